From an optimization exercise on the open Yosys and OpenROAD flow, aimed at small area, a short achievable clock period and few clock cycles; shortcuts taken in it are not production practice.
Where RTL was checked, it was by simulation tests only, not by an equivalence proof against the original.
Order is by start time. A run may have started before the one above it ended, and the first run may already hold edits.
Not every run is shown, and edits may drop behaviour that the tests do not exercise.
No functional check of the RTL was part of run 3.
Power figures rest on the tool's default switching activity, not on a simulated workload.

[design/flow/design.v]
module multi_filter_processing_element #(
    parameter int DATA_WIDTH      = 16,
    parameter int PSUM_WIDTH      = 32,
    parameter int IFMAP_DEPTH     = 32,
    parameter int MAX_FILTER_SIZE = 8,
    parameter int NUM_FILTERS     = 4,
    parameter int STRIDE_WIDTH    = 3
) (
    input  logic                               clk,
    input  logic                               rst,
    input  logic                               start,
    input  logic [STRIDE_WIDTH-1:0]            stride_in,
    input  logic [$clog2(MAX_FILTER_SIZE):0]   filter_size_in,
    input  logic [$clog2(IFMAP_DEPTH):0]       ifmap_size_in,
    input  logic [$clog2(NUM_FILTERS):0]       num_filters_in,
    output logic                               ready,
    output logic                               done,
    output logic                               cfg_err,
    input  logic [DATA_WIDTH-1:0]              filter_data,
    input  logic                               filter_valid,
    output logic                               filter_ren,
    input  logic [DATA_WIDTH-1:0]              ifmap_data,
    input  logic                               ifmap_valid,
    output logic                               ifmap_ren,
    input  logic [PSUM_WIDTH-1:0]              psum_in_data,
    input  logic                               psum_in_valid,
    output logic                               psum_in_ren,
    output logic [PSUM_WIDTH-1:0]              psum_out_data,
    output logic                               psum_out_valid,
    input  logic                               psum_out_ready
);
    localparam int FS_W = $clog2(MAX_FILTER_SIZE) + 1;
    localparam int IS_W = $clog2(IFMAP_DEPTH) + 1;
    localparam int NF_W = $clog2(NUM_FILTERS) + 1;
    localparam int IA_W = $clog2(IFMAP_DEPTH);
    localparam int FA_W = $clog2(NUM_FILTERS * MAX_FILTER_SIZE);
    localparam int AW   = IS_W + 2;
    typedef enum logic [2:0] {
        S_IDLE, S_LD_FLT, S_LD_IF, S_MAC, S_ACC_IN, S_OUT, S_DONE
    } state_t;
    state_t r_state, w_state_nxt;
    logic [DATA_WIDTH-1:0]   r_filter [NUM_FILTERS*MAX_FILTER_SIZE];
    logic [DATA_WIDTH-1:0]   r_ifmap  [IFMAP_DEPTH];
    logic [STRIDE_WIDTH-1:0] r_stride;
    logic [FS_W-1:0]         r_fs, r_k;
    logic [IS_W-1:0]         r_is, r_ld_addr, r_win_base;
    logic [NF_W-1:0]         r_nf, r_f;
    logic [PSUM_WIDTH-1:0]   r_acc, r_psum_out;
    logic                    r_psum_valid, r_cfg_err;
    logic                          w_legal, w_flt_xfer, w_if_xfer, w_pin_xfer;
    logic                          w_k_last, w_f_last, w_win_last, w_ld_if_last;
    logic [FA_W-1:0]               w_flt_addr;
    logic [IA_W-1:0]               w_if_addr;
    logic signed [DATA_WIDTH-1:0]  w_if_word, w_flt_word;
    logic signed [2*DATA_WIDTH-1:0] w_prod;
    logic [PSUM_WIDTH-1:0]         w_prod_ext, w_acc_base, w_mac_next, w_psum_next;
    assign w_legal = (stride_in != '0)
                  && (filter_size_in != '0)
                  && (filter_size_in <= FS_W'(MAX_FILTER_SIZE))
                  && (IS_W'(filter_size_in) <= ifmap_size_in)
                  && (ifmap_size_in <= IS_W'(IFMAP_DEPTH))
                  && (num_filters_in != '0)
                  && (num_filters_in <= NF_W'(NUM_FILTERS));
    assign w_flt_xfer   = (r_state == S_LD_FLT) && filter_valid;
    assign w_if_xfer    = (r_state == S_LD_IF)  && ifmap_valid;
    assign w_pin_xfer   = (r_state == S_ACC_IN) && psum_in_valid;
    assign w_k_last     = (r_k == r_fs - FS_W'(1));
    assign w_f_last     = (r_f == r_nf - NF_W'(1));
    assign w_ld_if_last = (r_ld_addr == r_is - IS_W'(1));
    assign w_win_last   = (AW'(r_win_base) + AW'(r_stride) + AW'(r_fs)) > AW'(r_is);
    assign w_flt_addr = FA_W'(r_f) * FA_W'(MAX_FILTER_SIZE) + FA_W'(r_k);
    assign w_if_addr  = IA_W'(r_win_base) + IA_W'(r_k);
    assign w_if_word  = r_ifmap[w_if_addr];
    assign w_flt_word = r_filter[w_flt_addr];
    assign w_prod     = w_if_word * w_flt_word;
    assign w_prod_ext = PSUM_WIDTH'(w_prod);
    assign w_acc_base = (r_k == '0) ? '0 : r_acc;
    assign w_mac_next  = w_acc_base + w_prod_ext;
    assign w_psum_next = r_acc + psum_in_data;
    always_ff @(posedge clk) begin
        if (rst) begin
            r_state <= S_IDLE;
        end else begin
            r_state <= w_state_nxt;
        end
    end
    always_comb begin
        w_state_nxt = r_state;
        case (r_state)
            S_IDLE:   if (start && w_legal) w_state_nxt = S_LD_FLT;
            S_LD_FLT: if (w_flt_xfer && w_k_last && w_f_last) w_state_nxt = S_LD_IF;
            S_LD_IF:  if (w_if_xfer && w_ld_if_last) w_state_nxt = S_MAC;
            S_MAC:    if (w_k_last) w_state_nxt = S_ACC_IN;
            S_ACC_IN: if (psum_in_valid) w_state_nxt = S_OUT;
            S_OUT:    if (psum_out_ready) w_state_nxt = (w_f_last && w_win_last) ? S_DONE : S_MAC;
            S_DONE:   w_state_nxt = S_IDLE;
            default:  w_state_nxt = S_IDLE;
        endcase
    end
    always_ff @(posedge clk) begin
        if (w_flt_xfer) r_filter[w_flt_addr] <= filter_data;
        if (w_if_xfer)  r_ifmap[r_ld_addr[IA_W-1:0]] <= ifmap_data;
    end
    always_ff @(posedge clk) begin
        if (rst) begin
            r_stride     <= '0;
            r_fs         <= '0;
            r_is         <= '0;
            r_nf         <= '0;
            r_k          <= '0;
            r_f          <= '0;
            r_ld_addr    <= '0;
            r_win_base   <= '0;
            r_acc        <= '0;
            r_psum_out   <= '0;
            r_psum_valid <= 1'b0;
            r_cfg_err    <= 1'b0;
        end else begin
            r_cfg_err <= (r_state == S_IDLE) && start && !w_legal;
            case (r_state)
                S_IDLE: begin
                    if (start && w_legal) begin
                        r_stride   <= stride_in;
                        r_fs       <= filter_size_in;
                        r_is       <= ifmap_size_in;
                        r_nf       <= num_filters_in;
                        r_k        <= '0;
                        r_f        <= '0;
                        r_ld_addr  <= '0;
                        r_win_base <= '0;
                    end
                end
                S_LD_FLT: begin
                    if (w_flt_xfer) begin
                        if (w_k_last) begin
                            r_k <= '0;
                            r_f <= w_f_last ? '0 : r_f + NF_W'(1);
                        end else begin
                            r_k <= r_k + FS_W'(1);
                        end
                    end
                end
                S_LD_IF: begin
                    if (w_if_xfer) r_ld_addr <= r_ld_addr + IS_W'(1);
                end
                S_MAC: begin
                    r_acc <= w_mac_next;
                    r_k   <= w_k_last ? '0 : r_k + FS_W'(1);
                end
                S_ACC_IN: begin
                    if (w_pin_xfer) begin
                        r_psum_out   <= w_psum_next;
                        r_psum_valid <= 1'b1;
                    end
                end
                S_OUT: begin
                    if (psum_out_ready) begin
                        r_psum_valid <= 1'b0;
                        if (w_f_last) begin
                            r_f        <= '0;
                            r_win_base <= r_win_base + IS_W'(r_stride);
                        end else begin
                            r_f <= r_f + NF_W'(1);
                        end
                    end
                end
                default: ;
            endcase
        end
    end
    assign ready          = (r_state == S_IDLE);
    assign done           = (r_state == S_DONE);
    assign cfg_err        = r_cfg_err;
    assign filter_ren     = (r_state == S_LD_FLT);
    assign ifmap_ren      = (r_state == S_LD_IF);
    assign psum_in_ren    = (r_state == S_ACC_IN);
    assign psum_out_data  = r_psum_out;
    assign psum_out_valid = r_psum_valid;
endmodule
[design/flow/run.sh]
#!/bin/bash
# synth_recipe.tcl (not shown) runs the flow's synth.tcl, then flattens the netlist and writes it again
# the make line also repeats each setting of config.mk as NAME=value (left out here)
make -C /OpenROAD-flow-scripts/flow DESIGN_CONFIG=/design/flow/config.mk WORK_HOME=/design/flow/orfs CLKGATE_MAP_FILE= SYNTH_SCRIPT=/design/flow/synth_recipe.tcl finish
[design/flow/config.mk]
export PLATFORM = sky130hd
export DESIGN_NAME = multi_filter_processing_element
export DESIGN_NICKNAME = multi_filter_processing_element
export VERILOG_FILES = /design/flow/design.v
export SDC_FILE = /design/flow/constraint.sdc
export NUM_CORES = 4
export LEC_CHECK = 0
export CAP_MARGIN = 20
export CORE_MARGIN = 2
export CORE_UTILIZATION = 40
export SLEW_MARGIN = 20
[design/flow/constraint.sdc]
create_clock -name core_clock -period 10.0 [get_ports {clk}]
set_input_delay 2.0000 -clock core_clock [delete_from_list [all_inputs] [get_ports {clk}]]
set_output_delay 2.0000 -clock core_clock [all_outputs]
set_load 0.01 [all_outputs]
==> results of run 1 <==
## layer usage
metal / track usage [%] / part of all wire, % / vias to the layer above
met4: 5.39 / 2.5 / 10
met3: 4.47 / 7.4 / 218
met2: 31.2 / 47 / 1067
li1: - / - / 15000
met1: 28.0 / 43 / 17500
met5: 0 / 0.047 / -
## placed cells by master, fill, tap and decap left out, types with 12 or more instances in the layout
cell type and instances:
sky130_fd_sc_hd__fa_1 298, sky130_fd_sc_hd__buf_4 149, sky130_fd_sc_hd__nor3_1 98, sky130_fd_sc_hd__xnor2_1 59, sky130_fd_sc_hd__o21ai_0 67, sky130_fd_sc_hd__nand3b_1 12
sky130_fd_sc_hd__or3_1 15, sky130_fd_sc_hd__a21o_1 36, sky130_fd_sc_hd__a31oi_1 35, sky130_fd_sc_hd__o221ai_1 26, sky130_fd_sc_hd__nor3b_1 25, sky130_fd_sc_hd__a21oi_1 159
sky130_fd_sc_hd__o21a_1 18, sky130_fd_sc_hd__nand2b_1 61, sky130_fd_sc_hd__clkinv_1 31, sky130_fd_sc_hd__clkbuf_16 116, sky130_fd_sc_hd__clkinv_2 20, sky130_fd_sc_hd__ha_1 162
sky130_fd_sc_hd__nor2_1 214, sky130_fd_sc_hd__dfxtp_1 101, sky130_fd_sc_hd__o22ai_1 43, sky130_fd_sc_hd__mux4_2 194, sky130_fd_sc_hd__nand3_1 28, sky130_fd_sc_hd__nand2_1 265
sky130_fd_sc_hd__clkbuf_1 18, sky130_fd_sc_hd__clkdlybuf4s50_1 101, sky130_fd_sc_hd__a211oi_1 27, sky130_fd_sc_hd__edfxtp_1 1024, sky130_fd_sc_hd__xor2_1 30, sky130_fd_sc_hd__and3_1 12
sky130_fd_sc_hd__nor2_2 55, sky130_fd_sc_hd__buf_2 23, sky130_fd_sc_hd__inv_1 408, sky130_fd_sc_hd__mux2i_1 64, sky130_fd_sc_hd__nor2b_1 76, sky130_fd_sc_hd__and2_1 25
## cell type report
cell class / instances / area share (%)
Multi-Input combinational cell: 2292 / 34.1
Inverter: 412 / 2.37
Timing Repair Buffer: 284 / 3.79
Tap cell: 1890 / 3.63
Sequential cell: 1128 / 50.4
Clock buffer: 134 / 4.56
Clock inverter: 81 / 1.20
## worst register-to-register path, delay by kind of cell (launching register included)
family / cells / cell delay [ns]
AO/OA/AOI/OAI: 7 / 2.09
XOR/XNOR: 1 / 0.18
adder cells (fa/ha/maj): 9 / 4.32
buffers and inverters: 7 / 0.94
flip-flops: 1 / 0.45
multiplexers: 3 / 1.25
AND/OR/NAND/NOR: 1 / 0.12
## metrics by stage
stage	utilization (%)	hold WS, ns
after floorplan	-	0.444
after global placement	43.4	0.440
after detailed placement	43.4	0.446
after CTS	46.0	0.456
after global routing	46.0	0.477
final	46.0	0.450
## state kept, by name, summed over array words and instances, names as in the netlist
signal / cells
r_win_base: 6
r_is: 6
r_acc: 32
r_f: 3
r_nf: 3
r_ld_addr: 6
r_filter: 512
r_cfg_err: 1
r_fs: 4
r_psum_valid: 1
r_stride: 3
r_psum_out: 32
r_k: 4
r_state: 3
r_ifmap: 512
## cell families after synthesis
group	share of synthesized area, %
AND/OR/NAND/NOR	7.72
AO/OA/AOI/OAI	6.04
multiplexers	9.08
flip-flops	57.4
buffers and inverters	4.24
adder cells (fa/ha/maj)	14.0
XOR/XNOR	1.48
## final timing paths
path,startpoint,end,slack [ns],cells after the start
worst min register to register,r_psum_out[3],r_psum_out[3],0.45,2
worst max-delay path,r_win_base[0],r_acc[29],0.53,28
worst min-delay path,r_psum_out[3],r_psum_out[3],0.45,2
worst max register to register,r_win_base[0],r_acc[29],0.53,28
==> run summary, run 1 <==
# TYPE chip_impl_metric gauge
chip_impl_info{name="outcome",value="no timing/DRC/antenna violations"} 1
chip_impl_metric{name="dp_cells",unit=""} 6005
chip_impl_metric{name="multi_input_gate_area_in_the_final_layout",unit="sq um"} 22200
chip_impl_metric{name="path_buf_inv",unit=""} 7
chip_impl_metric{name="ant_nets",unit=""} 0
chip_impl_info{name="min_path_type",value="reg2reg"} 1
chip_impl_metric{name="synth.yosys.seq_area_share",unit="%"} 57.4
chip_impl_metric{name="final_hold_viol_count",unit=""} 0
chip_impl_metric{name="cts-buffers-inserted",unit=""} 116
chip_impl_metric{name="place_worst_setup_slack",unit="ns"} 0.442
chip_impl_metric{name="ctsHoldBuffers",unit=""} 0
chip_impl_metric{name="cts_repair_resize_count",unit=""} 0
chip_impl_metric{name="floorplan.die.width",unit="um"} 382
chip_impl_info{name="cts_tree",value="done"} 1
chip_impl_metric{name="wire_length_of_the_first_global_routing_pass",unit="mm"} 219
chip_impl_info{name="critPathKind",value="reg2reg"} 1
chip_impl_metric{name="antenna_diode_instance_count",unit=""} 0
chip_impl_metric{name="yosysUniqueCellTypes",unit=""} 91
chip_impl_metric{name="cts.clk_slew.worst_paths",unit="ns"} 0.06
chip_impl_info{name="grt_setup_unrepaired",value="false"} 1
chip_impl_metric{name="finalClockSkew",unit="ns"} 0.0614
chip_impl_metric{name="port_buffer_count",unit=""} 125
chip_impl_metric{name="asyncSetResetFlopFracSynth",unit="%"} 0
chip_impl_metric{name="grt_max_degree",unit=""} 104
chip_impl_metric{name="gr-total-overflow",unit=""} 0
chip_impl_metric{name="postCtsSetupRepairBufs",unit=""} 0
chip_impl_metric{name="worst_ep_arrival_time",unit="ns"} 10.11
chip_impl_info{name="synth_top_cells_by_area",value="sky130_fd_sc_hd__edfxtp_1 (54%), sky130_fd_sc_hd__fa_1 (10%), sky130_fd_sc_hd__mux4_2 (7.6%), sky130_fd_sc_hd__dfxtp_1 (3.6%), sky130_fd_sc_hd__ha_1 (3.6%)"} 1
chip_impl_metric{name="final_setup_violating_endpoints",unit=""} 0
chip_impl_metric{name="synth.ff_latch_count",unit=""} 1128
chip_impl_metric{name="timing.critical_path.fanout_max",unit=""} 16
chip_impl_metric{name="fillCellCount",unit=""} 12500
chip_impl_info{name="yosysMostFrequentCell",value="sky130_fd_sc_hd__edfxtp_1"} 1
chip_impl_metric{name="synthesis.area_per_instance",unit="sq um"} 14.2
chip_impl_metric{name="timing.max_slew.rel_slack",unit="%"} 22.8
chip_impl_metric{name="place_congestion",unit=""} 0.866
chip_impl_metric{name="drt-pass1-iter-count",unit=""} 6
chip_impl_metric{name="area_delta_synth_final",unit="%"} 14.0
chip_impl_metric{name="worstSkewPairLatency",unit="ns"} 0.76
chip_impl_metric{name="yosys_warnings",unit=""} 1
chip_impl_metric{name="layout_worst_path_cycle_share",unit="%"} 94.7
chip_impl_info{name="clk_root_buffer_cell",value="sky130_fd_sc_hd__clkbuf_16"} 1
chip_impl_metric{name="min_period",unit="ns"} 9.47
chip_impl_metric{name="final.setup.worst_slack",unit="ns"} 0.526
chip_impl_info{name="prevailing_post_synth_register_cell",value="sky130_fd_sc_hd__edfxtp_1"} 1
chip_impl_metric{name="grt_antenna_before_repair",unit=""} 8
chip_impl_info{name="worst_setup_path_end_kind",value="flip-flop"} 1
chip_impl_metric{name="dieHeight",unit="um"} 382
chip_impl_metric{name="synth_edf_count",unit=""} 1024
chip_impl_info{name="slowest_cp_cell",value="sky130_fd_sc_hd__fa_4"} 1
chip_impl_metric{name="groute.usage.overall",unit="%"} 19.9
chip_impl_metric{name="worst_slew_pin_slew",unit="ns"} 1.16
chip_impl_metric{name="rows",unit=""} 138
chip_impl_metric{name="finalNetCount",unit=""} 4784
chip_impl_metric{name="post_layout_nonfiller_instances",unit=""} 6221
chip_impl_info{name="crit_path_start_kind",value="flip-flop"} 1
chip_impl_metric{name="route.detailed.wl_per_inst",unit="um"} 23.4
chip_impl_metric{name="cts_num_sinks",unit=""} 1128
chip_impl_metric{name="timing_max_transition_violations_final",unit=""} 0
chip_impl_metric{name="io-pin-count",unit=""} 126
chip_impl_metric{name="cp_slowest_stage_delay",unit="ns"} 1.07
chip_impl_metric{name="placeable_area",unit="sq um"} 142000
chip_impl_metric{name="drt_drc_violations_left",unit=""} 0
chip_impl_metric{name="sequential_cell_area",unit="sq um"} 32800
chip_impl_metric{name="clk_path_buf_depth",unit=""} 3
chip_impl_metric{name="viasPerCell",unit=""} 5.43
chip_impl_metric{name="final_design_area_no_fill",unit="sq um"} 65200
chip_impl_metric{name="synth_top_area_share",unit="%"} 53.7
chip_impl_metric{name="detail_route.iter0.violations",unit=""} 3040
chip_impl_info{name="cpLargestDelayFamily",value="adder cells"} 1
chip_impl_metric{name="area_of_the_mapped_netlist",unit="sq um"} 57200
chip_impl_metric{name="final.setup.tns",unit="ns"} 0
chip_impl_metric{name="num_vias",unit=""} 33800
chip_impl_metric{name="number_of_global_route_vias_before_repair",unit=""} 34100
chip_impl_metric{name="worst-endpoint-required",unit="ns"} 10.63
chip_impl_metric{name="syn_inst",unit=""} 4022
chip_impl_info{name="synth.cells.most_frequent",value="sky130_fd_sc_hd__edfxtp_1 (1024), sky130_fd_sc_hd__inv_1 (408), sky130_fd_sc_hd__fa_1 (299)"} 1
chip_impl_metric{name="detail_route.wirelength",unit="mm"} 146
chip_impl_metric{name="post-dp-hpwl",unit="mm"} 97.0
chip_impl_metric{name="total_die_area",unit="sq um"} 146000
chip_impl_metric{name="start_util",unit="%"} 40.4
chip_impl_metric{name="htreeDepth",unit=""} 3
chip_impl_metric{name="post_route_cells_drive_above_1_share",unit="%"} 15.3
chip_impl_metric{name="clock.fmax",unit="GHz"} 0.106
chip_impl_info{name="synth_area_leader_cell",value="sky130_fd_sc_hd__edfxtp_1"} 1
chip_impl_metric{name="place_area",unit="sq um"} 61500
chip_impl_metric{name="mappedNetlistNets",unit=""} 4572
chip_impl_metric{name="maxCapViolCount",unit=""} 0
Testbench counts, summed over its fixed seeds: cycles 26,980.
Power of run 1 is not shown: default switching activity piles up to over one toggle a cycle in this logic, so the estimate is an artifact.
--- run 2: outline of the changes from run 1 ---
design/flow/design.v: 179 -> 6388 lines; modules unchanged: 0
  multi_filter_processing_element: edited, 179 -> 284 lines
  mfpe_dot: new, 6104 lines, shown in part
==> module multi_filter_processing_element as of run 2 <==
module multi_filter_processing_element #(
    parameter int DATA_WIDTH      = 16,
    parameter int PSUM_WIDTH      = 32,
    parameter int IFMAP_DEPTH     = 32,
    parameter int MAX_FILTER_SIZE = 8,
    parameter int NUM_FILTERS     = 4,
    parameter int STRIDE_WIDTH    = 3
) (
    input  logic                               clk,
    input  logic                               rst,
    input  logic                               start,
    input  logic [STRIDE_WIDTH-1:0]            stride_in,
    input  logic [$clog2(MAX_FILTER_SIZE):0]   filter_size_in,
    input  logic [$clog2(IFMAP_DEPTH):0]       ifmap_size_in,
    input  logic [$clog2(NUM_FILTERS):0]       num_filters_in,
    output logic                               ready,
    output logic                               done,
    output logic                               cfg_err,
    input  logic [DATA_WIDTH-1:0]              filter_data,
    input  logic                               filter_valid,
    output logic                               filter_ren,
    input  logic [DATA_WIDTH-1:0]              ifmap_data,
    input  logic                               ifmap_valid,
    output logic                               ifmap_ren,
    input  logic [PSUM_WIDTH-1:0]              psum_in_data,
    input  logic                               psum_in_valid,
    output logic                               psum_in_ren,
    output logic [PSUM_WIDTH-1:0]              psum_out_data,
    output logic                               psum_out_valid,
    input  logic                               psum_out_ready
);
    localparam int DW   = DATA_WIDTH;
    localparam int PW   = PSUM_WIDTH;
    localparam int MF   = MAX_FILTER_SIZE;
    localparam int NFM  = NUM_FILTERS;
    localparam int FS_W = $clog2(MAX_FILTER_SIZE) + 1;
    localparam int IS_W = $clog2(IFMAP_DEPTH) + 1;
    localparam int NF_W = $clog2(NUM_FILTERS) + 1;
    localparam int LW   = $clog2(MAX_FILTER_SIZE);       
    localparam int FW   = $clog2(NUM_FILTERS);           
    localparam int NW_W = IS_W + 1;                      
    localparam int NL   = 4;                             
    localparam int NC   = MF / NL;                       
    localparam int CW   = (NC > 1) ? $clog2(NC) : 1;
    localparam int LSH  = $clog2(NL);
    logic [STRIDE_WIDTH-1:0] r_s;
    logic [FS_W-1:0]         r_fs;
    logic [IS_W-1:0]         r_is;
    logic [NF_W-1:0]         r_nf;
    logic [CW-1:0]           r_c0;
    logic                    r_active, r_done, r_cfg_err, r_fin;
    logic w_legal, w_start_ok;
    assign w_legal = (stride_in != '0)
                  && (filter_size_in != '0)
                  && (filter_size_in <= FS_W'(MF))
                  && (IS_W'(filter_size_in) <= ifmap_size_in)
                  && (ifmap_size_in <= IS_W'(IFMAP_DEPTH))
                  && (num_filters_in != '0)
                  && (num_filters_in <= NF_W'(NFM));
    assign w_start_ok = !r_active && start && w_legal;
    logic [DW-1:0]   r_fm [NFM][MF];
    logic [LW-1:0]   r_wp;           
    logic [NF_W-1:0] r_lf;           
    logic            w_flt_xfer;
    logic [LW:0]     w_lane0;        
    assign w_lane0    = (LW+1)'(MF) - (LW+1)'(r_fs);
    assign filter_ren = r_active && (r_lf != r_nf);
    assign w_flt_xfer = filter_ren && filter_valid;
    always_ff @(posedge clk) begin
        if (w_flt_xfer) r_fm[r_lf[FW-1:0]][r_wp] <= filter_data;
    end
    always_ff @(posedge clk) begin
        if (w_start_ok) begin
            r_wp <= LW'(MF - filter_size_in);
            r_lf <= '0;
        end else if (w_flt_xfer) begin
            if (r_wp == LW'(MF - 1)) begin
                r_wp <= w_lane0[LW-1:0];
                r_lf <= r_lf + NF_W'(1);
            end else begin
                r_wp <= r_wp + LW'(1);
            end
        end
    end
    logic [DW-1:0]   r_b  [MF];
    logic [DW-1:0]   r_sn [MF];
    logic [IS_W-1:0] r_nacc;         
    logic [NW_W-1:0] r_need;         
    logic            r_snv, r_sn_last;
    logic            w_win_rdy, w_if_xfer, w_snap_ld, w_lastuse;
    logic [NW_W-1:0] w_need_nxt;
    assign w_win_rdy  = r_active && (NW_W'(r_nacc) == r_need);
    assign ifmap_ren  = r_active && (r_nacc != r_is) && !(w_win_rdy && r_snv);
    assign w_if_xfer  = ifmap_ren && ifmap_valid;
    assign w_snap_ld  = w_win_rdy && (!r_snv || w_lastuse);
    assign w_need_nxt = r_need + NW_W'(r_s);
    always_ff @(posedge clk) begin
        if (w_if_xfer) begin
            for (int i = 0; i < MF - 1; i++) r_b[i] <= r_b[i+1];
            r_b[MF-1] <= ifmap_data;
        end
        if (w_snap_ld) begin
            for (int i = 0; i < MF; i++) r_sn[i] <= (i >= w_lane0) ? r_b[i] : '0;
            r_sn_last <= (w_need_nxt > NW_W'(r_is));
        end
    end
    always_ff @(posedge clk) begin
        if (rst) begin
            r_snv <= 1'b0;
        end else if (w_start_ok) begin
            r_snv <= 1'b0;
        end else if (w_snap_ld) begin
            r_snv <= 1'b1;
        end else if (w_lastuse) begin
            r_snv <= 1'b0;
        end
    end
    always_ff @(posedge clk) begin
        if (w_start_ok) begin
            r_nacc <= '0;
            r_need <= NW_W'(filter_size_in);
        end else begin
            if (w_if_xfer) r_nacc <= r_nacc + IS_W'(1);
            if (w_snap_ld) r_need <= w_need_nxt;
        end
    end
    logic [FW-1:0]  r_f;
    logic [CW-1:0]  r_c;
    logic           w_stall, w_iss, w_c_last, w_f_last;
    assign w_c_last  = (r_c == CW'(NC - 1));
    assign w_f_last  = ({1'b0, r_f} == NF_W'(r_nf - NF_W'(1)));
    assign w_iss     = r_active && r_snv && (NF_W'(r_f) < r_lf) && !w_stall;
    assign w_lastuse = w_iss && w_c_last && w_f_last;
    always_ff @(posedge clk) begin
        if (w_start_ok) begin
            r_f <= '0;
            r_c <= CW'((MF - filter_size_in) >> LSH);
        end else if (w_iss) begin
            if (w_c_last) begin
                r_c <= r_c0;
                r_f <= w_f_last ? '0 : r_f + FW'(1);
            end else begin
                r_c <= r_c + CW'(1);
            end
        end
    end
    logic                  r_opv, r_opfirst, r_oplast, r_opjl;
    logic [NL*DW-1:0]      r_opa, r_opb;
    logic                  r_tv, r_tfirst, r_tlast, r_tjl;
    always_ff @(posedge clk) begin
        if (rst) begin
            r_opv <= 1'b0;
            r_tv  <= 1'b0;
        end else if (w_start_ok) begin
            r_opv <= 1'b0;
            r_tv  <= 1'b0;
        end else if (!w_stall) begin
            r_opv <= w_iss;
            r_tv  <= r_opv;
        end
    end
    always_ff @(posedge clk) begin
        if (!w_stall) begin
            for (int j = 0; j < NL; j++) begin
                r_opa[j*DW +: DW] <= r_sn[r_c * NL + j];
                r_opb[j*DW +: DW] <= r_fm[r_f][r_c * NL + j];
            end
            r_opfirst <= (r_c == r_c0);
            r_oplast  <= w_c_last;
            r_opjl    <= w_c_last && w_f_last && r_sn_last;
            r_tfirst  <= r_opfirst;
            r_tlast   <= r_oplast;
            r_tjl     <= r_opjl;
        end
    end
    logic [PW-1:0]   r_pb0, r_pb1;
    logic [1:0]      r_pbc;
    logic [NW_W-1:0] r_pneed;
    logic [FW-1:0]   r_pf;
    logic            w_push, w_pop;
    assign psum_in_ren = r_active && (r_pneed <= NW_W'(r_is)) && (r_pbc != 2'd2);
    assign w_push      = psum_in_ren && psum_in_valid;
    always_ff @(posedge clk) begin
        if (rst) begin
            r_pbc <= '0;
        end else if (w_start_ok) begin
            r_pbc <= '0;
        end else begin
            r_pbc <= r_pbc + {1'b0, w_push} - {1'b0, w_pop};
        end
    end
    always_ff @(posedge clk) begin
        if (w_pop) begin
            r_pb0 <= (r_pbc == 2'd2) ? r_pb1 : psum_in_data;
        end else if (w_push && r_pbc == 2'd0) begin
            r_pb0 <= psum_in_data;
        end
        if (w_push && (r_pbc == 2'd2 || (r_pbc == 2'd1 && !w_pop))) r_pb1 <= psum_in_data;
    end
    always_ff @(posedge clk) begin
        if (w_start_ok) begin
            r_pneed <= NW_W'(filter_size_in);
            r_pf    <= '0;
        end else if (w_push) begin
            if ({1'b0, r_pf} == NF_W'(r_nf - NF_W'(1))) begin
                r_pf    <= '0;
                r_pneed <= r_pneed + NW_W'(r_s);
            end else begin
                r_pf <= r_pf + FW'(1);
            end
        end
    end
    logic [PW-1:0] r_acc, r_o;
    logic          r_ov, r_olast;
    logic          w_fire, w_ohs;
    logic [PW-1:0] w_y, w_base;
    assign w_stall = r_tv && !((!r_tfirst || r_pbc != 2'd0) && (!r_tlast || !r_ov || psum_out_ready));
    assign w_fire  = r_tv && !w_stall;
    assign w_pop   = w_fire && r_tfirst;
    assign w_ohs   = r_ov && psum_out_ready;
    assign w_base  = r_tfirst ? r_pb0 : r_acc;
    mfpe_dot u_dot (
        .clk  (clk),
        .en   (!w_stall),
        .a    (r_opa),
        .b    (r_opb),
        .base (w_base),
        .s    (w_y)
    );
    always_ff @(posedge clk) begin
        if (w_fire && !r_tlast) r_acc <= w_y;
        if (w_fire && r_tlast) begin
            r_o     <= w_y;
            r_olast <= r_tjl;
        end
    end
    always_ff @(posedge clk) begin
        if (rst) begin
            r_ov <= 1'b0;
        end else if (w_fire && r_tlast) begin
            r_ov <= 1'b1;
        end else if (w_ohs) begin
            r_ov <= 1'b0;
        end
    end
    logic w_last_hs, w_if_all, w_fin;
    assign w_last_hs = w_ohs && r_olast;
    assign w_if_all  = (r_nacc == r_is) || (w_if_xfer && (r_nacc + IS_W'(1) == r_is));
    assign w_fin     = r_active && (w_last_hs || r_fin) && w_if_all;
    always_ff @(posedge clk) begin
        if (rst) begin
            r_active  <= 1'b0;
            r_done    <= 1'b0;
            r_cfg_err <= 1'b0;
            r_fin     <= 1'b0;
        end else begin
            r_cfg_err <= !r_active && start && !w_legal;
            r_done    <= w_fin;
            if (w_start_ok) begin
                r_active <= 1'b1;
                r_fin    <= 1'b0;
            end else if (w_fin) begin
                r_active <= 1'b0;
                r_fin    <= 1'b0;
            end else if (w_last_hs) begin
                r_fin    <= 1'b1;
            end
        end
    end
    always_ff @(posedge clk) begin
        if (w_start_ok) begin
            r_s  <= stride_in;
            r_fs <= filter_size_in;
            r_is <= ifmap_size_in;
            r_nf <= num_filters_in;
            r_c0 <= CW'((MF - filter_size_in) >> LSH);
        end
    end
    assign ready          = !r_active;
    assign done           = r_done;
    assign cfg_err        = r_cfg_err;
    assign psum_out_data  = r_o;
    assign psum_out_valid = r_ov;
endmodule
==> module mfpe_dot as of run 2, first 108 of 6104 lines <==
module mfpe_dot (
    input  logic        clk,
    input  logic        en,
    input  logic [63:0] a,
    input  logic [63:0] b,
    input  logic [31:0] base,
    output logic [31:0] s
);
    logic [127:0] r_t;
    logic pp1;
    logic pp2;
    logic pp3;
    logic pp4;
    logic pp5;
    logic pp6;
    logic pp7;
    logic pp8;
    logic pp9;
    logic pp10;
    logic pp11;
    logic pp12;
    logic pp13;
    logic pp14;
    logic pp15;
    logic pp16;
    logic pp17;
    logic pp18;
    logic pp19;
    logic pp20;
    logic pp21;
    logic pp22;
    logic pp23;
    logic pp24;
    logic pp25;
    logic pp26;
    logic pp27;
    logic pp28;
    logic pp29;
    logic pp30;
    logic pp31;
    logic pp32;
    logic pp33;
    logic pp34;
    logic pp35;
    logic pp36;
    logic pp37;
    logic pp38;
    logic pp39;
    logic pp40;
    logic pp41;
    logic pp42;
    logic pp43;
    logic pp44;
    logic pp45;
    logic pp46;
    logic pp47;
    logic pp48;
    logic pp49;
    logic pp50;
    logic pp51;
    logic pp52;
    logic pp53;
    logic pp54;
    logic pp55;
    logic pp56;
    logic pp57;
    logic pp58;
    logic pp59;
    logic pp60;
    logic pp61;
    logic pp62;
    logic pp63;
    logic pp64;
    logic pp65;
    logic pp66;
    logic pp67;
    logic pp68;
    logic pp69;
    logic pp70;
    logic pp71;
    logic pp72;
    logic pp73;
    logic pp74;
    logic pp75;
    logic pp76;
    logic pp77;
    logic pp78;
    logic pp79;
    logic pp80;
    logic pp81;
    logic pp82;
    logic pp83;
    logic pp84;
    logic pp85;
    logic pp86;
    logic pp87;
    logic pp88;
    logic pp89;
    logic pp90;
    logic pp91;
    logic pp92;
    logic pp93;
    logic pp94;
    logic pp95;
    logic pp96;
    logic pp97;
    logic pp98;
    logic pp99;
==> run 2 against run 1 <==
Net effect:
- utilization down 1.1 points
- global-route usage up 2.3 points
- synthesized cell count up 39%
- critical path type is now in2reg
==> run summary, run 2 <==
# TYPE chip_impl_metric gauge
chip_impl_info{name="clk_root_buffer_cell",value="sky130_fd_sc_hd__clkbuf_16"} 1
chip_impl_metric{name="min_period",unit="ns"} 5.56
chip_impl_metric{name="clock.fmax",unit="GHz"} 0.180
chip_impl_metric{name="post-dp-hpwl",unit="mm"} 145
chip_impl_metric{name="placeable_area",unit="sq um"} 190000
chip_impl_metric{name="viasPerCell",unit=""} 5.24
chip_impl_metric{name="cts_repair_resize_count",unit=""} 0
chip_impl_metric{name="place_worst_setup_slack",unit="ns"} 3.59
chip_impl_metric{name="num_vias",unit=""} 43900
chip_impl_metric{name="place_congestion",unit=""} 0.969
chip_impl_metric{name="cts.clk_slew.worst_paths",unit="ns"} 0.06
chip_impl_metric{name="cts-buffers-inserted",unit=""} 131
chip_impl_metric{name="synthesis.area_per_instance",unit="sq um"} 13.7
chip_impl_metric{name="synth_edf_count",unit=""} 1189
chip_impl_metric{name="detail_route.wirelength",unit="mm"} 213
chip_impl_metric{name="power.share.sequential",unit="%"} 27.6
chip_impl_info{name="worst_setup_path_end_kind",value="flip-flop"} 1
chip_impl_metric{name="gr-total-overflow",unit=""} 0
chip_impl_metric{name="synth.ff_latch_count",unit=""} 1218
chip_impl_metric{name="area_of_the_mapped_netlist",unit="sq um"} 76400
chip_impl_info{name="layout_common_cells",value="sky130_fd_sc_hd__edfxtp_1 (1189), sky130_fd_sc_hd__inv_1 (1071), sky130_fd_sc_hd__fa_1 (989), sky130_fd_sc_hd__and2_1 (682), sky130_fd_sc_hd__nand2_1 (528)"} 1
chip_impl_metric{name="cp_slowest_stage_delay",unit="ns"} 0.81
chip_impl_metric{name="asyncSetResetFlopFracSynth",unit="%"} 0
chip_impl_metric{name="ant_nets",unit=""} 0
chip_impl_metric{name="worstSkewPairLatency",unit="ns"} 0.82
chip_impl_metric{name="floorplan.die.width",unit="um"} 441
chip_impl_metric{name="final.setup.worst_slack",unit="ns"} 4.44
chip_impl_info{name="prevailing_post_synth_register_cell",value="sky130_fd_sc_hd__edfxtp_1"} 1
chip_impl_metric{name="fillCellCount",unit=""} 17000
chip_impl_info{name="synth_top_cells_by_area",value="sky130_fd_sc_hd__edfxtp_1 (47%), sky130_fd_sc_hd__fa_1 (26%), sky130_fd_sc_hd__and2_1 (5.6%), sky130_fd_sc_hd__inv_1 (5.3%), sky130_fd_sc_hd__mux4_2 (3.8%)"} 1
chip_impl_metric{name="worst_ep_arrival_time",unit="ns"} 5.98
chip_impl_metric{name="final_hold_viol_count",unit=""} 0
chip_impl_metric{name="worst_slew_pin_slew",unit="ns"} 1.30
chip_impl_metric{name="pwr-share-comb",unit="%"} 55.1
chip_impl_info{name="slowest_cp_cell",value="sky130_fd_sc_hd__buf_4"} 1
chip_impl_metric{name="start_util",unit="%"} 40.2
chip_impl_info{name="min_path_type",value="reg2reg"} 1
chip_impl_info{name="outcome",value="no timing/DRC/antenna violations"} 1
chip_impl_metric{name="finalClockSkew",unit="ns"} 0.0719
chip_impl_metric{name="final_layout_worst_hold_slack",unit="ns"} 0.415
chip_impl_metric{name="largest_reg_flops",unit=""} 512
chip_impl_metric{name="internal-power",unit="mW"} 15.9
chip_impl_metric{name="mappedNetlistNets",unit=""} 6752
chip_impl_info{name="crit_top_cell",value="sky130_fd_sc_hd__buf_4"} 1
chip_impl_metric{name="area_delta_synth_final",unit="%"} 11.7
chip_impl_metric{name="grt_max_degree",unit=""} 99
chip_impl_metric{name="timing_max_transition_violations_final",unit=""} 0
chip_impl_metric{name="synth.yosys.seq_area_share",unit="%"} 47.5
chip_impl_metric{name="clk_path_buf_depth",unit=""} 3
chip_impl_metric{name="ctsHoldBuffers",unit=""} 0
chip_impl_info{name="critPathKind",value="in2reg"} 1
chip_impl_metric{name="htreeDepth",unit=""} 4
chip_impl_metric{name="grt_antenna_before_repair",unit=""} 27
chip_impl_metric{name="number_of_global_route_vias_before_repair",unit=""} 46200
chip_impl_metric{name="dp_cells",unit=""} 8135
chip_impl_metric{name="worst-endpoint-required",unit="ns"} 10.42
chip_impl_metric{name="detail_route.iter0.violations",unit=""} 4120
chip_impl_metric{name="maxCapViolCount",unit=""} 0
chip_impl_info{name="cpLargestDelayFamily",value="buffers and inverters"} 1
chip_impl_info{name="worstPathCellList",value="clkdlybuf4s50_1 -> and3b_1 -> nor2_1 -> nor2b_1 -> clkinvlp_4 -> buf_4 -> o2111ai_1 -> nand2_1 -> and3_4 -> buf_4"} 1
chip_impl_metric{name="port_buffer_count",unit=""} 125
chip_impl_metric{name="post_layout_nonfiller_instances",unit=""} 8379
chip_impl_metric{name="power.switching_fraction",unit="%"} 42.5
chip_impl_metric{name="dieHeight",unit="um"} 441
chip_impl_metric{name="power_switching",unit="mW"} 11.8
chip_impl_info{name="cts_tree",value="done"} 1
chip_impl_metric{name="yosysUniqueCellTypes",unit=""} 73
chip_impl_info{name="crit_path_start_kind",value="input pin"} 1
chip_impl_metric{name="total_die_area",unit="sq um"} 195000
chip_impl_metric{name="power_density",unit="nW/um^2"} 324
chip_impl_metric{name="synth_top_area_share",unit="%"} 46.7
chip_impl_metric{name="path_buf_inv",unit=""} 4
chip_impl_metric{name="peakVddDrop",unit="mV"} 0.406
chip_impl_info{name="grt_setup_unrepaired",value="false"} 1
chip_impl_info{name="layout.cells.most_common",value="sky130_fd_sc_hd__edfxtp_1"} 1
chip_impl_metric{name="timing.critical_path.fanout_max",unit=""} 67
chip_impl_metric{name="post_route_cells_drive_above_1_share",unit="%"} 11.1
chip_impl_metric{name="wire_length_of_the_first_global_routing_pass",unit="mm"} 312
chip_impl_metric{name="final_setup_violating_endpoints",unit=""} 0
chip_impl_metric{name="groute.usage.overall",unit="%"} 22.3
chip_impl_metric{name="final.setup.tns",unit="ns"} 0
chip_impl_metric{name="postCtsSetupRepairBufs",unit=""} 0
chip_impl_metric{name="route.detailed.wl_per_inst",unit="um"} 25.4
chip_impl_metric{name="io-pin-count",unit=""} 126
chip_impl_info{name="synth_area_leader_cell",value="sky130_fd_sc_hd__edfxtp_1"} 1
chip_impl_metric{name="drt-pass1-iter-count",unit=""} 6
chip_impl_metric{name="yosys_warnings",unit=""} 4
chip_impl_metric{name="clk_network_pwr_share",unit="%"} 17.3
chip_impl_metric{name="layout_worst_path_cycle_share",unit="%"} 55.6
chip_impl_info{name="yosysMostFrequentCell",value="sky130_fd_sc_hd__edfxtp_1"} 1
chip_impl_metric{name="timing.max_slew.rel_slack",unit="%"} 13.6
chip_impl_metric{name="static-leakage-power",unit="nW"} 33.5
chip_impl_metric{name="report.power.total",unit="mW"} 27.7
chip_impl_metric{name="cts_num_sinks",unit=""} 1218
chip_impl_metric{name="syn_inst",unit=""} 5582
chip_impl_info{name="synth.cells.most_frequent",value="sky130_fd_sc_hd__edfxtp_1 (1189), sky130_fd_sc_hd__inv_1 (1073), sky130_fd_sc_hd__fa_1 (989)"} 1
chip_impl_metric{name="finalNetCount",unit=""} 6930
chip_impl_metric{name="drt_drc_violations_left",unit=""} 0
chip_impl_metric{name="rows",unit=""} 160
==> run 2: changes by cell type after synthesis, moves of 87 or more <==
cell | previous run | this run
sky130_fd_sc_hd__a21oi_1 | 159 | 52
sky130_fd_sc_hd__and2_1 | 25 | 682
sky130_fd_sc_hd__clkbuf_1 | 80 | 172
sky130_fd_sc_hd__edfxtp_1 | 1024 | 1189
sky130_fd_sc_hd__fa_1 | 299 | 989
sky130_fd_sc_hd__inv_1 | 408 | 1073
sky130_fd_sc_hd__mux2_2 | 11 | 161
sky130_fd_sc_hd__nand2_1 | 265 | 528
sky130_fd_sc_hd__nor2_1 | 271 | 75
sky130_fd_sc_hd__nor3_1 | 99 | 12
==> run 2: kinds of logic (layout without fill, tap and decap cells) <==
family | after synthesis | count (layout) | share of synthesized area (%)
multiplexers | 325 | 325 | 6.62
AND/OR/NAND/NOR | 1410 | 1410 | 9.57
XOR/XNOR | 79 | 79 | 0.906
flip-flops | 1218 | 1218 | 47.5
AO/OA/AOI/OAI | 183 | 183 | 1.58
buffers and inverters | 1284 | 1561 | 6.38
adder cells (fa/ha/maj) | 1083 | 1083 | 27.5
other | 0 | 9 | 0
==> run 2: per-stage QoR <==
| step | cell area, sq um | util (%) |
|---|---|---|
| after floorplan | 76400 | - |
| final | 85400 | 44.9 |
| after global placement | 81000 | 42.6 |
| after detailed placement | 81000 | 42.6 |
| after CTS | 85300 | 44.9 |
| after global routing | 85400 | 44.9 |
==> run 2: metal layers <==
layer	GRT usage, %	part of all wire, %	wire, um	vias to the layer above
met5	0	0.040	85	-
met4	9.42	4.7	9920	14
met3	5.48	9.1	19300	611
met2	33.8	44	94500	2091
met1	30.6	42	88900	23000
li1	-	-	-	18300
==> run 2: worst register-to-register path: stages, from the launching register on <==
cell                       delay (ns)
sky130_fd_sc_hd__edfxtp_1        1.20
sky130_fd_sc_hd__nand2_1         0.22
sky130_fd_sc_hd__fa_1            0.61
sky130_fd_sc_hd__fa_1            0.46
sky130_fd_sc_hd__fa_1            0.44
sky130_fd_sc_hd__fa_1            0.52
sky130_fd_sc_hd__inv_1           0.05
sky130_fd_sc_hd__fa_1            0.50
sky130_fd_sc_hd__inv_1           0.06
sky130_fd_sc_hd__fa_1            0.60
sky130_fd_sc_hd__inv_1           0.09
sky130_fd_sc_hd__fa_1            0.43
==> run 2: final cells by class <==
class / count / area, sq um / share of cell area, %
Antenna cell: 9 / 22.5 / 0.0264
Clock buffer: 159 / 3420 / 4.01
Clock inverter: 73 / 880 / 1.03
Inverter: 1074 / 4040 / 4.73
Multi-Input combinational cell: 3080 / 35300 / 41.4
Sequential cell: 1218 / 36300 / 42.5
Tap cell: 2511 / 3140 / 3.68
Timing Repair Buffer: 255 / 2230 / 2.62
==> run 2: final timing paths <==
kind                                      from            end  slack (ns)  depth (start not counted)
worst min register to register       r_b[2][0]      r_b[1][0]        0.42                          0
worst max-delay path            psum_out_ready     r_sn[5][6]        4.44                         10
worst min-delay path                 r_b[2][0]      r_b[1][0]        0.42                          0
worst max register to register       r_opb[24]  u_dot.r_t[63]        4.54                         11
==> run 2: power by group through the flow <==
stage / combinational (mW) / sequential [mW] / clock, mW
after floorplan: 9.97 / 7.62 / 0
after global placement: 14.8 / 7.75 / 0
after detailed placement: 15.1 / 7.76 / 0
after CTS: 15.1 / 7.66 / 4.91
after global routing: 17.0 / 7.69 / 5.11
final: 15.3 / 7.66 / 4.79
Testbench counts for the RTL of run 2, summed over its fixed seeds: cycles 7,223.
==> run 3, diff against run 2 <==
--- a/design/flow/design.v
+++ b/design/flow/design.v
@@ -48,8 +48,9 @@
     logic [IS_W-1:0]         r_is;
     logic [NF_W-1:0]         r_nf;
     logic [CW-1:0]           r_c0;
+    logic [MF-1:0]           r_mask;     
     logic                    r_active, r_done, r_cfg_err, r_fin;
-    logic w_legal, w_start_ok;
+    logic w_legal, w_start_ok, w_fin;
     assign w_legal = (stride_in != '0)
                   && (filter_size_in != '0)
                   && (filter_size_in <= FS_W'(MF))
@@ -64,8 +65,18 @@
     logic            w_flt_xfer;
     logic [LW:0]     w_lane0;        
     assign w_lane0    = (LW+1)'(MF) - (LW+1)'(r_fs);
-    assign filter_ren = r_active && (r_lf != r_nf);
-    assign w_flt_xfer = filter_ren && filter_valid;
+    logic            r_fren;         
+    assign filter_ren = r_fren;
+    assign w_flt_xfer = r_fren && filter_valid;
+    always_ff @(posedge clk) begin
+        if (rst) begin
+            r_fren <= 1'b0;
+        end else if (w_start_ok) begin
+            r_fren <= 1'b1;
+        end else if (w_flt_xfer && r_wp == LW'(MF - 1) && r_lf + NF_W'(1) == r_nf) begin
+            r_fren <= 1'b0;
+        end
+    end
     always_ff @(posedge clk) begin
         if (w_flt_xfer) r_fm[r_lf[FW-1:0]][r_wp] <= filter_data;
     end
@@ -89,18 +100,46 @@
     logic            r_snv, r_sn_last;
     logic            w_win_rdy, w_if_xfer, w_snap_ld, w_lastuse;
     logic [NW_W-1:0] w_need_nxt;
-    assign w_win_rdy  = r_active && (NW_W'(r_nacc) == r_need);
-    assign ifmap_ren  = r_active && (r_nacc != r_is) && !(w_win_rdy && r_snv);
-    assign w_if_xfer  = ifmap_ren && ifmap_valid;
-    assign w_snap_ld  = w_win_rdy && (!r_snv || w_lastuse);
+    logic            r_wrdy, r_iren;
+    logic            w_snv_nxt, w_eq00, w_eq10, w_eq01, w_eq11, w_wrdy_nxt, w_ne0, w_ne1, w_iren_nxt;
+    logic [IS_W-1:0] w_nacc1;
+    assign w_win_rdy  = r_wrdy;
+    assign ifmap_ren  = r_iren;
+    assign w_if_xfer  = r_iren && ifmap_valid;
+    assign w_snap_ld  = r_wrdy && (!r_snv || w_lastuse);
     assign w_need_nxt = r_need + NW_W'(r_s);
+    assign w_nacc1    = r_nacc + IS_W'(1);
+    assign w_snv_nxt  = w_snap_ld || (r_snv && !w_lastuse);
+    assign w_eq00     = (NW_W'(r_nacc)  == r_need);
+    assign w_eq10     = (NW_W'(w_nacc1) == r_need);
+    assign w_eq01     = (NW_W'(r_nacc)  == w_need_nxt);
+    assign w_eq11     = (NW_W'(w_nacc1) == w_need_nxt);
+    assign w_wrdy_nxt = w_if_xfer ? (w_snap_ld ? w_eq11 : w_eq10) : (w_snap_ld ? w_eq01 : w_eq00);
+    assign w_ne0      = (r_nacc  != r_is);
+    assign w_ne1      = (w_nacc1 != r_is);
+    assign w_iren_nxt = (w_if_xfer ? w_ne1 : w_ne0) && !(w_wrdy_nxt && w_snv_nxt);
+    always_ff @(posedge clk) begin
+        if (rst) begin
+            r_wrdy <= 1'b0;
+            r_iren <= 1'b0;
+        end else if (w_start_ok) begin
+            r_wrdy <= 1'b0;
+            r_iren <= 1'b1;
+        end else if (!r_active || w_fin) begin
+            r_wrdy <= 1'b0;
+            r_iren <= 1'b0;
+        end else begin
+            r_wrdy <= w_wrdy_nxt;
+            r_iren <= w_iren_nxt;
+        end
+    end
     always_ff @(posedge clk) begin
         if (w_if_xfer) begin
             for (int i = 0; i < MF - 1; i++) r_b[i] <= r_b[i+1];
             r_b[MF-1] <= ifmap_data;
         end
         if (w_snap_ld) begin
-            for (int i = 0; i < MF; i++) r_sn[i] <= (i >= w_lane0) ? r_b[i] : '0;
+            for (int i = 0; i < MF; i++) r_sn[i] <= r_mask[i] ? r_b[i] : '0;
             r_sn_last <= (w_need_nxt > NW_W'(r_is));
         end
     end
@@ -120,7 +159,7 @@
             r_nacc <= '0;
             r_need <= NW_W'(filter_size_in);
         end else begin
-            if (w_if_xfer) r_nacc <= r_nacc + IS_W'(1);
+            if (w_if_xfer) r_nacc <= w_nacc1;
             if (w_snap_ld) r_need <= w_need_nxt;
         end
     end
@@ -178,8 +217,25 @@
     logic [NW_W-1:0] r_pneed;
     logic [FW-1:0]   r_pf;
     logic            w_push, w_pop;
-    assign psum_in_ren = r_active && (r_pneed <= NW_W'(r_is)) && (r_pbc != 2'd2);
-    assign w_push      = psum_in_ren && psum_in_valid;
+    logic            r_pren, w_pf_last, w_le0, w_le1, w_pren_nxt, w_full_nxt;
+    assign psum_in_ren = r_pren;
+    assign w_push      = r_pren && psum_in_valid;
+    assign w_pf_last   = ({1'b0, r_pf} == NF_W'(r_nf - NF_W'(1)));
+    assign w_le0       = (r_pneed <= NW_W'(r_is));
+    assign w_le1       = (r_pneed + NW_W'(r_s) <= NW_W'(r_is));
+    assign w_full_nxt  = !w_pop && ((r_pbc == 2'd2) || (r_pbc == 2'd1 && w_push));
+    assign w_pren_nxt  = ((w_push && w_pf_last) ? w_le1 : w_le0) && !w_full_nxt;
+    always_ff @(posedge clk) begin
+        if (rst) begin
+            r_pren <= 1'b0;
+        end else if (w_start_ok) begin
+            r_pren <= 1'b1;
+        end else if (!r_active || w_fin) begin
+            r_pren <= 1'b0;
+        end else begin
+            r_pren <= w_pren_nxt;
+        end
+    end
     always_ff @(posedge clk) begin
         if (rst) begin
             r_pbc <= '0;
@@ -202,7 +258,7 @@
             r_pneed <= NW_W'(filter_size_in);
             r_pf    <= '0;
         end else if (w_push) begin
-            if ({1'b0, r_pf} == NF_W'(r_nf - NF_W'(1))) begin
+            if (w_pf_last) begin
                 r_pf    <= '0;
                 r_pneed <= r_pneed + NW_W'(r_s);
             end else begin
@@ -243,7 +299,7 @@
             r_ov <= 1'b0;
         end
     end
-    logic w_last_hs, w_if_all, w_fin;
+    logic w_last_hs, w_if_all;
     assign w_last_hs = w_ohs && r_olast;
     assign w_if_all  = (r_nacc == r_is) || (w_if_xfer && (r_nacc + IS_W'(1) == r_is));
     assign w_fin     = r_active && (w_last_hs || r_fin) && w_if_all;
@@ -274,6 +330,7 @@
             r_is <= ifmap_size_in;
             r_nf <= num_filters_in;
             r_c0 <= CW'((MF - filter_size_in) >> LSH);
+            for (int i = 0; i < MF; i++) r_mask[i] <= (i >= MF - filter_size_in);
         end
     end
     assign ready          = !r_active;
@@ -290,7 +347,7 @@
     input  logic [31:0] base,
     output logic [31:0] s
 );
-    logic [127:0] r_t;
+    logic [185:0] r_t;
     logic pp1;
     logic pp2;
     logic pp3;
@@ -3337,6 +3394,8 @@
     logic c3044;
     logic s3045;
     logic c3046;
+    logic s3047;
+    logic c3048;
     assign pp1 = a[0] & b[0];
     assign pp2 = a[0] & b[1];
     assign pp3 = a[0] & b[2];
@@ -6073,316 +6132,318 @@
     assign c2734 = (pp256 & pp512) | (pp256 & pp768) | (pp512 & pp768);
     assign s2735 = pp1024 ^ c2560 ^ c2562;
     assign c2736 = (pp1024 & c2560) | (pp1024 & c2562) | (c2560 & c2562);
-    assign s2737 = pp273 ^ pp514 ^ pp529;
-    assign c2738 = (pp273 & pp514) | (pp273 & pp529) | (pp514 & pp529);
-    assign s2739 = pp801 ^ s2351 ^ c2566;
-    assign c2740 = (pp801 & s2351) | (pp801 & c2566) | (s2351 & c2566);
-    assign s2741 = s2567 ^ s2569;
-    assign c2742 = s2567 & s2569;
-    assign s2743 = c2568 ^ c2570 ^ s2057;
-    assign c2744 = (c2568 & c2570) | (c2568 & s2057) | (c2570 & s2057);
-    assign s2745 = s2571 ^ s2575 ^ s2573;
-    assign c2746 = (s2571 & s2575) | (s2571 & s2573) | (s2575 & s2573);
-    assign s2747 = c2572 ^ c2576 ^ c2574;
-    assign c2748 = (c2572 & c2576) | (c2572 & c2574) | (c2576 & c2574);
-    assign s2749 = s2577 ^ s2579 ^ s2581;
-    assign c2750 = (s2577 & s2579) | (s2577 & s2581) | (s2579 & s2581);
-    assign s2751 = c2578 ^ c2580 ^ s2583;
-    assign c2752 = (c2578 & c2580) | (c2578 & s2583) | (c2580 & s2583);
-    assign s2753 = c2582 ^ s2585 ^ s2587;
-    assign c2754 = (c2582 & s2585) | (c2582 & s2587) | (s2585 & s2587);
-    assign s2755 = c2584 ^ c2586 ^ c2588;
-    assign c2756 = (c2584 & c2586) | (c2584 & c2588) | (c2586 & c2588);
-    assign s2757 = s2589 ^ s2591 ^ s2593;
-    assign c2758 = (s2589 & s2591) | (s2589 & s2593) | (s2591 & s2593);
-    assign s2759 = c2590 ^ c2592 ^ s2595;
-    assign c2760 = (c2590 & c2592) | (c2590 & s2595) | (c2592 & s2595);
-    assign s2761 = s2597 ^ c2594 ^ s2599;
-    assign c2762 = (s2597 & c2594) | (s2597 & s2599) | (c2594 & s2599);
-    assign s2763 = c2596 ^ c2598 ^ s2601;
-    assign c2764 = (c2596 & c2598) | (c2596 & s2601) | (c2598 & s2601);
-    assign s2765 = c2600 ^ s2603 ^ s2605;
-    assign c2766 = (c2600 & s2603) | (c2600 & s2605) | (s2603 & s2605);
-    assign s2767 = c2602 ^ c2604 ^ c2606;
-    assign c2768 = (c2602 & c2604) | (c2602 & c2606) | (c2604 & c2606);
-    assign s2769 = s2607 ^ s2609 ^ s2611;
-    assign c2770 = (s2607 & s2609) | (s2607 & s2611) | (s2609 & s2611);
-    assign s2771 = c2608 ^ c2610 ^ s2613;
-    assign c2772 = (c2608 & c2610) | (c2608 & s2613) | (c2610 & s2613);
-    assign s2773 = s2615 ^ c2612 ^ s2617;
-    assign c2774 = (s2615 & c2612) | (s2615 & s2617) | (c2612 & s2617);
-    assign s2775 = c2614 ^ c2616 ^ s2619;
-    assign c2776 = (c2614 & c2616) | (c2614 & s2619) | (c2616 & s2619);
-    assign s2777 = c2618 ^ s2621 ^ s2623;
-    assign c2778 = (c2618 & s2621) | (c2618 & s2623) | (s2621 & s2623);
-    assign s2779 = c2620 ^ c2622 ^ s2625;
-    assign c2780 = (c2620 & c2622) | (c2620 & s2625) | (c2622 & s2625);
-    assign s2781 = c2624 ^ s2627 ^ s2629;
-    assign c2782 = (c2624 & s2627) | (c2624 & s2629) | (s2627 & s2629);
-    assign s2783 = c2626 ^ c2628 ^ s2631;
-    assign c2784 = (c2626 & c2628) | (c2626 & s2631) | (c2628 & s2631);
-    assign s2785 = c2630 ^ s2633 ^ s2635;
-    assign c2786 = (c2630 & s2633) | (c2630 & s2635) | (s2633 & s2635);
-    assign s2787 = c2632 ^ c2634 ^ s2637;
-    assign c2788 = (c2632 & c2634) | (c2632 & s2637) | (c2634 & s2637);
-    assign s2789 = c2636 ^ s2639 ^ s2641;
-    assign c2790 = (c2636 & s2639) | (c2636 & s2641) | (s2639 & s2641);
-    assign s2791 = c2638 ^ c2640 ^ s2643;
-    assign c2792 = (c2638 & c2640) | (c2638 & s2643) | (c2640 & s2643);
-    assign s2793 = s2645 ^ c2642 ^ s2647;
-    assign c2794 = (s2645 & c2642) | (s2645 & s2647) | (c2642 & s2647);
-    assign s2795 = c2644 ^ c2646 ^ s2649;
-    assign c2796 = (c2644 & c2646) | (c2644 & s2649) | (c2646 & s2649);
-    assign s2797 = s2651 ^ c2648 ^ s2653;
-    assign c2798 = (s2651 & c2648) | (s2651 & s2653) | (c2648 & s2653);
-    assign s2799 = c2650 ^ c2652 ^ s2655;
-    assign c2800 = (c2650 & c2652) | (c2650 & s2655) | (c2652 & s2655);
-    assign s2801 = c2654 ^ s2657 ^ s2659;
-    assign c2802 = (c2654 & s2657) | (c2654 & s2659) | (s2657 & s2659);
-    assign s2803 = c2656 ^ s2661 ^ c2658;
-    assign c2804 = (c2656 & s2661) | (c2656 & c2658) | (s2661 & c2658);
-    assign s2805 = s2663 ^ c2660 ^ s2665;
-    assign c2806 = (s2663 & c2660) | (s2663 & s2665) | (c2660 & s2665);
-    assign s2807 = c2662 ^ s2667 ^ c2664;
-    assign c2808 = (c2662 & s2667) | (c2662 & c2664) | (s2667 & c2664);
-    assign s2809 = s2669 ^ c2666 ^ s2671;
-    assign c2810 = (s2669 & c2666) | (s2669 & s2671) | (c2666 & s2671);
-    assign s2811 = c2668 ^ s2673 ^ c2670;
-    assign c2812 = (c2668 & s2673) | (c2668 & c2670) | (s2673 & c2670);
-    assign s2813 = s2675 ^ c2672 ^ s2677;
-    assign c2814 = (s2675 & c2672) | (s2675 & s2677) | (c2672 & s2677);
-    assign s2815 = c2674 ^ s2679 ^ c2676;
-    assign c2816 = (c2674 & s2679) | (c2674 & c2676) | (s2679 & c2676);
-    assign s2817 = c2678 ^ s2681 ^ s2683;
-    assign c2818 = (c2678 & s2681) | (c2678 & s2683) | (s2681 & s2683);
-    assign s2819 = c2680 ^ s2685 ^ c2682;
-    assign c2820 = (c2680 & s2685) | (c2680 & c2682) | (s2685 & c2682);
-    assign s2821 = s2687 ^ c2684 ^ s2689;
-    assign c2822 = (s2687 & c2684) | (s2687 & s2689) | (c2684 & s2689);
-    assign s2823 = c2686 ^ s2691 ^ c2688;
-    assign c2824 = (c2686 & s2691) | (c2686 & c2688) | (s2691 & c2688);
-    assign s2825 = s2693 ^ c2690 ^ s2695;
-    assign c2826 = (s2693 & c2690) | (s2693 & s2695) | (c2690 & s2695);
-    assign s2827 = c2692 ^ s2697 ^ c2694;
-    assign c2828 = (c2692 & s2697) | (c2692 & c2694) | (s2697 & c2694);
-    assign s2829 = s2699 ^ s2701 ^ c2696;
-    assign c2830 = (s2699 & s2701) | (s2699 & c2696) | (s2701 & c2696);
-    assign s2831 = s2703 ^ c2698 ^ c2700;
-    assign c2832 = (s2703 & c2698) | (s2703 & c2700) | (c2698 & c2700);
-    assign s2833 = s2705 ^ c2702 ^ s2707;
-    assign c2834 = (s2705 & c2702) | (s2705 & s2707) | (c2702 & s2707);
-    assign s2835 = c2704 ^ s2709 ^ s2711;
-    assign c2836 = (c2704 & s2709) | (c2704 & s2711) | (s2709 & s2711);
-    assign s2837 = c2706 ^ c2708 ^ s2713;
-    assign c2838 = (c2706 & c2708) | (c2706 & s2713) | (c2708 & s2713);
-    assign s2839 = s2715 ^ c2710 ^ c2712;
-    assign c2840 = (s2715 & c2710) | (s2715 & c2712) | (c2710 & c2712);
-    assign s2841 = s2717 ^ c2714 ^ s2719;
-    assign c2842 = (s2717 & c2714) | (s2717 & s2719) | (c2714 & s2719);
-    assign s2843 = c2716 ^ s2721 ^ s2723;
-    assign c2844 = (c2716 & s2721) | (c2716 & s2723) | (s2721 & s2723);
-    assign s2845 = c2718 ^ s2725 ^ c2720;
-    assign c2846 = (c2718 & s2725) | (c2718 & c2720) | (s2725 & c2720);
-    assign s2847 = s2727 ^ c2722 ^ s2729;
-    assign c2848 = (s2727 & c2722) | (s2727 & s2729) | (c2722 & s2729);
-    assign s2849 = c2724 ^ c2726 ^ s2731;
-    assign c2850 = (c2724 & c2726) | (c2724 & s2731) | (c2726 & s2731);
-    assign s2851 = s2733 ^ c2728 ^ c2564;
-    assign c2852 = (s2733 & c2728) | (s2733 & c2564) | (c2728 & c2564);
-    assign s2853 = s2735 ^ c2730 ^ c2732;
-    assign c2854 = (s2735 & c2730) | (s2735 & c2732) | (c2730 & c2732);
-    always_ff @(posedge clk) if (en) r_t <= {c2736, c2734, c2854, c2852, s2853, s2851, c2850, c2848, s2849, s2847, c2846, c2844, s2845, s2843, c2842, c2840, s2841, s2839, c2838, c2836, s2837, s2835, c2834, c2832, s2833, s2831, c2830, c2828, s2829, s2827, c2826, c2824, s2825, s2823, c2822, c2820, s2821, s2819, c2818, c2816, s2817, s2815, c2814, c2812, s2813, s2811, c2810, c2808, s2809, s2807, c2806, c2804, s2805, s2803, c2802, c2800, s2801, s2799, c2798, c2796, s2797, s2795, c2794, c2792, s2793, s2791, c2790, c2788, s2789, s2787, c2786, c2784, s2785, s2783, c2782, c2780, s2781, s2779, c2778, c2776, s2777, s2775, c2774, c2772, s2773, s2771, c2770, c2768, s2769, s2767, c2766, c2764, s2765, s2763, c2762, c2760, s2761, s2759, c2758, c2756, s2757, s2755, c2754, c2752, s2753, s2751, c2750, c2748, s2749, s2747, c2746, c2744, s2745, s2743, c2742, c2740, s2349, s2741, s2739, c2738, s2565, pp785, pp770, s2737, pp769, pp513, pp257, pp1};
-    assign s2855 = r_t[0] ^ r_t[1];
-    assign c2856 = r_t[0] & r_t[1];
-    assign s2857 = r_t[4] ^ r_t[5] ^ r_t[6];
-    assign c2858 = (r_t[4] & r_t[5]) | (r_t[4] & r_t[6]) | (r_t[5] & r_t[6]);
-    assign s2859 = r_t[8] ^ r_t[9] ^ r_t[10];
-    assign c2860 = (r_t[8] & r_t[9]) | (r_t[8] & r_t[10]) | (r_t[9] & r_t[10]);
-    assign s2861 = r_t[12] ^ r_t[13] ^ r_t[14];
-    assign c2862 = (r_t[12] & r_t[13]) | (r_t[12] & r_t[14]) | (r_t[13] & r_t[14]);
-    assign s2863 = r_t[16] ^ r_t[17] ^ r_t[18];
-    assign c2864 = (r_t[16] & r_t[17]) | (r_t[16] & r_t[18]) | (r_t[17] & r_t[18]);
-    assign s2865 = r_t[20] ^ r_t[21] ^ r_t[22];
-    assign c2866 = (r_t[20] & r_t[21]) | (r_t[20] & r_t[22]) | (r_t[21] & r_t[22]);
-    assign s2867 = r_t[24] ^ r_t[25] ^ r_t[26];
-    assign c2868 = (r_t[24] & r_t[25]) | (r_t[24] & r_t[26]) | (r_t[25] & r_t[26]);
-    assign s2869 = r_t[28] ^ r_t[29] ^ r_t[30];
-    assign c2870 = (r_t[28] & r_t[29]) | (r_t[28] & r_t[30]) | (r_t[29] & r_t[30]);
-    assign s2871 = r_t[32] ^ r_t[33] ^ r_t[34];
-    assign c2872 = (r_t[32] & r_t[33]) | (r_t[32] & r_t[34]) | (r_t[33] & r_t[34]);
-    assign s2873 = r_t[36] ^ r_t[37] ^ r_t[38];
-    assign c2874 = (r_t[36] & r_t[37]) | (r_t[36] & r_t[38]) | (r_t[37] & r_t[38]);
-    assign s2875 = r_t[40] ^ r_t[41] ^ r_t[42];
-    assign c2876 = (r_t[40] & r_t[41]) | (r_t[40] & r_t[42]) | (r_t[41] & r_t[42]);
-    assign s2877 = r_t[44] ^ r_t[45] ^ r_t[46];
-    assign c2878 = (r_t[44] & r_t[45]) | (r_t[44] & r_t[46]) | (r_t[45] & r_t[46]);
-    assign s2879 = r_t[48] ^ r_t[49] ^ r_t[50];
-    assign c2880 = (r_t[48] & r_t[49]) | (r_t[48] & r_t[50]) | (r_t[49] & r_t[50]);
-    assign s2881 = r_t[52] ^ r_t[53] ^ r_t[54];
-    assign c2882 = (r_t[52] & r_t[53]) | (r_t[52] & r_t[54]) | (r_t[53] & r_t[54]);
-    assign s2883 = r_t[56] ^ r_t[57] ^ r_t[58];
-    assign c2884 = (r_t[56] & r_t[57]) | (r_t[56] & r_t[58]) | (r_t[57] & r_t[58]);
-    assign s2885 = r_t[60] ^ r_t[61] ^ r_t[62];
-    assign c2886 = (r_t[60] & r_t[61]) | (r_t[60] & r_t[62]) | (r_t[61] & r_t[62]);
-    assign s2887 = r_t[64] ^ r_t[65] ^ r_t[66];
-    assign c2888 = (r_t[64] & r_t[65]) | (r_t[64] & r_t[66]) | (r_t[65] & r_t[66]);
-    assign s2889 = r_t[68] ^ r_t[69] ^ r_t[70];
-    assign c2890 = (r_t[68] & r_t[69]) | (r_t[68] & r_t[70]) | (r_t[69] & r_t[70]);
-    assign s2891 = r_t[72] ^ r_t[73] ^ r_t[74];
-    assign c2892 = (r_t[72] & r_t[73]) | (r_t[72] & r_t[74]) | (r_t[73] & r_t[74]);
-    assign s2893 = r_t[76] ^ r_t[77] ^ r_t[78];
-    assign c2894 = (r_t[76] & r_t[77]) | (r_t[76] & r_t[78]) | (r_t[77] & r_t[78]);
-    assign s2895 = r_t[80] ^ r_t[81] ^ r_t[82];
-    assign c2896 = (r_t[80] & r_t[81]) | (r_t[80] & r_t[82]) | (r_t[81] & r_t[82]);
-    assign s2897 = r_t[84] ^ r_t[85] ^ r_t[86];
-    assign c2898 = (r_t[84] & r_t[85]) | (r_t[84] & r_t[86]) | (r_t[85] & r_t[86]);
-    assign s2899 = r_t[88] ^ r_t[89] ^ r_t[90];
-    assign c2900 = (r_t[88] & r_t[89]) | (r_t[88] & r_t[90]) | (r_t[89] & r_t[90]);
-    assign s2901 = r_t[92] ^ r_t[93] ^ r_t[94];
-    assign c2902 = (r_t[92] & r_t[93]) | (r_t[92] & r_t[94]) | (r_t[93] & r_t[94]);
-    assign s2903 = r_t[96] ^ r_t[97] ^ r_t[98];
-    assign c2904 = (r_t[96] & r_t[97]) | (r_t[96] & r_t[98]) | (r_t[97] & r_t[98]);
-    assign s2905 = r_t[100] ^ r_t[101] ^ r_t[102];
-    assign c2906 = (r_t[100] & r_t[101]) | (r_t[100] & r_t[102]) | (r_t[101] & r_t[102]);
-    assign s2907 = r_t[104] ^ r_t[105] ^ r_t[106];
-    assign c2908 = (r_t[104] & r_t[105]) | (r_t[104] & r_t[106]) | (r_t[105] & r_t[106]);
-    assign s2909 = r_t[108] ^ r_t[109] ^ r_t[110];
-    assign c2910 = (r_t[108] & r_t[109]) | (r_t[108] & r_t[110]) | (r_t[109] & r_t[110]);
-    assign s2911 = r_t[112] ^ r_t[113] ^ r_t[114];
-    assign c2912 = (r_t[112] & r_t[113]) | (r_t[112] & r_t[114]) | (r_t[113] & r_t[114]);
-    assign s2913 = r_t[116] ^ r_t[117] ^ r_t[118];
-    assign c2914 = (r_t[116] & r_t[117]) | (r_t[116] & r_t[118]) | (r_t[117] & r_t[118]);
-    assign s2915 = r_t[120] ^ r_t[121] ^ r_t[122];
-    assign c2916 = (r_t[120] & r_t[121]) | (r_t[120] & r_t[122]) | (r_t[121] & r_t[122]);
-    assign s2917 = r_t[124] ^ r_t[125] ^ r_t[126];
-    assign c2918 = (r_t[124] & r_t[125]) | (r_t[124] & r_t[126]) | (r_t[125] & r_t[126]);
-    assign s2919 = r_t[2] ^ r_t[3];
-    assign c2920 = r_t[2] & r_t[3];
-    assign s2921 = r_t[7] ^ base[1] ^ c2856;
-    assign c2922 = (r_t[7] & base[1]) | (r_t[7] & c2856) | (base[1] & c2856);
-    assign s2923 = r_t[11] ^ base[2] ^ c2858;
-    assign c2924 = (r_t[11] & base[2]) | (r_t[11] & c2858) | (base[2] & c2858);
-    assign s2925 = r_t[15] ^ base[3] ^ c2860;
-    assign c2926 = (r_t[15] & base[3]) | (r_t[15] & c2860) | (base[3] & c2860);
-    assign s2927 = r_t[19] ^ base[4] ^ c2862;
-    assign c2928 = (r_t[19] & base[4]) | (r_t[19] & c2862) | (base[4] & c2862);
-    assign s2929 = r_t[23] ^ base[5] ^ c2864;
-    assign c2930 = (r_t[23] & base[5]) | (r_t[23] & c2864) | (base[5] & c2864);
-    assign s2931 = r_t[27] ^ base[6] ^ c2866;
-    assign c2932 = (r_t[27] & base[6]) | (r_t[27] & c2866) | (base[6] & c2866);
-    assign s2933 = r_t[31] ^ base[7] ^ c2868;
-    assign c2934 = (r_t[31] & base[7]) | (r_t[31] & c2868) | (base[7] & c2868);
-    assign s2935 = r_t[35] ^ base[8] ^ c2870;
-    assign c2936 = (r_t[35] & base[8]) | (r_t[35] & c2870) | (base[8] & c2870);
-    assign s2937 = r_t[39] ^ base[9] ^ c2872;
-    assign c2938 = (r_t[39] & base[9]) | (r_t[39] & c2872) | (base[9] & c2872);
-    assign s2939 = r_t[43] ^ base[10] ^ c2874;
-    assign c2940 = (r_t[43] & base[10]) | (r_t[43] & c2874) | (base[10] & c2874);
-    assign s2941 = r_t[47] ^ base[11] ^ c2876;
-    assign c2942 = (r_t[47] & base[11]) | (r_t[47] & c2876) | (base[11] & c2876);
-    assign s2943 = r_t[51] ^ base[12] ^ c2878;
-    assign c2944 = (r_t[51] & base[12]) | (r_t[51] & c2878) | (base[12] & c2878);
-    assign s2945 = r_t[55] ^ base[13] ^ c2880;
-    assign c2946 = (r_t[55] & base[13]) | (r_t[55] & c2880) | (base[13] & c2880);
-    assign s2947 = r_t[59] ^ base[14] ^ c2882;
-    assign c2948 = (r_t[59] & base[14]) | (r_t[59] & c2882) | (base[14] & c2882);
-    assign s2949 = r_t[63] ^ base[15] ^ c2884;
-    assign c2950 = (r_t[63] & base[15]) | (r_t[63] & c2884) | (base[15] & c2884);
-    assign s2951 = r_t[67] ^ base[16] ^ c2886;
-    assign c2952 = (r_t[67] & base[16]) | (r_t[67] & c2886) | (base[16] & c2886);
-    assign s2953 = r_t[71] ^ base[17] ^ c2888;
-    assign c2954 = (r_t[71] & base[17]) | (r_t[71] & c2888) | (base[17] & c2888);
-    assign s2955 = r_t[75] ^ base[18] ^ c2890;
-    assign c2956 = (r_t[75] & base[18]) | (r_t[75] & c2890) | (base[18] & c2890);
-    assign s2957 = r_t[79] ^ base[19] ^ c2892;
-    assign c2958 = (r_t[79] & base[19]) | (r_t[79] & c2892) | (base[19] & c2892);
-    assign s2959 = r_t[83] ^ base[20] ^ c2894;
-    assign c2960 = (r_t[83] & base[20]) | (r_t[83] & c2894) | (base[20] & c2894);
-    assign s2961 = r_t[87] ^ base[21] ^ c2896;
-    assign c2962 = (r_t[87] & base[21]) | (r_t[87] & c2896) | (base[21] & c2896);
-    assign s2963 = r_t[91] ^ base[22] ^ c2898;
-    assign c2964 = (r_t[91] & base[22]) | (r_t[91] & c2898) | (base[22] & c2898);
-    assign s2965 = r_t[95] ^ base[23] ^ c2900;
-    assign c2966 = (r_t[95] & base[23]) | (r_t[95] & c2900) | (base[23] & c2900);
-    assign s2967 = r_t[99] ^ base[24] ^ c2902;
-    assign c2968 = (r_t[99] & base[24]) | (r_t[99] & c2902) | (base[24] & c2902);
-    assign s2969 = r_t[103] ^ base[25] ^ c2904;
-    assign c2970 = (r_t[103] & base[25]) | (r_t[103] & c2904) | (base[25] & c2904);
-    assign s2971 = r_t[107] ^ base[26] ^ c2906;
-    assign c2972 = (r_t[107] & base[26]) | (r_t[107] & c2906) | (base[26] & c2906);
-    assign s2973 = r_t[111] ^ base[27] ^ c2908;
-    assign c2974 = (r_t[111] & base[27]) | (r_t[111] & c2908) | (base[27] & c2908);
-    assign s2975 = r_t[115] ^ base[28] ^ c2910;
-    assign c2976 = (r_t[115] & base[28]) | (r_t[115] & c2910) | (base[28] & c2910);
-    assign s2977 = r_t[119] ^ base[29] ^ c2912;
-    assign c2978 = (r_t[119] & base[29]) | (r_t[119] & c2912) | (base[29] & c2912);
-    assign s2979 = r_t[123] ^ base[30] ^ c2914;
-    assign c2980 = (r_t[123] & base[30]) | (r_t[123] & c2914) | (base[30] & c2914);
-    assign s2981 = r_t[127] ^ base[31] ^ c2916;
-    assign c2982 = (r_t[127] & base[31]) | (r_t[127] & c2916) | (base[31] & c2916);
-    assign s2983 = base[0] ^ s2919;
-    assign c2984 = base[0] & s2919;
-    assign s2985 = c2920 ^ s2857 ^ s2921;
-    assign c2986 = (c2920 & s2857) | (c2920 & s2921) | (s2857 & s2921);
-    assign s2987 = s2859 ^ c2922 ^ s2923;
-    assign c2988 = (s2859 & c2922) | (s2859 & s2923) | (c2922 & s2923);
-    assign s2989 = s2861 ^ c2924 ^ s2925;
-    assign c2990 = (s2861 & c2924) | (s2861 & s2925) | (c2924 & s2925);
-    assign s2991 = s2863 ^ c2926 ^ s2927;
-    assign c2992 = (s2863 & c2926) | (s2863 & s2927) | (c2926 & s2927);
-    assign s2993 = s2865 ^ c2928 ^ s2929;
-    assign c2994 = (s2865 & c2928) | (s2865 & s2929) | (c2928 & s2929);
-    assign s2995 = s2867 ^ c2930 ^ s2931;
-    assign c2996 = (s2867 & c2930) | (s2867 & s2931) | (c2930 & s2931);
-    assign s2997 = s2869 ^ c2932 ^ s2933;
-    assign c2998 = (s2869 & c2932) | (s2869 & s2933) | (c2932 & s2933);
-    assign s2999 = s2871 ^ c2934 ^ s2935;
-    assign c3000 = (s2871 & c2934) | (s2871 & s2935) | (c2934 & s2935);
-    assign s3001 = s2873 ^ c2936 ^ s2937;
-    assign c3002 = (s2873 & c2936) | (s2873 & s2937) | (c2936 & s2937);
-    assign s3003 = s2875 ^ c2938 ^ s2939;
-    assign c3004 = (s2875 & c2938) | (s2875 & s2939) | (c2938 & s2939);
-    assign s3005 = s2877 ^ c2940 ^ s2941;
-    assign c3006 = (s2877 & c2940) | (s2877 & s2941) | (c2940 & s2941);
-    assign s3007 = s2879 ^ c2942 ^ s2943;
-    assign c3008 = (s2879 & c2942) | (s2879 & s2943) | (c2942 & s2943);
-    assign s3009 = s2881 ^ c2944 ^ s2945;
-    assign c3010 = (s2881 & c2944) | (s2881 & s2945) | (c2944 & s2945);
-    assign s3011 = s2883 ^ c2946 ^ s2947;
-    assign c3012 = (s2883 & c2946) | (s2883 & s2947) | (c2946 & s2947);
-    assign s3013 = s2885 ^ c2948 ^ s2949;
-    assign c3014 = (s2885 & c2948) | (s2885 & s2949) | (c2948 & s2949);
-    assign s3015 = s2887 ^ c2950 ^ s2951;
-    assign c3016 = (s2887 & c2950) | (s2887 & s2951) | (c2950 & s2951);
-    assign s3017 = s2889 ^ c2952 ^ s2953;
-    assign c3018 = (s2889 & c2952) | (s2889 & s2953) | (c2952 & s2953);
-    assign s3019 = s2891 ^ c2954 ^ s2955;
-    assign c3020 = (s2891 & c2954) | (s2891 & s2955) | (c2954 & s2955);
-    assign s3021 = s2893 ^ c2956 ^ s2957;
-    assign c3022 = (s2893 & c2956) | (s2893 & s2957) | (c2956 & s2957);
-    assign s3023 = s2895 ^ c2958 ^ s2959;
-    assign c3024 = (s2895 & c2958) | (s2895 & s2959) | (c2958 & s2959);
-    assign s3025 = s2897 ^ c2960 ^ s2961;
-    assign c3026 = (s2897 & c2960) | (s2897 & s2961) | (c2960 & s2961);
-    assign s3027 = s2899 ^ c2962 ^ s2963;
-    assign c3028 = (s2899 & c2962) | (s2899 & s2963) | (c2962 & s2963);
-    assign s3029 = s2901 ^ c2964 ^ s2965;
-    assign c3030 = (s2901 & c2964) | (s2901 & s2965) | (c2964 & s2965);
-    assign s3031 = s2903 ^ c2966 ^ s2967;
-    assign c3032 = (s2903 & c2966) | (s2903 & s2967) | (c2966 & s2967);
-    assign s3033 = s2905 ^ c2968 ^ s2969;
-    assign c3034 = (s2905 & c2968) | (s2905 & s2969) | (c2968 & s2969);
-    assign s3035 = s2907 ^ c2970 ^ s2971;
-    assign c3036 = (s2907 & c2970) | (s2907 & s2971) | (c2970 & s2971);
-    assign s3037 = s2909 ^ c2972 ^ s2973;
-    assign c3038 = (s2909 & c2972) | (s2909 & s2973) | (c2972 & s2973);
-    assign s3039 = s2911 ^ c2974 ^ s2975;
-    assign c3040 = (s2911 & c2974) | (s2911 & s2975) | (c2974 & s2975);
-    assign s3041 = s2913 ^ c2976 ^ s2977;
-    assign c3042 = (s2913 & c2976) | (s2913 & s2977) | (c2976 & s2977);
-    assign s3043 = s2915 ^ c2978 ^ s2979;
-    assign c3044 = (s2915 & c2978) | (s2915 & s2979) | (c2978 & s2979);
+    always_ff @(posedge clk) if (en) r_t <= {c2736, c2734, c2564, s2735, s2733, c2732, c2730, c2728, s2731, s2729, s2727, c2726, c2724, c2722, s2725, s2723, s2721, c2720, c2718, c2716, s2719, s2717, s2715, c2714, c2712, c2710, s2713, s2711, s2709, c2708, c2706, c2704, s2707, s2705, s2703, c2702, c2700, c2698, s2701, s2699, s2697, c2696, c2694, c2692, s2695, s2693, s2691, c2690, c2688, c2686, s2689, s2687, s2685, c2684, c2682, c2680, s2683, s2681, s2679, c2678, c2676, c2674, s2677, s2675, s2673, c2672, c2670, c2668, s2671, s2669, s2667, c2666, c2664, c2662, s2665, s2663, s2661, c2660, c2658, c2656, s2659, s2657, s2655, c2654, c2652, c2650, s2653, s2651, s2649, c2648, c2646, c2644, s2647, s2645, s2643, c2642, c2640, c2638, s2641, s2639, s2637, c2636, c2634, c2632, s2635, s2633, s2631, c2630, c2628, c2626, s2629, s2627, s2625, c2624, c2622, c2620, s2623, s2621, s2619, c2618, c2616, c2614, s2617, s2615, s2613, c2612, c2610, c2608, s2611, s2609, s2607, c2606, c2604, c2602, s2605, s2603, s2601, c2600, c2598, c2596, s2599, s2597, s2595, c2594, c2592, c2590, s2593, s2591, s2589, c2588, c2586, c2584, s2587, s2585, s2583, c2582, c2580, c2578, s2581, s2579, s2577, c2576, c2574, c2572, s2057, s2575, s2573, s2571, c2570, c2568, s2349, s2351, pp801, s2569, s2567, c2566, pp785, pp770, pp529, pp514, pp273, s2565, pp769, pp513, pp257, pp1};
+    assign s2737 = r_t[4] ^ r_t[5];
+    assign c2738 = r_t[4] & r_t[5];
+    assign s2739 = r_t[10] ^ r_t[11] ^ r_t[12];
+    assign c2740 = (r_t[10] & r_t[11]) | (r_t[10] & r_t[12]) | (r_t[11] & r_t[12]);
+    assign s2741 = r_t[16] ^ r_t[17] ^ r_t[18];
+    assign c2742 = (r_t[16] & r_t[17]) | (r_t[16] & r_t[18]) | (r_t[17] & r_t[18]);
+    assign s2743 = r_t[22] ^ r_t[23] ^ r_t[24];
+    assign c2744 = (r_t[22] & r_t[23]) | (r_t[22] & r_t[24]) | (r_t[23] & r_t[24]);
+    assign s2745 = r_t[28] ^ r_t[29] ^ r_t[30];
+    assign c2746 = (r_t[28] & r_t[29]) | (r_t[28] & r_t[30]) | (r_t[29] & r_t[30]);
+    assign s2747 = r_t[34] ^ r_t[35] ^ r_t[36];
+    assign c2748 = (r_t[34] & r_t[35]) | (r_t[34] & r_t[36]) | (r_t[35] & r_t[36]);
+    assign s2749 = r_t[40] ^ r_t[41] ^ r_t[42];
+    assign c2750 = (r_t[40] & r_t[41]) | (r_t[40] & r_t[42]) | (r_t[41] & r_t[42]);
+    assign s2751 = r_t[46] ^ r_t[47] ^ r_t[48];
+    assign c2752 = (r_t[46] & r_t[47]) | (r_t[46] & r_t[48]) | (r_t[47] & r_t[48]);
+    assign s2753 = r_t[52] ^ r_t[53] ^ r_t[54];
+    assign c2754 = (r_t[52] & r_t[53]) | (r_t[52] & r_t[54]) | (r_t[53] & r_t[54]);
+    assign s2755 = r_t[58] ^ r_t[59] ^ r_t[60];
+    assign c2756 = (r_t[58] & r_t[59]) | (r_t[58] & r_t[60]) | (r_t[59] & r_t[60]);
+    assign s2757 = r_t[64] ^ r_t[65] ^ r_t[66];
+    assign c2758 = (r_t[64] & r_t[65]) | (r_t[64] & r_t[66]) | (r_t[65] & r_t[66]);
+    assign s2759 = r_t[70] ^ r_t[71] ^ r_t[72];
+    assign c2760 = (r_t[70] & r_t[71]) | (r_t[70] & r_t[72]) | (r_t[71] & r_t[72]);
+    assign s2761 = r_t[76] ^ r_t[77] ^ r_t[78];
+    assign c2762 = (r_t[76] & r_t[77]) | (r_t[76] & r_t[78]) | (r_t[77] & r_t[78]);
+    assign s2763 = r_t[82] ^ r_t[83] ^ r_t[84];
+    assign c2764 = (r_t[82] & r_t[83]) | (r_t[82] & r_t[84]) | (r_t[83] & r_t[84]);
+    assign s2765 = r_t[88] ^ r_t[89] ^ r_t[90];
+    assign c2766 = (r_t[88] & r_t[89]) | (r_t[88] & r_t[90]) | (r_t[89] & r_t[90]);
+    assign s2767 = r_t[94] ^ r_t[95] ^ r_t[96];
+    assign c2768 = (r_t[94] & r_t[95]) | (r_t[94] & r_t[96]) | (r_t[95] & r_t[96]);
+    assign s2769 = r_t[100] ^ r_t[101] ^ r_t[102];
+    assign c2770 = (r_t[100] & r_t[101]) | (r_t[100] & r_t[102]) | (r_t[101] & r_t[102]);
+    assign s2771 = r_t[106] ^ r_t[107] ^ r_t[108];
+    assign c2772 = (r_t[106] & r_t[107]) | (r_t[106] & r_t[108]) | (r_t[107] & r_t[108]);
+    assign s2773 = r_t[112] ^ r_t[113] ^ r_t[114];
+    assign c2774 = (r_t[112] & r_t[113]) | (r_t[112] & r_t[114]) | (r_t[113] & r_t[114]);
+    assign s2775 = r_t[118] ^ r_t[119] ^ r_t[120];
+    assign c2776 = (r_t[118] & r_t[119]) | (r_t[118] & r_t[120]) | (r_t[119] & r_t[120]);
+    assign s2777 = r_t[124] ^ r_t[125] ^ r_t[126];
+    assign c2778 = (r_t[124] & r_t[125]) | (r_t[124] & r_t[126]) | (r_t[125] & r_t[126]);
+    assign s2779 = r_t[130] ^ r_t[131] ^ r_t[132];
+    assign c2780 = (r_t[130] & r_t[131]) | (r_t[130] & r_t[132]) | (r_t[131] & r_t[132]);
+    assign s2781 = r_t[136] ^ r_t[137] ^ r_t[138];
+    assign c2782 = (r_t[136] & r_t[137]) | (r_t[136] & r_t[138]) | (r_t[137] & r_t[138]);
+    assign s2783 = r_t[142] ^ r_t[143] ^ r_t[144];
+    assign c2784 = (r_t[142] & r_t[143]) | (r_t[142] & r_t[144]) | (r_t[143] & r_t[144]);
+    assign s2785 = r_t[148] ^ r_t[149] ^ r_t[150];
+    assign c2786 = (r_t[148] & r_t[149]) | (r_t[148] & r_t[150]) | (r_t[149] & r_t[150]);
+    assign s2787 = r_t[154] ^ r_t[155] ^ r_t[156];
+    assign c2788 = (r_t[154] & r_t[155]) | (r_t[154] & r_t[156]) | (r_t[155] & r_t[156]);
+    assign s2789 = r_t[160] ^ r_t[161] ^ r_t[162];
+    assign c2790 = (r_t[160] & r_t[161]) | (r_t[160] & r_t[162]) | (r_t[161] & r_t[162]);
+    assign s2791 = r_t[166] ^ r_t[167] ^ r_t[168];
+    assign c2792 = (r_t[166] & r_t[167]) | (r_t[166] & r_t[168]) | (r_t[167] & r_t[168]);
+    assign s2793 = r_t[172] ^ r_t[173] ^ r_t[174];
+    assign c2794 = (r_t[172] & r_t[173]) | (r_t[172] & r_t[174]) | (r_t[173] & r_t[174]);
+    assign s2795 = r_t[178] ^ r_t[179] ^ r_t[180];
+    assign c2796 = (r_t[178] & r_t[179]) | (r_t[178] & r_t[180]) | (r_t[179] & r_t[180]);
+    assign s2797 = r_t[0] ^ r_t[1];
+    assign c2798 = r_t[0] & r_t[1];
+    assign s2799 = r_t[6] ^ r_t[7] ^ r_t[8];
+    assign c2800 = (r_t[6] & r_t[7]) | (r_t[6] & r_t[8]) | (r_t[7] & r_t[8]);
+    assign s2801 = r_t[9] ^ base[1];
+    assign c2802 = r_t[9] & base[1];
+    assign s2803 = r_t[13] ^ r_t[14] ^ r_t[15];
+    assign c2804 = (r_t[13] & r_t[14]) | (r_t[13] & r_t[15]) | (r_t[14] & r_t[15]);
+    assign s2805 = base[2] ^ c2738 ^ s2739;
+    assign c2806 = (base[2] & c2738) | (base[2] & s2739) | (c2738 & s2739);
+    assign s2807 = r_t[19] ^ r_t[20] ^ r_t[21];
+    assign c2808 = (r_t[19] & r_t[20]) | (r_t[19] & r_t[21]) | (r_t[20] & r_t[21]);
+    assign s2809 = base[3] ^ c2740 ^ s2741;
+    assign c2810 = (base[3] & c2740) | (base[3] & s2741) | (c2740 & s2741);
+    assign s2811 = r_t[25] ^ r_t[26] ^ r_t[27];
+    assign c2812 = (r_t[25] & r_t[26]) | (r_t[25] & r_t[27]) | (r_t[26] & r_t[27]);
+    assign s2813 = base[4] ^ c2742 ^ s2743;
+    assign c2814 = (base[4] & c2742) | (base[4] & s2743) | (c2742 & s2743);
+    assign s2815 = r_t[31] ^ r_t[32] ^ r_t[33];
+    assign c2816 = (r_t[31] & r_t[32]) | (r_t[31] & r_t[33]) | (r_t[32] & r_t[33]);
+    assign s2817 = base[5] ^ c2744 ^ s2745;
+    assign c2818 = (base[5] & c2744) | (base[5] & s2745) | (c2744 & s2745);
+    assign s2819 = r_t[37] ^ r_t[38] ^ r_t[39];
+    assign c2820 = (r_t[37] & r_t[38]) | (r_t[37] & r_t[39]) | (r_t[38] & r_t[39]);
+    assign s2821 = base[6] ^ c2746 ^ s2747;
+    assign c2822 = (base[6] & c2746) | (base[6] & s2747) | (c2746 & s2747);
+    assign s2823 = r_t[43] ^ r_t[44] ^ r_t[45];
+    assign c2824 = (r_t[43] & r_t[44]) | (r_t[43] & r_t[45]) | (r_t[44] & r_t[45]);
+    assign s2825 = base[7] ^ c2748 ^ s2749;
+    assign c2826 = (base[7] & c2748) | (base[7] & s2749) | (c2748 & s2749);
+    assign s2827 = r_t[49] ^ r_t[50] ^ r_t[51];
+    assign c2828 = (r_t[49] & r_t[50]) | (r_t[49] & r_t[51]) | (r_t[50] & r_t[51]);
+    assign s2829 = base[8] ^ c2750 ^ s2751;
+    assign c2830 = (base[8] & c2750) | (base[8] & s2751) | (c2750 & s2751);
+    assign s2831 = r_t[55] ^ r_t[56] ^ r_t[57];
+    assign c2832 = (r_t[55] & r_t[56]) | (r_t[55] & r_t[57]) | (r_t[56] & r_t[57]);
+    assign s2833 = base[9] ^ c2752 ^ s2753;
+    assign c2834 = (base[9] & c2752) | (base[9] & s2753) | (c2752 & s2753);
+    assign s2835 = r_t[61] ^ r_t[62] ^ r_t[63];
+    assign c2836 = (r_t[61] & r_t[62]) | (r_t[61] & r_t[63]) | (r_t[62] & r_t[63]);
+    assign s2837 = base[10] ^ c2754 ^ s2755;
+    assign c2838 = (base[10] & c2754) | (base[10] & s2755) | (c2754 & s2755);
+    assign s2839 = r_t[67] ^ r_t[68] ^ r_t[69];
+    assign c2840 = (r_t[67] & r_t[68]) | (r_t[67] & r_t[69]) | (r_t[68] & r_t[69]);
+    assign s2841 = base[11] ^ c2756 ^ s2757;
+    assign c2842 = (base[11] & c2756) | (base[11] & s2757) | (c2756 & s2757);
+    assign s2843 = r_t[73] ^ r_t[74] ^ r_t[75];
+    assign c2844 = (r_t[73] & r_t[74]) | (r_t[73] & r_t[75]) | (r_t[74] & r_t[75]);
+    assign s2845 = base[12] ^ c2758 ^ s2759;
+    assign c2846 = (base[12] & c2758) | (base[12] & s2759) | (c2758 & s2759);
+    assign s2847 = r_t[79] ^ r_t[80] ^ r_t[81];
+    assign c2848 = (r_t[79] & r_t[80]) | (r_t[79] & r_t[81]) | (r_t[80] & r_t[81]);
+    assign s2849 = base[13] ^ c2760 ^ s2761;
+    assign c2850 = (base[13] & c2760) | (base[13] & s2761) | (c2760 & s2761);
+    assign s2851 = r_t[85] ^ r_t[86] ^ r_t[87];
+    assign c2852 = (r_t[85] & r_t[86]) | (r_t[85] & r_t[87]) | (r_t[86] & r_t[87]);
+    assign s2853 = base[14] ^ c2762 ^ s2763;
+    assign c2854 = (base[14] & c2762) | (base[14] & s2763) | (c2762 & s2763);
+    assign s2855 = r_t[91] ^ r_t[92] ^ r_t[93];
+    assign c2856 = (r_t[91] & r_t[92]) | (r_t[91] & r_t[93]) | (r_t[92] & r_t[93]);
+    assign s2857 = base[15] ^ c2764 ^ s2765;
+    assign c2858 = (base[15] & c2764) | (base[15] & s2765) | (c2764 & s2765);
+    assign s2859 = r_t[97] ^ r_t[98] ^ r_t[99];
+    assign c2860 = (r_t[97] & r_t[98]) | (r_t[97] & r_t[99]) | (r_t[98] & r_t[99]);
+    assign s2861 = base[16] ^ c2766 ^ s2767;
+    assign c2862 = (base[16] & c2766) | (base[16] & s2767) | (c2766 & s2767);
+    assign s2863 = r_t[103] ^ r_t[104] ^ r_t[105];
+    assign c2864 = (r_t[103] & r_t[104]) | (r_t[103] & r_t[105]) | (r_t[104] & r_t[105]);
+    assign s2865 = base[17] ^ c2768 ^ s2769;
+    assign c2866 = (base[17] & c2768) | (base[17] & s2769) | (c2768 & s2769);
+    assign s2867 = r_t[109] ^ r_t[110] ^ r_t[111];
+    assign c2868 = (r_t[109] & r_t[110]) | (r_t[109] & r_t[111]) | (r_t[110] & r_t[111]);
+    assign s2869 = base[18] ^ c2770 ^ s2771;
+    assign c2870 = (base[18] & c2770) | (base[18] & s2771) | (c2770 & s2771);
+    assign s2871 = r_t[115] ^ r_t[116] ^ r_t[117];
+    assign c2872 = (r_t[115] & r_t[116]) | (r_t[115] & r_t[117]) | (r_t[116] & r_t[117]);
+    assign s2873 = base[19] ^ c2772 ^ s2773;
+    assign c2874 = (base[19] & c2772) | (base[19] & s2773) | (c2772 & s2773);
+    assign s2875 = r_t[121] ^ r_t[122] ^ r_t[123];
+    assign c2876 = (r_t[121] & r_t[122]) | (r_t[121] & r_t[123]) | (r_t[122] & r_t[123]);
+    assign s2877 = base[20] ^ c2774 ^ s2775;
+    assign c2878 = (base[20] & c2774) | (base[20] & s2775) | (c2774 & s2775);
+    assign s2879 = r_t[127] ^ r_t[128] ^ r_t[129];
+    assign c2880 = (r_t[127] & r_t[128]) | (r_t[127] & r_t[129]) | (r_t[128] & r_t[129]);
+    assign s2881 = base[21] ^ c2776 ^ s2777;
+    assign c2882 = (base[21] & c2776) | (base[21] & s2777) | (c2776 & s2777);
+    assign s2883 = r_t[133] ^ r_t[134] ^ r_t[135];
+    assign c2884 = (r_t[133] & r_t[134]) | (r_t[133] & r_t[135]) | (r_t[134] & r_t[135]);
+    assign s2885 = base[22] ^ c2778 ^ s2779;
+    assign c2886 = (base[22] & c2778) | (base[22] & s2779) | (c2778 & s2779);
+    assign s2887 = r_t[139] ^ r_t[140] ^ r_t[141];
+    assign c2888 = (r_t[139] & r_t[140]) | (r_t[139] & r_t[141]) | (r_t[140] & r_t[141]);
+    assign s2889 = base[23] ^ c2780 ^ s2781;
+    assign c2890 = (base[23] & c2780) | (base[23] & s2781) | (c2780 & s2781);
+    assign s2891 = r_t[145] ^ r_t[146] ^ r_t[147];
+    assign c2892 = (r_t[145] & r_t[146]) | (r_t[145] & r_t[147]) | (r_t[146] & r_t[147]);
+    assign s2893 = base[24] ^ c2782 ^ s2783;
+    assign c2894 = (base[24] & c2782) | (base[24] & s2783) | (c2782 & s2783);
+    assign s2895 = r_t[151] ^ r_t[152] ^ r_t[153];
+    assign c2896 = (r_t[151] & r_t[152]) | (r_t[151] & r_t[153]) | (r_t[152] & r_t[153]);
+    assign s2897 = base[25] ^ c2784 ^ s2785;
+    assign c2898 = (base[25] & c2784) | (base[25] & s2785) | (c2784 & s2785);
+    assign s2899 = r_t[157] ^ r_t[158] ^ r_t[159];
+    assign c2900 = (r_t[157] & r_t[158]) | (r_t[157] & r_t[159]) | (r_t[158] & r_t[159]);
+    assign s2901 = base[26] ^ c2786 ^ s2787;
+    assign c2902 = (base[26] & c2786) | (base[26] & s2787) | (c2786 & s2787);
+    assign s2903 = r_t[163] ^ r_t[164] ^ r_t[165];
+    assign c2904 = (r_t[163] & r_t[164]) | (r_t[163] & r_t[165]) | (r_t[164] & r_t[165]);
+    assign s2905 = base[27] ^ c2788 ^ s2789;
+    assign c2906 = (base[27] & c2788) | (base[27] & s2789) | (c2788 & s2789);
+    assign s2907 = r_t[169] ^ r_t[170] ^ r_t[171];
+    assign c2908 = (r_t[169] & r_t[170]) | (r_t[169] & r_t[171]) | (r_t[170] & r_t[171]);
+    assign s2909 = base[28] ^ c2790 ^ s2791;
+    assign c2910 = (base[28] & c2790) | (base[28] & s2791) | (c2790 & s2791);
+    assign s2911 = r_t[175] ^ r_t[176] ^ r_t[177];
+    assign c2912 = (r_t[175] & r_t[176]) | (r_t[175] & r_t[177]) | (r_t[176] & r_t[177]);
+    assign s2913 = base[29] ^ c2792 ^ s2793;
+    assign c2914 = (base[29] & c2792) | (base[29] & s2793) | (c2792 & s2793);
+    assign s2915 = r_t[181] ^ r_t[182] ^ r_t[183];
+    assign c2916 = (r_t[181] & r_t[182]) | (r_t[181] & r_t[183]) | (r_t[182] & r_t[183]);
+    assign s2917 = base[30] ^ c2794 ^ s2795;
+    assign c2918 = (base[30] & c2794) | (base[30] & s2795) | (c2794 & s2795);
+    assign s2919 = r_t[184] ^ r_t[185] ^ base[31];
+    assign c2920 = (r_t[184] & r_t[185]) | (r_t[184] & base[31]) | (r_t[185] & base[31]);
+    assign s2921 = r_t[2] ^ r_t[3];
+    assign c2922 = r_t[2] & r_t[3];
+    assign s2923 = c2798 ^ s2737 ^ s2801;
+    assign c2924 = (c2798 & s2737) | (c2798 & s2801) | (s2737 & s2801);
+    assign s2925 = c2802 ^ c2800 ^ s2803;
+    assign c2926 = (c2802 & c2800) | (c2802 & s2803) | (c2800 & s2803);
+    assign s2927 = c2804 ^ s2807 ^ c2806;
+    assign c2928 = (c2804 & s2807) | (c2804 & c2806) | (s2807 & c2806);
+    assign s2929 = c2808 ^ s2811 ^ c2810;
+    assign c2930 = (c2808 & s2811) | (c2808 & c2810) | (s2811 & c2810);
+    assign s2931 = c2812 ^ s2815 ^ c2814;
+    assign c2932 = (c2812 & s2815) | (c2812 & c2814) | (s2815 & c2814);
+    assign s2933 = c2816 ^ s2819 ^ c2818;
+    assign c2934 = (c2816 & s2819) | (c2816 & c2818) | (s2819 & c2818);
+    assign s2935 = c2820 ^ s2823 ^ c2822;
+    assign c2936 = (c2820 & s2823) | (c2820 & c2822) | (s2823 & c2822);
+    assign s2937 = c2824 ^ s2827 ^ c2826;
+    assign c2938 = (c2824 & s2827) | (c2824 & c2826) | (s2827 & c2826);
+    assign s2939 = c2828 ^ s2831 ^ c2830;
+    assign c2940 = (c2828 & s2831) | (c2828 & c2830) | (s2831 & c2830);
+    assign s2941 = c2832 ^ s2835 ^ c2834;
+    assign c2942 = (c2832 & s2835) | (c2832 & c2834) | (s2835 & c2834);
+    assign s2943 = c2836 ^ s2839 ^ c2838;
+    assign c2944 = (c2836 & s2839) | (c2836 & c2838) | (s2839 & c2838);
+    assign s2945 = c2840 ^ s2843 ^ c2842;
+    assign c2946 = (c2840 & s2843) | (c2840 & c2842) | (s2843 & c2842);
+    assign s2947 = c2844 ^ s2847 ^ c2846;
+    assign c2948 = (c2844 & s2847) | (c2844 & c2846) | (s2847 & c2846);
+    assign s2949 = c2848 ^ s2851 ^ c2850;
+    assign c2950 = (c2848 & s2851) | (c2848 & c2850) | (s2851 & c2850);
+    assign s2951 = c2852 ^ s2855 ^ c2854;
+    assign c2952 = (c2852 & s2855) | (c2852 & c2854) | (s2855 & c2854);
+    assign s2953 = c2856 ^ s2859 ^ c2858;
+    assign c2954 = (c2856 & s2859) | (c2856 & c2858) | (s2859 & c2858);
+    assign s2955 = c2860 ^ s2863 ^ c2862;
+    assign c2956 = (c2860 & s2863) | (c2860 & c2862) | (s2863 & c2862);
+    assign s2957 = c2864 ^ s2867 ^ c2866;
+    assign c2958 = (c2864 & s2867) | (c2864 & c2866) | (s2867 & c2866);
+    assign s2959 = c2868 ^ s2871 ^ c2870;
+    assign c2960 = (c2868 & s2871) | (c2868 & c2870) | (s2871 & c2870);
+    assign s2961 = c2872 ^ s2875 ^ c2874;
+    assign c2962 = (c2872 & s2875) | (c2872 & c2874) | (s2875 & c2874);
+    assign s2963 = c2876 ^ s2879 ^ c2878;
+    assign c2964 = (c2876 & s2879) | (c2876 & c2878) | (s2879 & c2878);
+    assign s2965 = c2880 ^ s2883 ^ c2882;
+    assign c2966 = (c2880 & s2883) | (c2880 & c2882) | (s2883 & c2882);
+    assign s2967 = c2884 ^ s2887 ^ c2886;
+    assign c2968 = (c2884 & s2887) | (c2884 & c2886) | (s2887 & c2886);
+    assign s2969 = c2888 ^ s2891 ^ c2890;
+    assign c2970 = (c2888 & s2891) | (c2888 & c2890) | (s2891 & c2890);
+    assign s2971 = c2892 ^ s2895 ^ c2894;
+    assign c2972 = (c2892 & s2895) | (c2892 & c2894) | (s2895 & c2894);
+    assign s2973 = c2896 ^ s2899 ^ c2898;
+    assign c2974 = (c2896 & s2899) | (c2896 & c2898) | (s2899 & c2898);
+    assign s2975 = c2900 ^ s2903 ^ c2902;
+    assign c2976 = (c2900 & s2903) | (c2900 & c2902) | (s2903 & c2902);
+    assign s2977 = c2904 ^ s2907 ^ c2906;
+    assign c2978 = (c2904 & s2907) | (c2904 & c2906) | (s2907 & c2906);
+    assign s2979 = c2908 ^ s2911 ^ c2910;
+    assign c2980 = (c2908 & s2911) | (c2908 & c2910) | (s2911 & c2910);
+    assign s2981 = c2912 ^ s2915 ^ c2914;
+    assign c2982 = (c2912 & s2915) | (c2912 & c2914) | (s2915 & c2914);
+    assign s2983 = c2916 ^ c2796 ^ s2919;
+    assign c2984 = (c2916 & c2796) | (c2916 & s2919) | (c2796 & s2919);
+    assign s2985 = base[0] ^ s2921;
+    assign c2986 = base[0] & s2921;
+    assign s2987 = c2922 ^ s2799 ^ s2923;
+    assign c2988 = (c2922 & s2799) | (c2922 & s2923) | (s2799 & s2923);
+    assign s2989 = c2924 ^ s2925 ^ s2805;
+    assign c2990 = (c2924 & s2925) | (c2924 & s2805) | (s2925 & s2805);
+    assign s2991 = c2926 ^ s2809 ^ s2927;
+    assign c2992 = (c2926 & s2809) | (c2926 & s2927) | (s2809 & s2927);
+    assign s2993 = s2813 ^ c2928 ^ s2929;
+    assign c2994 = (s2813 & c2928) | (s2813 & s2929) | (c2928 & s2929);
+    assign s2995 = s2817 ^ c2930 ^ s2931;
+    assign c2996 = (s2817 & c2930) | (s2817 & s2931) | (c2930 & s2931);
+    assign s2997 = s2821 ^ c2932 ^ s2933;
+    assign c2998 = (s2821 & c2932) | (s2821 & s2933) | (c2932 & s2933);
+    assign s2999 = s2825 ^ c2934 ^ s2935;
+    assign c3000 = (s2825 & c2934) | (s2825 & s2935) | (c2934 & s2935);
+    assign s3001 = s2829 ^ c2936 ^ s2937;
+    assign c3002 = (s2829 & c2936) | (s2829 & s2937) | (c2936 & s2937);
+    assign s3003 = s2833 ^ c2938 ^ s2939;
+    assign c3004 = (s2833 & c2938) | (s2833 & s2939) | (c2938 & s2939);
+    assign s3005 = s2837 ^ c2940 ^ s2941;
+    assign c3006 = (s2837 & c2940) | (s2837 & s2941) | (c2940 & s2941);
+    assign s3007 = s2841 ^ c2942 ^ s2943;
+    assign c3008 = (s2841 & c2942) | (s2841 & s2943) | (c2942 & s2943);
+    assign s3009 = s2845 ^ c2944 ^ s2945;
+    assign c3010 = (s2845 & c2944) | (s2845 & s2945) | (c2944 & s2945);
+    assign s3011 = s2849 ^ c2946 ^ s2947;
+    assign c3012 = (s2849 & c2946) | (s2849 & s2947) | (c2946 & s2947);
+    assign s3013 = s2853 ^ c2948 ^ s2949;
+    assign c3014 = (s2853 & c2948) | (s2853 & s2949) | (c2948 & s2949);
+    assign s3015 = s2857 ^ c2950 ^ s2951;
+    assign c3016 = (s2857 & c2950) | (s2857 & s2951) | (c2950 & s2951);
+    assign s3017 = s2861 ^ c2952 ^ s2953;
+    assign c3018 = (s2861 & c2952) | (s2861 & s2953) | (c2952 & s2953);
+    assign s3019 = s2865 ^ c2954 ^ s2955;
+    assign c3020 = (s2865 & c2954) | (s2865 & s2955) | (c2954 & s2955);
+    assign s3021 = s2869 ^ c2956 ^ s2957;
+    assign c3022 = (s2869 & c2956) | (s2869 & s2957) | (c2956 & s2957);
+    assign s3023 = s2873 ^ c2958 ^ s2959;
+    assign c3024 = (s2873 & c2958) | (s2873 & s2959) | (c2958 & s2959);
+    assign s3025 = s2877 ^ c2960 ^ s2961;
+    assign c3026 = (s2877 & c2960) | (s2877 & s2961) | (c2960 & s2961);
+    assign s3027 = s2881 ^ c2962 ^ s2963;
+    assign c3028 = (s2881 & c2962) | (s2881 & s2963) | (c2962 & s2963);
+    assign s3029 = s2885 ^ c2964 ^ s2965;
+    assign c3030 = (s2885 & c2964) | (s2885 & s2965) | (c2964 & s2965);
+    assign s3031 = s2889 ^ c2966 ^ s2967;
+    assign c3032 = (s2889 & c2966) | (s2889 & s2967) | (c2966 & s2967);
+    assign s3033 = s2893 ^ c2968 ^ s2969;
+    assign c3034 = (s2893 & c2968) | (s2893 & s2969) | (c2968 & s2969);
+    assign s3035 = s2897 ^ c2970 ^ s2971;
+    assign c3036 = (s2897 & c2970) | (s2897 & s2971) | (c2970 & s2971);
+    assign s3037 = s2901 ^ c2972 ^ s2973;
+    assign c3038 = (s2901 & c2972) | (s2901 & s2973) | (c2972 & s2973);
+    assign s3039 = s2905 ^ c2974 ^ s2975;
+    assign c3040 = (s2905 & c2974) | (s2905 & s2975) | (c2974 & s2975);
+    assign s3041 = s2909 ^ c2976 ^ s2977;
+    assign c3042 = (s2909 & c2976) | (s2909 & s2977) | (c2976 & s2977);
+    assign s3043 = s2913 ^ c2978 ^ s2979;
+    assign c3044 = (s2913 & c2978) | (s2913 & s2979) | (c2978 & s2979);
     assign s3045 = s2917 ^ c2980 ^ s2981;
     assign c3046 = (s2917 & c2980) | (s2917 & s2981) | (c2980 & s2981);
-    assign s = {c3044, c3042, c3040, c3038, c3036, c3034, c3032, c3030, c3028, c3026, c3024, c3022, c3020, c3018, c3016, c3014, c3012, c3010, c3008, c3006, c3004, c3002, c3000, c2998, c2996, c2994, c2992, c2990, c2988, c2986, c2984, s2983} + {s3045, s3043, s3041, s3039, s3037, s3035, s3033, s3031, s3029, s3027, s3025, s3023, s3021, s3019, s3017, s3015, s3013, s3011, s3009, s3007, s3005, s3003, s3001, s2999, s2997, s2995, s2993, s2991, s2989, s2987, s2985, s2855};
+    assign s3047 = c2918 ^ s2983 ^ c2982;
+    assign c3048 = (c2918 & s2983) | (c2918 & c2982) | (s2983 & c2982);
+    assign s = {c3046, c3044, c3042, c3040, c3038, c3036, c3034, c3032, c3030, c3028, c3026, c3024, c3022, c3020, c3018, c3016, c3014, c3012, c3010, c3008, c3006, c3004, c3002, c3000, c2998, c2996, c2994, c2992, c2990, c2988, c2986, s2985} + {s3047, s3045, s3043, s3041, s3039, s3037, s3035, s3033, s3031, s3029, s3027, s3025, s3023, s3021, s3019, s3017, s3015, s3013, s3011, s3009, s3007, s3005, s3003, s3001, s2999, s2997, s2995, s2993, s2991, s2989, s2987, s2797};
 endmodule
--- a/design/flow/config.mk
+++ b/design/flow/config.mk
@@ -8,4 +8,5 @@
 export CAP_MARGIN = 20
 export CORE_MARGIN = 2
 export CORE_UTILIZATION = 40
+export SETUP_SLACK_MARGIN = 5
 export SLEW_MARGIN = 20
==> run 3 against run 2 <==
Net effect:
- via count is 1.8% higher
- die area is 3.0% higher
- non-clock buffer count is 39 higher
- hold slack worse by 0.0035 ns
- area after synthesis is 3.0% higher
- count of clock-buffer cells in the layout is 16 higher
- still clean on timing, DRC and antenna
- sequential share of layout area is 0.72 points higher
- global-route usage is 0.14 points higher
- cell count is 3.0% higher
- first-iteration DRC count is 6.4% higher
- critical endpoint is now u_dot.r_t[99]
==> run summary, run 3 <==
# TYPE chip_impl_metric gauge
chip_impl_info{name="outcome",value="no timing/DRC/antenna violations"} 1
chip_impl_metric{name="path_buf_inv",unit=""} 4
chip_impl_info{name="cpLargestDelayFamily",value="adder cells"} 1
chip_impl_metric{name="cts_num_sinks",unit=""} 1287
chip_impl_metric{name="rows",unit=""} 162
chip_impl_metric{name="syn_inst",unit=""} 5647
chip_impl_metric{name="post_route_cells_drive_above_1_share",unit="%"} 12.3
chip_impl_metric{name="route.detailed.wl_per_inst",unit="um"} 25.7
chip_impl_metric{name="worst-endpoint-required",unit="ns"} 10.49
chip_impl_metric{name="timing.max_slew.rel_slack",unit="%"} 13.9
chip_impl_info{name="slowest_cp_cell",value="sky130_fd_sc_hd__edfxtp_1"} 1
chip_impl_metric{name="clock.fmax",unit="GHz"} 0.203
chip_impl_info{name="worst_setup_path_end_kind",value="flip-flop"} 1
chip_impl_metric{name="yosysUniqueCellTypes",unit=""} 71
chip_impl_info{name="layout.cells.most_common",value="sky130_fd_sc_hd__edfxtp_1"} 1
chip_impl_metric{name="layout_worst_path_cycle_share",unit="%"} 49.3
chip_impl_metric{name="synth_top_area_share",unit="%"} 47.8
chip_impl_metric{name="grt_antenna_before_repair",unit=""} 20
chip_impl_metric{name="report.power.total",unit="mW"} 24.1
chip_impl_metric{name="htreeDepth",unit=""} 4
chip_impl_metric{name="worst_ep_arrival_time",unit="ns"} 5.43
chip_impl_metric{name="cts.clk_slew.worst_paths",unit="ns"} 0.06
chip_impl_metric{name="finalNetCount",unit=""} 7063
chip_impl_metric{name="io-pin-count",unit=""} 126
chip_impl_metric{name="synthesis.area_per_instance",unit="sq um"} 13.9
chip_impl_metric{name="viasPerCell",unit=""} 5.19
chip_impl_metric{name="synth.yosys.seq_area_share",unit="%"} 48.7
chip_impl_metric{name="peakVddDrop",unit="mV"} 0.541
chip_impl_info{name="cts_tree",value="done"} 1
chip_impl_info{name="crit_top_cell",value="sky130_fd_sc_hd__fa_1"} 1
chip_impl_metric{name="place_congestion",unit=""} 0.965
chip_impl_metric{name="synth_edf_count",unit=""} 1254
chip_impl_metric{name="timing_max_transition_violations_final",unit=""} 0
chip_impl_metric{name="ctsHoldBuffers",unit=""} 0
chip_impl_info{name="crit_path_start_kind",value="flip-flop"} 1
chip_impl_metric{name="asyncSetResetFlopFracSynth",unit="%"} 0
chip_impl_metric{name="detail_route.wirelength",unit="mm"} 221
chip_impl_metric{name="wire_length_of_the_first_global_routing_pass",unit="mm"} 322
chip_impl_metric{name="drt_drc_violations_left",unit=""} 0
chip_impl_metric{name="area_delta_synth_final",unit="%"} 12.6
chip_impl_info{name="yosysMostFrequentCell",value="sky130_fd_sc_hd__edfxtp_1"} 1
chip_impl_metric{name="port_buffer_count",unit=""} 125
chip_impl_metric{name="timing.critical_path.fanout_max",unit=""} 16
chip_impl_metric{name="ant_nets",unit=""} 0
chip_impl_metric{name="yosys_warnings",unit=""} 4
chip_impl_info{name="clk_root_buffer_cell",value="sky130_fd_sc_hd__clkbuf_16"} 1
chip_impl_metric{name="detail_route.iter0.violations",unit=""} 4384
chip_impl_info{name="prevailing_post_synth_register_cell",value="sky130_fd_sc_hd__edfxtp_1"} 1
chip_impl_metric{name="final.setup.tns",unit="ns"} 0
chip_impl_metric{name="fillCellCount",unit=""} 17200
chip_impl_metric{name="grt_max_degree",unit=""} 132
chip_impl_metric{name="static-leakage-power",unit="nW"} 34.8
chip_impl_info{name="min_path_type",value="reg2reg"} 1
chip_impl_info{name="critPathKind",value="reg2reg"} 1
chip_impl_metric{name="gr-total-overflow",unit=""} 0
chip_impl_info{name="synth_area_leader_cell",value="sky130_fd_sc_hd__edfxtp_1"} 1
chip_impl_metric{name="cp_slowest_stage_delay",unit="ns"} 1.10
chip_impl_metric{name="worstSkewPairLatency",unit="ns"} 0.84
chip_impl_metric{name="finalClockSkew",unit="ns"} 0.0632
chip_impl_metric{name="drt-pass1-iter-count",unit=""} 6
chip_impl_metric{name="clk_path_buf_depth",unit=""} 3
chip_impl_metric{name="maxCapViolCount",unit=""} 0
chip_impl_metric{name="cts-buffers-inserted",unit=""} 141
chip_impl_metric{name="dieHeight",unit="um"} 448
chip_impl_metric{name="placeable_area",unit="sq um"} 195000
chip_impl_metric{name="post-dp-hpwl",unit="mm"} 147
chip_impl_metric{name="power_density",unit="nW/um^2"} 272
chip_impl_metric{name="mappedNetlistNets",unit=""} 6826
chip_impl_metric{name="number_of_global_route_vias_before_repair",unit=""} 47500
chip_impl_metric{name="floorplan.die.width",unit="um"} 448
chip_impl_metric{name="area_of_the_mapped_netlist",unit="sq um"} 78700
chip_impl_info{name="layout_common_cells",value="sky130_fd_sc_hd__edfxtp_1 (1254), sky130_fd_sc_hd__inv_1 (1070), sky130_fd_sc_hd__fa_1 (989), sky130_fd_sc_hd__and2_1 (754), sky130_fd_sc_hd__nand2_1 (454)"} 1
chip_impl_metric{name="worst_slew_pin_slew",unit="ns"} 1.29
chip_impl_info{name="grt_setup_unrepaired",value="true"} 1
chip_impl_metric{name="fin_util",unit="%"} 45.4
chip_impl_metric{name="groute.usage.overall",unit="%"} 22.4
chip_impl_metric{name="total_die_area",unit="sq um"} 200000
chip_impl_metric{name="largest_reg_flops",unit=""} 512
chip_impl_metric{name="min_period",unit="ns"} 4.93
chip_impl_metric{name="final_setup_violating_endpoints",unit=""} 0
chip_impl_metric{name="num_vias",unit=""} 44700
chip_impl_metric{name="start_util",unit="%"} 40.3
chip_impl_info{name="synth_top_cells_by_area",value="sky130_fd_sc_hd__edfxtp_1 (48%), sky130_fd_sc_hd__fa_1 (25%), sky130_fd_sc_hd__and2_1 (6.0%), sky130_fd_sc_hd__inv_1 (5.1%), sky130_fd_sc_hd__mux4_2 (3.7%)"} 1
chip_impl_info{name="synth.cells.most_frequent",value="sky130_fd_sc_hd__edfxtp_1 (1254), sky130_fd_sc_hd__inv_1 (1071), sky130_fd_sc_hd__fa_1 (989)"} 1
chip_impl_metric{name="final_hold_viol_count",unit=""} 0
chip_impl_metric{name="synth.ff_latch_count",unit=""} 1287
chip_impl_info{name="worstPathCellList",value="nand2_1 -> fa_1 -> inv_1 -> fa_1 -> fa_1 -> inv_1 -> fa_1 -> inv_1 -> fa_1 -> inv_1 -> fa_1"} 1
[run 3: cell count changes after synthesis, moves of 8 or more]
cell / previous run / this run
sky130_fd_sc_hd__and2_1: 682 / 754
sky130_fd_sc_hd__mux2_2: 161 / 178
sky130_fd_sc_hd__a21oi_1: 52 / 66
sky130_fd_sc_hd__nor2_1: 75 / 83
sky130_fd_sc_hd__nand2_1: 528 / 454
sky130_fd_sc_hd__buf_2: 28 / 9
sky130_fd_sc_hd__ha_1: 94 / 103
sky130_fd_sc_hd__edfxtp_1: 1189 / 1254
sky130_fd_sc_hd__mux2i_1: 33 / 21
sky130_fd_sc_hd__xnor2_1: 46 / 62
[run 3: area by class of cell]
cell class,instances,area (sq um),area share (%)
sequential,1287,38300,43.2
multi-input combinational,3086,35800,40.4
inverter,1074,4060,4.58
clock buffer,175,3730,4.21
tap,2624,3280,3.70
timing repair buffer,294,2570,2.90
clock inverter,82,886,0.999
antenna,6,15.0,0.0169
[run 3: timing repair]
| action | in CTS | in global routing |
|---|---|---|
| cloned | 1 | 1 |
| endpoints found under the setup margin | 30 | 20 |
| pin swaps | 4 | 5 |
| resized for setup | 15 | 23 |
| setup buffers | 3 | 19 |
[run 3: metal layers]
layer  track usage [%]  up-vias  part of all wire (%)
met5                 0        -                 0.041
met2              33.9     2130                    44
met1              30.8    23400                    42
met4              9.19       10                   4.3
met3              5.93      568                   9.9
li1                  -    18600                     -
[run 3: logic make-up after synthesis]
kind of cell | share of synthesized area, %
fa+ha+maj | 26.8
simple gates | 9.45
xor+xnor | 1.07
flops | 48.7
buf+inv | 6.14
compound gates | 1.37
mux | 6.50
[run 3: final timing paths]
path | startpoint | endpoint | slack [ns] | cells after the start
max | r_opb[31] | u_dot.r_t[99] | 5.07 | 11
min | r_tjl | r_olast | 0.41 | 0
max reg2reg | r_opb[31] | u_dot.r_t[99] | 5.07 | 11
min reg2reg | r_tjl | r_olast | 0.41 | 0
[run 3: where the power goes]
part / leakage, nW / total, mW / switching, mW / internal, mW
Clock: 2.21 / 5.15 / 2.25 / 2.90
Sequential: 12.2 / 7.47 / 0.140 / 7.33
Combinational: 20.5 / 11.5 / 7.00 / 4.49
Total: 34.8 / 24.1 / 9.38 / 14.7
[run 3: metrics by stage]
stage          setup slack [ns]  cells  cell area [sq um]  hold WS (ns)
2_1_floorplan              5.01   5647              78700         0.400
3_3_place_gp               3.92   8338              83600         0.404
3_5_place_dp               3.95   8338              83600         0.409
4_1_cts                    4.97   8599              88300         0.415
5_1_grt                    4.93   8623              88600         0.421
6_report                   5.07   8628              88700         0.412
==> run 4, diff against run 3 <==
==> design/flow/design.v: back to that of run 2 <==
==> run 4 against run 3 <==
Net effect:
- global-route usage grew 0.37 points
- clock power shrank 6.6%
- final area shrank 2.2%
- cell count shrank 1.2%
- via count shrank 0.29%
- sequential cell count shrank 69
- largest power group unchanged
- still clean
- worst setup slack gained 0.026 ns
- highest routed layer unchanged
- combinational power grew 34%
- clock skew grew 0.0082 ns
- register-to-register slack gained 0.03 ns
- sequential share of layout area shrank 1.4 points
==> run summary, run 4 <==
# TYPE chip_impl_metric gauge
chip_impl_metric{name="final_setup_violating_endpoints",unit=""} 0
chip_impl_info{name="worst_setup_path_endpoint",value="u_dot.r_t[67]"} 1
chip_impl_info{name="prevailing_post_synth_register_cell",value="sky130_fd_sc_hd__edfxtp_1"} 1
chip_impl_metric{name="worst_slew_pin_slew",unit="ns"} 1.05
chip_impl_metric{name="clock.fmax",unit="GHz"} 0.204
chip_impl_metric{name="timing.max_slew.rel_slack",unit="%"} 30.1
chip_impl_info{name="clk_root_buffer_cell",value="sky130_fd_sc_hd__clkbuf_16"} 1
chip_impl_metric{name="place_area",unit="sq um"} 81200
chip_impl_metric{name="gr-usage-met3",unit="%"} 6.18
chip_impl_metric{name="groute.layer.met2.usage",unit="%"} 34.2
chip_impl_metric{name="timing_max_transition_violations_final",unit=""} 0
chip_impl_metric{name="finalNetCount",unit=""} 7069
chip_impl_metric{name="asyncSetResetFlopFracSynth",unit="%"} 0
chip_impl_metric{name="post-dp-hpwl",unit="mm"} 146
chip_impl_metric{name="placeable_area",unit="sq um"} 190000
chip_impl_info{name="cpLargestDelayFamily",value="adder cells"} 1
chip_impl_info{name="cts_tree",value="done"} 1
chip_impl_metric{name="mappedNetlistNets",unit=""} 6752
chip_impl_metric{name="r2r_setup_slack",unit="ns"} 5.09
chip_impl_info{name="grt_setup_unrepaired",value="false"} 1
chip_impl_metric{name="largest_reg_flops",unit=""} 512
chip_impl_metric{name="place_congestion",unit=""} 0.987
chip_impl_metric{name="detail_route.wirelength",unit="mm"} 216
chip_impl_metric{name="final_hold_viol_count",unit=""} 0
chip_impl_metric{name="route.detailed.wl_per_inst",unit="um"} 25.4
chip_impl_info{name="worstPathCellList",value="buf_4 -> nand2_1 -> fa_1 -> inv_1 -> fa_1 -> fa_1 -> inv_1 -> fa_1 -> fa_1 -> inv_1 -> fa_1 -> fa_1"} 1
chip_impl_metric{name="cp_slowest_stage_delay",unit="ns"} 0.57
chip_impl_metric{name="syn_inst",unit=""} 5582
chip_impl_info{name="layout.cells.most_common",value="sky130_fd_sc_hd__edfxtp_1"} 1
chip_impl_metric{name="final.setup.worst_slack",unit="ns"} 5.09
chip_impl_info{name="critical_path.reg2reg.endpoint",value="u_dot.r_t[67]"} 1
chip_impl_metric{name="fin_util",unit="%"} 45.6
chip_impl_metric{name="rows",unit=""} 160
chip_impl_info{name="yosysMostFrequentCell",value="sky130_fd_sc_hd__edfxtp_1"} 1
chip_impl_metric{name="static-leakage-power",unit="nW"} 34.3
chip_impl_metric{name="synth_edf_count",unit=""} 1189
chip_impl_metric{name="gr-usage-met1",unit="%"} 31.5
chip_impl_metric{name="htreeDepth",unit=""} 4
chip_impl_metric{name="layout_worst_path_cycle_share",unit="%"} 49.1
chip_impl_metric{name="ctsHoldBuffers",unit=""} 0
chip_impl_info{name="startpoint",value="r_opa[25]"} 1
chip_impl_metric{name="port_buffer_count",unit=""} 125
chip_impl_metric{name="yosysUniqueCellTypes",unit=""} 73
chip_impl_metric{name="area_of_the_mapped_netlist",unit="sq um"} 76400
chip_impl_metric{name="num_vias",unit=""} 44600
chip_impl_info{name="outcome",value="no timing/DRC/antenna violations"} 1
chip_impl_metric{name="worst-endpoint-required",unit="ns"} 10.48
chip_impl_metric{name="detail_route.iter0.violations",unit=""} 4670
chip_impl_metric{name="grt_max_degree",unit=""} 130
chip_impl_metric{name="worstSkewPairLatency",unit="ns"} 0.83
chip_impl_metric{name="start_util",unit="%"} 40.2
chip_impl_info{name="crit_path_start_kind",value="flip-flop"} 1
chip_impl_metric{name="final_design_area_no_fill",unit="sq um"} 86700
chip_impl_metric{name="r2r_cells",unit=""} 12
chip_impl_metric{name="synth.ff_latch_count",unit=""} 1218
chip_impl_info{name="layout_common_cells",value="sky130_fd_sc_hd__edfxtp_1 (1189), sky130_fd_sc_hd__inv_1 (1071), sky130_fd_sc_hd__fa_1 (985), sky130_fd_sc_hd__and2_1 (682), sky130_fd_sc_hd__nand2_1 (528)"} 1
chip_impl_metric{name="synth_top_area_share",unit="%"} 46.7
chip_impl_info{name="grt.busiest_layer",value="met2"} 1
chip_impl_metric{name="cts_num_sinks",unit=""} 1218
chip_impl_metric{name="number_of_global_route_vias_before_repair",unit=""} 47000
chip_impl_info{name="critPathKind",value="reg2reg"} 1
chip_impl_metric{name="area_delta_synth_final",unit="%"} 13.5
chip_impl_metric{name="grt_antenna_before_repair",unit=""} 23
chip_impl_info{name="worst_setup_path_end_kind",value="flip-flop"} 1
chip_impl_metric{name="place_worst_setup_slack",unit="ns"} 4.02
chip_impl_metric{name="synth.yosys.seq_area_share",unit="%"} 47.5
chip_impl_metric{name="wire_length_of_the_first_global_routing_pass",unit="mm"} 319
chip_impl_info{name="crit_top_cell",value="sky130_fd_sc_hd__fa_1"} 1
chip_impl_metric{name="maxCapViolCount",unit=""} 0
chip_impl_metric{name="clk_path_buf_depth",unit=""} 3
chip_impl_metric{name="gr-total-overflow",unit=""} 0
chip_impl_metric{name="cts-buffers-inserted",unit=""} 134
chip_impl_info{name="regToRegStartpoint",value="r_opa[25]"} 1
chip_impl_metric{name="path_buf_inv",unit=""} 4
chip_impl_metric{name="worst_ep_arrival_time",unit="ns"} 5.39
chip_impl_metric{name="synthesis.area_per_instance",unit="sq um"} 13.7
chip_impl_metric{name="yosys_warnings",unit=""} 4
chip_impl_metric{name="floorplan.die.width",unit="um"} 441
chip_impl_metric{name="final.setup.tns",unit="ns"} 0
chip_impl_metric{name="groute.usage.overall",unit="%"} 22.8
chip_impl_metric{name="drt_drc_violations_left",unit=""} 0
chip_impl_info{name="synth.cells.most_frequent",value="sky130_fd_sc_hd__edfxtp_1 (1189), sky130_fd_sc_hd__inv_1 (1073), sky130_fd_sc_hd__fa_1 (989)"} 1
chip_impl_metric{name="timing.critical_path.fanout_max",unit=""} 16
chip_impl_metric{name="peakVddDrop",unit="mV"} 0.360
chip_impl_info{name="synth_top_cells_by_area",value="sky130_fd_sc_hd__edfxtp_1 (47%), sky130_fd_sc_hd__fa_1 (26%), sky130_fd_sc_hd__and2_1 (5.6%), sky130_fd_sc_hd__inv_1 (5.3%), sky130_fd_sc_hd__mux4_2 (3.8%)"} 1
chip_impl_metric{name="cts.clk_slew.worst_paths",unit="ns"} 0.06
chip_impl_info{name="synth_area_leader_cell",value="sky130_fd_sc_hd__edfxtp_1"} 1
chip_impl_info{name="min_path_type",value="reg2reg"} 1
chip_impl_metric{name="power_density",unit="nW/um^2"} 320
chip_impl_metric{name="drt-pass1-iter-count",unit=""} 7
chip_impl_metric{name="post_route_cells_drive_above_1_share",unit="%"} 13.0
chip_impl_metric{name="worstSetupPathDepth",unit=""} 12
chip_impl_metric{name="io-pin-count",unit=""} 126
chip_impl_metric{name="viasPerCell",unit=""} 5.23
chip_impl_info{name="slowest_cp_cell",value="sky130_fd_sc_hd__fa_1"} 1
chip_impl_metric{name="min_period",unit="ns"} 4.91
chip_impl_info{name="hp-start",value="r_b[6][0]"} 1
chip_impl_metric{name="report.power.total",unit="mW"} 27.8
chip_impl_metric{name="dieHeight",unit="um"} 441
chip_impl_metric{name="finalClockSkew",unit="ns"} 0.0714
chip_impl_metric{name="total_die_area",unit="sq um"} 195000
chip_impl_metric{name="ant_nets",unit=""} 0
run 4: worst min path at each step:
stage	end	depth (start not counted)
after floorplan	r_olast	0
after global placement	r_tjl	0
after detailed placement	r_tlast	0
after CTS	r_b[5][0]	0
after global routing	r_b[5][0]	0
final	r_b[5][0]	0
run 4: what timing repair did:
item | 4_1_cts | 5_1_grt
resized for setup | 4 | 19
setup buffers | 113 | 2
cloned | 0 | 0
pin swaps | 0 | 1
endpoints found under the setup margin | 78 | 111
run 4: final cells by class:
type,count,area (sq um)
diodes,7,17.5
clock buffers,164,3490
clock inverters,78,847
fillers,16800,103000
inverters,1074,4040
multi-input cells,3080,35300
flip-flops and latches,1218,36300
well taps,2511,3140
repair buffers,391,3550
run 4: per-layer routing:
metal | share of wire (%) | vias to the layer above
li1 | - | 18600
met1 | 42 | 23200
met2 | 44 | 2317
met3 | 10 | 582
met4 | 4.3 | 6
met5 | 0.019 | -
run 4: power by group:
group          leakage, nW  internal, mW  switching, mW
combinational         20.8          5.83           9.55
clock                 2.07          2.71           2.11
sequential            11.4          7.40          0.162
run 4: kinds of logic (layout without fill, tap and decap cells):
group / after synthesis / count (layout) / share of synthesized area, %
AOI/OAI and AO/OA: 183 / 183 / 1.58
buffers and inverters: 1284 / 1707 / 6.38
other: 0 / 7 / 0
muxes: 325 / 325 / 6.62
DFF: 1218 / 1218 / 47.5
xor gates and xnor gates: 79 / 79 / 0.906
and+or+nand+nor: 1410 / 1410 / 9.57
adders and majority gates: 1083 / 1083 / 27.5
run 4: through the flow:
step,instances,hold WS [ns]
floorplan,5582,0.400
global placement,8159,0.407
detailed placement,8159,0.424
CTS,8514,0.420
global route,8516,0.428
finish,8523,0.409
Testbench counts for the RTL of run 4, summed over its fixed seeds: cycles 7,223.

-- static timing again, ports no longer ideal --
The results above use ideal ports. As a check the final layouts listed here were re-extracted and re-timed, cells and wires unchanged. Step 1 sets driving cells, clkbuf_16 on the clock port and buf_2 on the other inputs (assumed; they add their load-dependent delay and slew). Step 2 also shifts input and output timing later by t, the mid clock arrival at the registers, as if the neighbouring blocks saw the same clock. Slacks: ideal / step 1 / step 2; pairs: ideal / step 1.
| run | t, ns | slack for setup (ns) | worst hold slack (ns) | slew at the worst register clock pin (ns) | worst slew at a driven data input, ns |
|---|---|---|---|---|---|
| run 1 | 0.804 | 0.526 / 0.526 / 0.526 | 0.450 / 0.450 / 0.450 | 0.06 / 0.06 | 0.23 |
| run 2 | 0.874 | 4.444 / 4.504 / 3.630 | 0.415 / 0.415 / 0.415 | 0.06 / 0.06 | 0.08 |
| run 3 | 0.891 | 5.066 / 5.066 / 4.434 | 0.412 / 0.412 / 0.412 | 0.07 / 0.07 | 0.06 |
| run 4 | 0.881 | 5.092 / 5.023 / 4.443 | 0.409 / 0.409 / 0.409 | 0.09 / 0.09 | 0.07 |
After both steps setup and hold are still met in every run listed. The setup slack of run 2, which loses most, moves by +0.060 ns with the drivers and by -0.814 ns with both steps.
